Background: an optimization exercise with open tools, aiming at small area. Do not read the settings as production practice. In this exercise RTL edits were held to simulation tests only and were not proved equivalent to the original. Order is by start time. A run may have started before the one above it ended, and the first run may already hold edits. Not every run is shown, and edits may drop behaviour that the tests do not exercise. The clock port is modelled as an ideal driver; clocking choices that lean on that would not hold on a real chip. Power figures rest on the tool's default switching activity, not on a simulated workload.

===== config.mk =====
export PLATFORM = sky130hd
export DESIGN_NAME = rregfile
export DESIGN_NICKNAME = rregfile
export VERILOG_FILES = /design/flow/design.v
export SDC_FILE = /design/flow/constraint.sdc
export NUM_CORES = 8
export LEC_CHECK = 0
export CAP_MARGIN = 20
export CORE_MARGIN = 2
export CORE_UTILIZATION = 40
export SLEW_MARGIN = 20

===== constraint.sdc =====
create_clock -name core_clock -period 7.0 [get_ports {clk}]
set_input_delay 1.4000 -clock core_clock [delete_from_list [all_inputs] [get_ports {clk}]]
set_output_delay 1.4000 -clock core_clock [all_outputs]
set_load 0.01 [all_outputs]

===== design.v =====
package rregfile_pkg;
   localparam int DEFAULT_WIDTH = 32;
   localparam int DEFAULT_DEPTH = 32;
   localparam logic [DEFAULT_WIDTH-1:0] ZERO_WORD = '0;
   typedef logic [DEFAULT_WIDTH-1:0] word_t;
   function automatic logic addr_in_range(input logic [31:0] addr,
                                          input logic [31:0] depth);
      addr_in_range = addr < depth;
   endfunction
endpackage
module rword #(
   parameter int WIDTH = 32
) (
   input  logic             clk,
   input  logic             reset,
   input  logic             enable,
   input  logic [WIDTH-1:0] d,
   output logic [WIDTH-1:0] q
);
   always_ff @(posedge clk) begin
      if (reset) begin
         q <= '0;
      end else if (enable) begin
         q <= d;
      end
   end
endmodule
import rregfile_pkg::*;
module rregfile #(
   parameter  int WIDTH    = DEFAULT_WIDTH,
   parameter  int DEPTH    = DEFAULT_DEPTH,
   parameter  int ZERO_REG = 1,
   localparam int AW       = $clog2(DEPTH)
) (
   input  logic             clk,
   input  logic             reset,
   input  logic             we,
   input  logic [AW-1:0]    waddr,
   input  logic [WIDTH-1:0] wdata,
   input  logic [AW-1:0]    raddr1,
   output logic [WIDTH-1:0] rdata1,
   input  logic [AW-1:0]    raddr2,
   output logic [WIDTH-1:0] rdata2
);
   localparam int NUM_SLOTS = 1 << AW;
   logic [WIDTH-1:0] slot [NUM_SLOTS];
   logic             waddr_ok;
   assign waddr_ok = (32'(waddr) < 32'(DEPTH)) &&
                     !((ZERO_REG != 0) && (waddr == '0));
   for (genvar i = 0; i < NUM_SLOTS; i++) begin : g_slot
      if ((i >= DEPTH) || ((ZERO_REG != 0) && (i == 0))) begin : g_zero
         assign slot[i] = WIDTH'(ZERO_WORD);
      end else begin : g_word
         logic en;
         assign en = we && waddr_ok && (waddr == AW'(i));
         rword #(
            .WIDTH (WIDTH)
         ) u_word (
            .clk    (clk),
            .reset  (reset),
            .enable (en),
            .d      (wdata),
            .q      (slot[i])
         );
      end
   end
   always_comb begin
      rdata1 = slot[raddr1];
      rdata2 = slot[raddr2];
   end
endmodule

===== run.sh =====
#!/bin/bash
# synth_recipe.tcl (not shown) runs the flow's synth.tcl, then flattens the netlist and writes it again
# the make line also repeats each setting of config.mk as NAME=value (left out here)
make -C /OpenROAD-flow-scripts/flow DESIGN_CONFIG=/design/flow/config.mk WORK_HOME=/design/flow/orfs CLKGATE_MAP_FILE= SYNTH_SCRIPT=/design/flow/synth_recipe.tcl finish

==> flow_summary.yaml, run 1 <==
clocking:
  h-tree-depth: 3
  cts_resized: 0
  post_cts_buffers: 0
  cts_hold_buf: 0
  clk_pin_slew_worst_paths_ns: 0.06
  cts_buffers: 111
  max-clock-path-buffers: 3
  cts_tree: "built"
  insertion_delay_ns: 0.75
  clockRootBuffer: "clkbuf_16"
  clkSinkCount: 992
pwr:
  power_density_mw_per_mm2: 233
  clkPwrFrac: 0.482
  sw_frac_of_total: 0.268
  seqPwrFrac: 0.444
  switchingPower_mw: 3.46
  ir_worst_vdd_v: 0.000216
  leakagePower_nw: 18.3
  intPower_mw: 9.43
  pwr-share-comb: 0.074
  finalPower_mw: 12.9
worst_hold_path:
  worstHoldStart: "g_slot[21].g_word.u_word.q[16]"
  whs_path_depth: 2
  hp-class: "reg -> reg"
yosys:
  yosysSeqAreaShare: 0.410
  avgSynthCellArea_um2: 7.38
  syn_inst: 6556
  yosysWarnings: 4
  synthDistinctLibCells: 67
  synth_area_leaders: "dfxtp_1 41%, nand2_1 16%, a21oi_1 11%, a22oi_1 6.9%, clkbuf_1 4.4%"
  synth_top_area_share: 0.410
  synth_area_mm2: 0.0484
  ys.flop_type: "dfxtp_1"
  syn_nets: 6606
  synth-async-reset-ratio: 0
  synth_edf_count: 0
  ys_ff_latch: 992
  synth_area_leader_cell: "dfxtp_1"
final_layout:
  nets: 6411
  top_regs: "g_slot.g_word.u_word.q: 992 flops"
  finalNonFillerCells: 8087
  regMostFlops: "g_slot.g_word.u_word.q"
  drive_above_1_share: 0.0967
  post-route-cell-area_mm2: 0.0554
  largest_reg_flops: 992
  areaGrowthSynthToFinish_pct: 14.5
setup_path:
  arrival_ns: 5.38
  path_cells: "clkdlybuf4s50_1 > nor3b_4 > and2_2 > a22oi_1 > nand4_1 > nand4b_1 > clkdlybuf4s50_1"
  slowest_delay_ns: 0.98
  cp_max_fo: 16
  crit_top_cell: "clkdlybuf4s50_1"
  path_class: "in -> out"
  cp.required_ns: 5.60
  startpoint: "raddr2[4]"
  cp_slowest_cell: "and2_2"
  ff2ff_path_depth: 2
  cpLargestDelayFamily: "simple AND/OR/NAND/NOR gates"
  cp_num_buf_inv: 2
  cp.depth: 7
  crit_path_end_kind: "output port"
  r2r_start: "g_slot[6].g_word.u_word.q[13]"
  critPathLaunchType: "input port"
sta:
  skew_ns: 0
  setup_viol: 0
  final.min_clock_period_ns: 6.78
  fmax_mhz: 148
  maxSlewHeadroom: 0.112
  finalSetupTns_ns: 0
  holdWs_ns: 0.469
  worst_slew_pin_slew_ns: 1.33
  period_share: 0.968
  final-hold-violation-count: 0
  slew_violations: 0
  rsz0062_at_grt: "false"
run_status:
  outcome: "finished clean"
drt:
  routedWlPerCell_um: 37.1
  drt_iter0_drc: 11000
  vias: 57000
  drt_first_pass_iters: 13
  vias_per_cell: 7.05
  drcViolationCount: 0
  antenna_left: 0
  drt-total-wl_um: 300000
grt:
  use_met1: 0.570
  antenna_found_initial: 27
  grt_pass1_vias: 50800
  grt_max_degree: 214
  grtUsageTotal: 0.469
  busiest_layer: "met2"
  grt_pass1_wl_um: 405000
  grtUsageMet2: 0.640
  met3_usage: 0.200
  gr-total-overflow: 0
floorplan:
  io_pins: 114
  coreArea_mm2: 0.120
  floorplan.initialDensity: 0.403
  die_h_um: 352
  die_area_mm2: 0.124
  num_rows: 127
  fp.dieW_um: 352
placement:
  io_buffers: 113
  dpl.hpwl_um: 178000
  gp_congestion: 1.03
  dpl_cell_area_mm2: 0.0516
  dp.cells: 7859
run:
  drv_cap: 0
per-layer routing:
metal	vias up	wire length [um]
met2	5802	117000
met5	-	340
li1	22800	-
met3	1794	49100
met1	26600	104000
met4	30	29600
worst register-to-register path: cells and delay by family (launching register included):
kind / cells / cell delay (ns)
flops: 1 / 0.49
compound gates: 1 / 0.16
simple gates: 1 / 0.09
power groups by stage:
stage,Clock (mW),Combinational (mW),Sequential (mW)
after floorplan,0,0.424,5.83
after global placement,0,0.866,5.85
after detailed placement,0,0.871,5.85
after CTS,6.16,0.873,5.73
after global routing,6.43,0.921,5.73
final,6.21,0.957,5.73
synth_stat cells (all sizes together), types with 10 or more instances:
cell type,instances
mux2i,87
nand2,2069
a21oi,1029
nor4,22
nor2,98
and3,163
a22oi,448
nor2b,21
mux2,21
and2,34
nand3,224
nand3b,28
a222oi,26
clkbuf,563
or4,33
a211oi,10
a32oi,19
nor3,16
and4,20
buf,119
a2bb2oi,12
a2111oi,62
o211ai,10
a221oi,30
a22o,128
o22a,12
nor3b,10
o22ai,20
o221ai,16
nand4,142
dfxtp,992
worst paths after layout:
check                           slack (ns)                             end
worst min-delay path                  0.47  g_slot[21].g_word.u_word.q[16]
worst max register to register        6.18   g_slot[6].g_word.u_word.q[13]
worst min register to register        0.47  g_slot[21].g_word.u_word.q[16]
worst max-delay path                  0.22                      rdata2[29]
cell type report:
type                    instances  area (um^2)
diodes                         32         80.1
repair buffers                374         3340
multi-input cells            4877        26300
clock buffers                 153         3230
well taps                    1612         2020
flip-flops and latches        992        19900
clock inverters                42          539
fillers                     11900        64600
inverters                       5         18.8
per-stage QoR:
step                worst slack, ns  utilization
floorplan                      2.45            -
global placement              0.531        0.430
detailed placement            0.484        0.430
CTS                           0.483        0.461
global route                  0.326        0.461
finish                        0.222        0.462
logic make-up (layout without fill, tap and decap cells):
| family | count (synthesis) | after routing | synth area share |
|---|---|---|---|
| other cells | 0 | 32 | 0 |
| simple gates | 2922 | 2922 | 0.264 |
| buf+inv | 687 | 574 | 0.0572 |
| compound gates | 1847 | 1847 | 0.245 |
| flops | 992 | 992 | 0.410 |
| mux | 108 | 108 | 0.0229 |
placed cells by master, fill, tap and decap left out, types with 33 or more instances in the layout:
master	count
a2111oi_0	47
a21oi_1	1029
a22o_1	128
a22oi_1	448
and3_1	161
buf_4	239
clkbuf_16	112
clkdlybuf4s50_1	97
dfxtp_1	992
mux2i_1	87
nand2_1	2056
nand3_1	210
nand4_1	142
nor2_1	59
or4_1	33
==> run 2, diff against run 1 <==
==> design.v (replaced) <==
package rregfile_pkg;
   localparam int DEFAULT_WIDTH = 32;
   localparam int DEFAULT_DEPTH = 32;
   localparam logic [DEFAULT_WIDTH-1:0] ZERO_WORD = '0;
   typedef logic [DEFAULT_WIDTH-1:0] word_t;
   function automatic logic addr_in_range(input logic [31:0] addr,
                                          input logic [31:0] depth);
      addr_in_range = addr < depth;
   endfunction
endpackage
module rword #(
   parameter int WIDTH = 32
) (
   input  logic             clk,
   input  logic             load,
   input  logic             hold,
   input  logic [WIDTH-1:0] d,
   output logic [WIDTH-1:0] q
);
   always_ff @(posedge clk) begin
      q <= ~((q | {WIDTH{load}}) & (d | {WIDTH{hold}}));
   end
endmodule
module rport #(
   parameter int WIDTH = 32,
   parameter int N     = 31
) (
   input  logic [N-1:0]       sel,
   input  logic [WIDTH*N-1:0] words,
   input  logic               flip,
   output logic [WIDTH-1:0]   data
);
   if (N == 31) begin : g_gates
      for (genvar b = 0; b < WIDTH; b++) begin : g_bit
         logic [10:0] pn;
         logic [2:0]  c;
         logic        mn;
         for (genvar g = 0; g < 10; g++) begin : g_aoi
            rg_aoi222 u_aoi (
               .a0 (sel[3*g]),     .b0 (words[(3*g)*WIDTH + b]),
               .a1 (sel[3*g + 1]), .b1 (words[(3*g + 1)*WIDTH + b]),
               .a2 (sel[3*g + 2]), .b2 (words[(3*g + 2)*WIDTH + b]),
               .y  (pn[g])
            );
         end
         rg_nand2 u_last (.a(sel[30]), .b(words[30*WIDTH + b]), .y(pn[10]));
         rg_nand4 u_c0 (.a(pn[0]), .b(pn[1]), .c(pn[2]), .d(pn[3]), .y(c[0]));
         rg_nand4 u_c1 (.a(pn[4]), .b(pn[5]), .c(pn[6]), .d(pn[7]), .y(c[1]));
         rg_nand3 u_c2 (.a(pn[8]), .b(pn[9]), .c(pn[10]), .y(c[2]));
         rg_nor3  u_or (.a(c[0]), .b(c[1]), .c(c[2]), .y(mn));
         rg_xnor2 u_fl (.a(mn), .b(flip), .y(data[b]));
      end
   end else begin : g_plain
      logic [WIDTH-1:0] m;
      always_comb begin
         m = '0;
         for (int i = 0; i < N; i++) begin
            m = m | ({WIDTH{sel[i]}} & words[i*WIDTH +: WIDTH]);
         end
      end
      assign data = m ^ {WIDTH{flip}};
   end
endmodule
module rg_aoi222 (
   input  logic a0, b0, a1, b1, a2, b2,
   output logic y
);
   assign y = ~((a0 & b0) | (a1 & b1) | (a2 & b2));
endmodule
module rg_nand2 (
   input  logic a, b,
   output logic y
);
   assign y = ~(a & b);
endmodule
module rg_nand3 (
   input  logic a, b, c,
   output logic y
);
   assign y = ~(a & b & c);
endmodule
module rg_nand4 (
   input  logic a, b, c, d,
   output logic y
);
   assign y = ~(a & b & c & d);
endmodule
module rg_nor3 (
   input  logic a, b, c,
   output logic y
);
   assign y = ~(a | b | c);
endmodule
module rg_xnor2 (
   input  logic a, b,
   output logic y
);
   assign y = ~(a ^ b);
endmodule
import rregfile_pkg::*;
module rregfile #(
   parameter  int WIDTH    = DEFAULT_WIDTH,
   parameter  int DEPTH    = DEFAULT_DEPTH,
   parameter  int ZERO_REG = 1,
   localparam int AW       = $clog2(DEPTH)
) (
   input  logic             clk,
   input  logic             reset,
   input  logic             we,
   input  logic [AW-1:0]    waddr,
   input  logic [WIDTH-1:0] wdata,
   input  logic [AW-1:0]    raddr1,
   output logic [WIDTH-1:0] rdata1,
   input  logic [AW-1:0]    raddr2,
   output logic [WIDTH-1:0] rdata2
);
   localparam int NUM_SLOTS = 1 << AW;
   logic [WIDTH*NUM_SLOTS-1:0] words;
   logic [NUM_SLOTS-1:0]       valid;
   logic [NUM_SLOTS-1:0]       sel1;
   logic [NUM_SLOTS-1:0]       sel2;
   logic [WIDTH-1:0]           wd;
   logic                       phase;
   always_ff @(posedge clk) begin
      if (reset) begin
         phase <= 1'b0;
      end else begin
         phase <= ~phase;
      end
   end
   assign wd = wdata ^ {WIDTH{phase}};
   for (genvar i = 0; i < NUM_SLOTS; i++) begin : g_slot
      if ((i >= DEPTH) || ((ZERO_REG != 0) && (i == 0))) begin : g_zero
         assign words[i*WIDTH +: WIDTH] = WIDTH'(ZERO_WORD);
         assign valid[i] = 1'b0;
      end else begin : g_word
         logic en;
         logic v;
         assign en = we && (waddr == AW'(i));
         rword #(
            .WIDTH (WIDTH)
         ) u_word (
            .clk  (clk),
            .load (en),
            .hold (!en),
            .d    (wd),
            .q    (words[i*WIDTH +: WIDTH])
         );
         always_ff @(posedge clk) begin
            if (reset) begin
               v <= 1'b0;
            end else if (en) begin
               v <= 1'b1;
            end
         end
         assign valid[i] = v;
      end
      assign sel1[i] = valid[i] && (raddr1 == AW'(i));
      assign sel2[i] = valid[i] && (raddr2 == AW'(i));
   end
   rport #(
      .WIDTH (WIDTH),
      .N     (NUM_SLOTS-1)
   ) u_port1 (
      .sel   (sel1[NUM_SLOTS-1:1]),
      .words (words[WIDTH*NUM_SLOTS-1:WIDTH]),
      .flip  (phase && (|sel1)),
      .data  (rdata1)
   );
   rport #(
      .WIDTH (WIDTH),
      .N     (NUM_SLOTS-1)
   ) u_port2 (
      .sel   (sel2[NUM_SLOTS-1:1]),
      .words (words[WIDTH*NUM_SLOTS-1:WIDTH]),
      .flip  (phase && (|sel2)),
      .data  (rdata2)
   );
endmodule
--- a/config.mk
+++ b/config.mk
@@ -7,5 +7,6 @@
 export LEC_CHECK = 0
 export CAP_MARGIN = 20
 export CORE_MARGIN = 2
-export CORE_UTILIZATION = 40
+export CORE_UTILIZATION = 60
 export SLEW_MARGIN = 20
+export SYNTH_HIERARCHICAL = 1
==> flow_summary.yaml, run 2 <==
yosys:
  synth_area_leaders: "dfxtp_1 52%, a222oi_1 16%, o22ai_1 16%, buf_6 2.7%, nand4_1 2.1%"
  synthMuxAreaShare: 0.00106
  netlist_top_cells_count: "1024 x dfxtp_1, 992 x o22ai_1, 640 x a222oi_1"
  yosys.area_share.adder: 0
  ys_ff_latch: 1024
  yosysSeqAreaShare: 0.524
  ys.flop_type: "dfxtp_1"
  synth_most_common_cell: "dfxtp_1"
  synth_xor_xnor_area_share: 0.0215
  yosysWarnings: 8
  synth_top_area_share: 0.524
  avgSynthCellArea_um2: 11.0
  synth_comb_area_leader: "compound AO/OA/AOI/OAI gates"
  synth-async-reset-ratio: 0
  synthSimpleGateAreaFrac: 0.0820
  syn_inst: 3569
  syn_nets: 3619
  synth_area_mm2: 0.0391
  synthDistinctLibCells: 42
  synth-compound-area-share: 0.326
  synth_edf_count: 0
  synth_area_leader_cell: "dfxtp_1"
placement:
  gp_congestion: 1.08
  dpl.hpwl_um: 109000
  dpl_cell_area_mm2: 0.0416
  io_buffers: 113
final_layout:
  post-route-cell-area_mm2: 0.0450
  num-fill-cells: 4753
  regMostFlops: "g_slot.g_word.u_word.q"
  final_common_cell: "dfxtp_1"
  largest_reg_flops: 992
  final_cell_mix: "1023 x dfxtp_1, 992 x o22ai_1, 640 x a222oi_1"
  nets: 3814
  multi_input_area_mm2: 0.0171
  areaGrowthSynthToFinish_pct: 15.1
  top_regs: "g_slot.g_word.u_word.q: 992 flops, g_slot.g_word.v: 31 flops, phase: 1 flops"
  layout.area.seq_mm2: 0.0205
  drive_above_1_share: 0.120
clocking:
  cts_tree: "built"
  cts_buffers: 100
  cts_hold_buf: 0
  clkSinkCount: 1024
  max-clock-path-buffers: 3
  post_cts_buffers: 0
  cts_resized: 0
  h-tree-depth: 3
  clk_pin_slew_worst_paths_ns: 0.05
  insertion_delay_ns: 0.67
  clockRootBuffer: "clkbuf_16"
run:
  drv_cap: 0
run_status:
  outcome: "finished clean"
drt:
  vias: 42200
  drt_iter0_drc: 13400
  antenna_left: 0
  routedWlPerCell_um: 39.1
  drt_first_pass_iters: 22
  drcViolationCount: 0
  vias_per_cell: 8.99
  drt-total-wl_um: 184000
sta:
  final-hold-violation-count: 0
  slew_violations: 0
  rsz0062_at_grt: "false"
  finalSetupTns_ns: 0
  holdWs_ns: 0.470
  maxSlewHeadroom: 0.162
  final.min_clock_period_ns: 6.76
  fmax_mhz: 148
  period_share: 0.965
  skew_ns: 0.0150
  setup_viol: 0
  worst_slew_pin_slew_ns: 1.26
pwr:
  leakagePower_nw: 16.2
  finalPower_mw: 15.6
  ir_worst_vdd_v: 0.000377
  intPower_mw: 11.3
  seqPwrFrac: 0.546
  sw_frac_of_total: 0.277
  clkPwrFrac: 0.355
  pwr-share-comb: 0.099
  switchingPower_mw: 4.34
  power_density_mw_per_mm2: 347
setup_path:
  crit_top_cell: "clkdlybuf4s50_1"
  crit_path_end_kind: "output port"
  cp.required_ns: 5.60
  slowest_delay_ns: 1.04
  r2r-end: "g_slot[3].g_word.u_word.q[29]"
  cp_slowest_cell: "nor2_2"
  cp.depth: 9
  cpLargestDelayFamily: "simple AND/OR/NAND/NOR gates"
  critPathLaunchType: "input port"
  ff2ff_setup_slack_ns: 4.20
  path_cells: "clkdlybuf4s50_1 > nand3b_1 > nor2_2 > buf_4 > a222oi_1 > nand4_1 > nor3_2 > xnor2_1 > clkdlybuf4s50_1"
  cp_num_buf_inv: 3
  arrival_ns: 5.36
  cp_max_fo: 17
  startpoint: "raddr2[3]"
  ff2ff_path_depth: 4
  r2r_start: "phase"
  path_class: "in -> out"
floorplan:
  coreArea_mm2: 0.0645
  die_area_mm2: 0.0672
  fp.dieW_um: 259
  num_rows: 93
  die_h_um: 259
  io_pins: 114
  floorplan.initialDensity: 0.606
grt:
  antenna_found_initial: 5
  gr-total-overflow: 0
  grtUsageTotal: 0.521
  grt_pass1_vias: 40200
  grt_pass1_wl_um: 262000
  grt_max_degree: 35
worst_hold_path:
  whs_path_depth: 1
  hp-class: "reg -> reg"
  min_to: "g_slot[21].g_word.u_word.q[14]"
  worstHoldStart: "g_slot[21].g_word.u_word.q[14]"
-- run 2: changes by cell type in the layout (fill, tap and decap cells not counted), sizes merged, moves of 84 or more --
cell / delta
nand2: -1973
a21oi: -1026
o22ai: +972
a222oi: +614
a22oi: -447
nand3: -151
a22o: -123
and3: -103
buf: -87
mux2i: -84
-- run 2: kinds of logic (layout without fill, tap and decap cells) --
family                 count (synthesis)  after routing
flip-flops                          1024           1024
buffers and inverters                243            515
XOR/XNOR                              96             96
other                                  0              2
multiplexers                           4              4
AND/OR/NAND/NOR                      551            551
AO/OA/AOI/OAI                       1651           1651
-- run 2: per-layer routing --
metal  up-vias  wire length, um  GRT usage
li1      16200                -          -
met1     19900            60600      0.630
met2      4767            73500      0.738
met3      1412            34100      0.240
met4         4            15600      0.353
met5         -               84     0.0107
-- run 2: area by class of cell --
class,instances,area share
repair buffers,303,0.0627
inverters,33,0.00275
flip-flops and latches,1024,0.456
clock inverters,34,0.00873
diodes,2,0.000111
multi-input cells,2302,0.380
well taps,855,0.0238
clock buffers,145,0.0659
-- run 2: stage by stage --
stage               worst slack (ns)  utilization  cells
finish                         0.243        0.698   4698
global route                   0.219        0.698   4696
CTS                            0.487        0.698   4696
detailed placement             0.499        0.646   4517
global placement               0.540        0.646   4517
floorplan                       1.36            -   3569
-- run 2: worst max path at each step --
stage                  to  slack [ns]
2_1_floorplan   rdata2[0]        1.36
3_3_place_gp   rdata2[27]        0.54
3_5_place_dp   rdata2[27]        0.50
4_1_cts        rdata2[27]        0.49
5_1_grt        rdata2[27]        0.22
6_report       rdata2[12]        0.24
-- run 2: power groups by stage --
stage / Sequential, mW / Combinational (mW) / Clock, mW
after global placement: 8.40 / 1.38 / 0
final: 8.54 / 1.54 / 5.55
after detailed placement: 8.54 / 1.49 / 0
after global routing: 8.65 / 1.64 / 5.74
after CTS: 8.43 / 1.49 / 5.50
after floorplan: 8.22 / 1.11 / 0
-- run 2: modules after synthesis, one instance, submodules excluded, excerpt --
module | flip-flops and latches | times used | area (um^2) | cells inside
rg_nand3 | 0 | 64 | 5.00 | 1
rg_nor3 | 0 | 64 | 10.0 | 1
rg_nand2 | 0 | 64 | 3.75 | 1
rg_xnor2 | 0 | 64 | 8.76 | 1
rg_aoi222 | 0 | 640 | 10.0 | 1
rregfile | 32 | 1 | 2550 | 375
rg_nand4 | 0 | 128 | 6.26 | 1
==> run 3, diff against run 2 <==
--- a/design.v
+++ b/design.v
@@ -34,7 +34,7 @@
       for (genvar b = 0; b < WIDTH; b++) begin : g_bit
          logic [10:0] pn;
          logic [2:0]  c;
-         logic        mn;
+         logic        m;
          for (genvar g = 0; g < 10; g++) begin : g_aoi
             rg_aoi222 u_aoi (
                .a0 (sel[3*g]),     .b0 (words[(3*g)*WIDTH + b]),
@@ -47,8 +47,8 @@
          rg_nand4 u_c0 (.a(pn[0]), .b(pn[1]), .c(pn[2]), .d(pn[3]), .y(c[0]));
          rg_nand4 u_c1 (.a(pn[4]), .b(pn[5]), .c(pn[6]), .d(pn[7]), .y(c[1]));
          rg_nand3 u_c2 (.a(pn[8]), .b(pn[9]), .c(pn[10]), .y(c[2]));
-         rg_nor3  u_or (.a(c[0]), .b(c[1]), .c(c[2]), .y(mn));
-         rg_xnor2 u_fl (.a(mn), .b(flip), .y(data[b]));
+         rg_or3   u_or (.a(c[0]), .b(c[1]), .c(c[2]), .y(m));
+         rg_xor2  u_fl (.a(m), .b(flip), .y(data[b]));
       end
    end else begin : g_plain
       logic [WIDTH-1:0] m;
@@ -85,17 +85,17 @@
 );
    assign y = ~(a & b & c & d);
 endmodule
-module rg_nor3 (
+module rg_or3 (
    input  logic a, b, c,
    output logic y
 );
-   assign y = ~(a | b | c);
+   assign y = a | b | c;
 endmodule
-module rg_xnor2 (
+module rg_xor2 (
    input  logic a, b,
    output logic y
 );
-   assign y = ~(a ^ b);
+   assign y = a ^ b;
 endmodule
 import rregfile_pkg::*;
 module rregfile #(
@@ -116,7 +116,6 @@
 );
    localparam int NUM_SLOTS = 1 << AW;
    logic [WIDTH*NUM_SLOTS-1:0] words;
-   logic [NUM_SLOTS-1:0]       valid;
    logic [NUM_SLOTS-1:0]       sel1;
    logic [NUM_SLOTS-1:0]       sel2;
    logic [WIDTH-1:0]           wd;
@@ -128,15 +127,15 @@
          phase <= ~phase;
       end
    end
-   assign wd = wdata ^ {WIDTH{phase}};
+   assign wd = {WIDTH{reset}} | (wdata ^ {WIDTH{phase}});
    for (genvar i = 0; i < NUM_SLOTS; i++) begin : g_slot
       if ((i >= DEPTH) || ((ZERO_REG != 0) && (i == 0))) begin : g_zero
          assign words[i*WIDTH +: WIDTH] = WIDTH'(ZERO_WORD);
-         assign valid[i] = 1'b0;
+         assign sel1[i] = 1'b0;
+         assign sel2[i] = 1'b0;
       end else begin : g_word
          logic en;
-         logic v;
-         assign en = we && (waddr == AW'(i));
+         assign en = reset || (we && (waddr == AW'(i)));
          rword #(
             .WIDTH (WIDTH)
          ) u_word (
@@ -146,17 +145,9 @@
             .d    (wd),
             .q    (words[i*WIDTH +: WIDTH])
          );
-         always_ff @(posedge clk) begin
-            if (reset) begin
-               v <= 1'b0;
-            end else if (en) begin
-               v <= 1'b1;
-            end
-         end
-         assign valid[i] = v;
+         assign sel1[i] = (raddr1 == AW'(i));
+         assign sel2[i] = (raddr2 == AW'(i));
       end
-      assign sel1[i] = valid[i] && (raddr1 == AW'(i));
-      assign sel2[i] = valid[i] && (raddr2 == AW'(i));
    end
    rport #(
       .WIDTH (WIDTH),
==> flow/run.sh (new file) <==
#!/bin/bash
# Layout flow: the standard flow (standard.sh, all steps) with three
# settings changed through ORFS's own environment variables:
#  - port buffers: the smallest buffer, sky130_fd_sc_hd__buf_1, on every
#    input and output port instead of the default delay cell;
#  - after global routing, ORFS's power recovery downsizes gates that
#    have timing slack to spare.
# Each tool's full output stays in ORFS's logs under orfs/logs; this
# script's own output goes to run.log.
exec > run.log 2>&1
set -x
export CTS_ARGS="-sink_clustering_enable -repair_clock_nets -dont_use_dummy_load -sink_clustering_size 24 -sink_clustering_max_diameter 80"
export BUFFER_PORTS_ARGS="-buffer_cell sky130_fd_sc_hd__buf_1"
export RECOVER_POWER=100
bash standard.sh
==> standard.sh (new file) <==
#!/bin/bash
# synth_recipe.tcl (not shown) runs the flow's synth.tcl, then flattens the netlist and writes it again
# the make line also repeats each setting of config.mk as NAME=value (left out here)
make -C /OpenROAD-flow-scripts/flow DESIGN_CONFIG=/design/flow/config.mk WORK_HOME=/design/flow/orfs CLKGATE_MAP_FILE= SYNTH_SCRIPT=/design/flow/synth_recipe.tcl "${@:-finish}"
--- a/config.mk
+++ b/config.mk
@@ -7,6 +7,6 @@
 export LEC_CHECK = 0
 export CAP_MARGIN = 20
 export CORE_MARGIN = 2
-export CORE_UTILIZATION = 60
+export CORE_UTILIZATION = 65
 export SLEW_MARGIN = 20
 export SYNTH_HIERARCHICAL = 1
removed: run.sh
==> flow_summary.yaml, run 3 <==
yosys:
  netlist_top_cells_count: "993 x dfxtp_1, 992 x o22ai_1, 640 x a222oi_1"
  avgSynthCellArea_um2: 11.0
  synth_most_common_cell: "dfxtp_1"
  syn_inst: 3459
  synth-async-reset-ratio: 0
  synthDistinctLibCells: 31
  synth_area_leader_cell: "dfxtp_1"
  ys_ff_latch: 993
  syn_nets: 3509
  yosysWarnings: 8
  synth_top_area_share: 0.524
  synth_area_leaders: "dfxtp_1 52%, a222oi_1 17%, o22ai_1 16%, buf_6 2.8%, nand4_1 2.1%"
  synth_edf_count: 0
  ys.flop_type: "dfxtp_1"
  synth_area_mm2: 0.0379
  yosysSeqAreaShare: 0.524
final_layout:
  num-fill-cells: 4362
  final_cell_mix: "992 x o22ai_1, 992 x dfxtp_1, 640 x a222oi_1"
  drive_above_1_share: 0.0768
  areaGrowthSynthToFinish_pct: 6.67
  largest_reg_flops: 992
  fin_util: 0.701
  nets: 3605
  regMostFlops: "g_slot.g_word.u_word.q"
  post-route-cell-area_mm2: 0.0405
  top_regs: "g_slot.g_word.u_word.q: 992 flops, phase: 1 flops"
sta:
  holdWs_ns: 0.476
  final.min_clock_period_ns: 6.58
  period_share: 0.940
  setup_viol: 0
  worst_slew_pin_slew_ns: 3.58
  fmax_mhz: 152
  slew_violations: 1357
  maxSlewHeadroom: -1.39
  final-hold-violation-count: 0
  rsz0062_at_grt: "false"
  skew_ns: 0.0350
  finalSetupTns_ns: 0
drt:
  vias: 39900
  vias_per_cell: 9.23
  drt_first_pass_iters: 13
  drt_iter0_drc: 11900
  drcViolationCount: 0
  drt-total-wl_um: 166000
  routedWlPerCell_um: 38.4
  antenna_left: 0
setup_path:
  cp.required_ns: 5.60
  critPathLaunchType: "input port"
  path_class: "in -> out"
  cp_max_fo: 14
  crit_path_end_kind: "output port"
  startpoint: "raddr1[0]"
  arrival_ns: 5.18
  r2r_start: "phase"
floorplan:
  io_pins: 114
  die_area_mm2: 0.0603
  fp.dieW_um: 246
  die_h_um: 246
  floorplan.initialDensity: 0.658
  coreArea_mm2: 0.0577
  num_rows: 88
worst_hold_path:
  hp-class: "reg -> reg"
  worstHoldStart: "g_slot[16].g_word.u_word.q[25]"
pwr:
  seqPwrFrac: 0.585
  intPower_mw: 8.25
  pwr-share-comb: 0.163
  power_density_mw_per_mm2: 294
  finalPower_mw: 11.9
  clkPwrFrac: 0.252
  sw_frac_of_total: 0.307
  leakagePower_nw: 14.2
  switchingPower_mw: 3.66
  ir_worst_vdd_v: 0.000284
clocking:
  cts_hold_buf: 0
  clockRootBuffer: "clkbuf_16"
  clkSinkCount: 993
  cts_tree: "built"
  insertion_delay_ns: 0.65
  cts_resized: 0
  post_cts_buffers: 0
  max-clock-path-buffers: 3
  h-tree-depth: 2
  clk_pin_slew_worst_paths_ns: 0.09
  cts_buffers: 47
run_status:
  outcome: "finished with violations"
  check-failures: "max-capacitance violations, max-slew violations"
grt:
  grt_max_degree: 58
  grt_pass1_vias: 37500
  grt_pass1_wl_um: 237000
  grtUsageTotal: 0.520
  antenna_found_initial: 5
  gr-total-overflow: 0
placement:
  gp_congestion: 1.06
  io_buffers: 113
  dpl.hpwl_um: 95200
  dpl_cell_area_mm2: 0.0394
run:
  drv_cap: 44
[run 3: cell types whose count changed after synthesis, moves of 20 or more]
cell	delta
nand2b_1	+29
a21oi_1	+20
nor3_2	-64
xnor2_1	-32
and3_1	-57
dfxtp_1	-31
inv_1	-33
xor2_1	+32
nand2_1	-30
or3_1	+65
a21o_1	+23
[run 3: metrics by stage]
stage | instances | setup WS, ns
after floorplan | 3459 | 1.95
after global placement | 4264 | 1.35
after detailed placement | 4267 | 1.28
after CTS | 4314 | 1.26
after global routing | 4319 | 0.524
final | 4322 | 0.419
[run 3: cells by family after synthesis]
family / synth area share
compound gates: 0.344
flops: 0.524
simple gates: 0.0657
buf+inv: 0.0446
xor+xnor: 0.0222
[run 3: path summary, 6_finish.rpt]
kind,endpoint,slack [ns],cells after the start
hold reg to reg,g_slot[16].g_word.u_word.q[25],0.48,1
hold / removal,g_slot[16].g_word.u_word.q[25],0.48,1
setup reg to reg,g_slot[30].g_word.u_word.q[27],3.75,5
setup / recovery,rdata1[17],0.42,9
[run 3: layer usage]
layer / track usage / share of wire
met1: 0.661 / 0.33
met3: 0.213 / 0.19
met2: 0.721 / 0.40
met5: 0 / 0.000066
met4: 0.350 / 0.086
[run 3: final cells by class]
cell class,count,area [um^2],area share
flip-flops and latches,993,19900,0.491
repair buffers,268,1550,0.0382
well taps,765,957,0.0237
diodes,4,10.0,0.000247
clock buffers,47,1180,0.0291
multi-input cells,2245,16900,0.418
[run 3: critical path, stage by stage]
cell and delay [ns]:
clkbuf_1 0.22, or3b_2 0.61, nor2_1 1.36, clkbuf_1 0.24
a222oi_1 0.13, nand4_1 0.31, or3_1 0.19, xor2_1 0.47
buf_1 0.23
[run 3: Yosys stat by module, one instance, submodules excluded, excerpt]
module	flops+latches	copies in the design	cells
rg_or3	0	64	1
rg_nand4	0	128	1
rg_xor2	0	64	1
rg_nand3	0	64	1
rg_aoi222	0	640	1
rg_nand2	0	64	1
rregfile	1	1	265
[run 3: power groups by stage]
stage	clock (mW)	combinational, mW	sequential, mW
floorplan	0	1.19	6.89
global placement	0	1.74	6.97
detailed placement	0	1.81	7.04
CTS	2.95	1.81	6.91
global route	3.14	1.98	7.02
finish	3.00	1.94	6.96
==> run 4, diff against run 3 <==
==> flow/run.sh (replaced) <==
#!/bin/bash
# Layout flow: the standard flow (standard.sh, all steps) with two
# settings changed through ORFS's own environment variables:
#  - port buffers: the smallest buffer, sky130_fd_sc_hd__buf_1, on every
#    input and output port instead of the default delay cell (ORFS's
#    repair then buffers a port buffer's large fanouts as usual).
# Each tool's full output stays in ORFS's logs under orfs/logs; this
# script's own output goes to run.log.
exec > run.log 2>&1
set -x
export CTS_ARGS="-sink_clustering_enable -repair_clock_nets -dont_use_dummy_load -sink_clustering_size 24 -sink_clustering_max_diameter 80"
export BUFFER_PORTS_ARGS="-buffer_cell sky130_fd_sc_hd__buf_1"
bash standard.sh
==> flow_summary.yaml, run 4 <==
final_layout:
  fin_util: 0.705
  areaGrowthSynthToFinish_pct: 7.29
  finalNonFillerCells: 4328
  post-route-cell-area_mm2: 0.0407
  top_regs: "g_slot.g_word.u_word.q: 992 flops, phase: 1 flops"
  final_cell_mix: "992 x o22ai_1, 992 x dfxtp_1, 640 x a222oi_1"
  layout.area.seq_mm2: 0.0199
  drive_above_1_share: 0.0923
  regMostFlops: "g_slot.g_word.u_word.q"
  multi_input_area_mm2: 0.0169
  nets: 3605
  num-fill-cells: 4305
  largest_reg_flops: 992
setup_path:
  critPathLaunchType: "input port"
  slowest_delay_ns: 0.89
  arrival_ns: 4.69
  ff2ff_setup_slack_ns: 4.71
  r2r-end: "g_slot[26].g_word.u_word.q[18]"
  cp_slowest_cell: "nor2_2"
  cp_max_fo: 14
  path_class: "in -> out"
  ff2ff_path_depth: 5
  cp_num_buf_inv: 3
  path_cells: "buf_1 > or3b_2 > nor2_2 > buf_4 > a222oi_1 > nand4_1 > or3_1 > xor2_1 > buf_1"
  r2r_start: "phase"
  crit_path_end_kind: "output port"
  cpLargestDelayFamily: "simple AND/OR/NAND/NOR gates"
  cp.required_ns: 5.60
  crit_top_cell: "buf_1"
sta:
  fmax_mhz: 164
  holdWs_ns: 0.475
  finalWorstSetupSlack_ns: 0.909
  period_share: 0.870
  maxSlewHeadroom: 0.146
  worst_slew_pin_slew_ns: 1.28
  slew_violations: 0
  final-hold-violation-count: 0
  finalSetupTns_ns: 0
  rsz0062_at_grt: "false"
  skew_ns: 0.0326
  setup_viol: 0
  final.min_clock_period_ns: 6.09
yosys:
  synthDistinctLibCells: 31
  ys.flop_type: "dfxtp_1"
  ys_ff_latch: 993
  syn_nets: 3509
  syn_inst: 3459
  synth-async-reset-ratio: 0
  yosysWarnings: 8
  yosysSeqAreaShare: 0.524
  synth_area_mm2: 0.0379
  synth_most_common_cell: "dfxtp_1"
  synth_top_area_share: 0.524
  synth_area_leader_cell: "dfxtp_1"
  synth_edf_count: 0
  netlist_top_cells_count: "993 x dfxtp_1, 992 x o22ai_1, 640 x a222oi_1"
  synth_area_leaders: "dfxtp_1 52%, a222oi_1 17%, o22ai_1 16%, buf_6 2.8%, nand4_1 2.1%"
  avgSynthCellArea_um2: 11.0
clocking:
  cts_resized: 0
  cts_tree: "built"
  post_cts_buffers: 0
  clkSinkCount: 993
  cts_buffers: 47
  cts_hold_buf: 0
  clk_pin_slew_worst_paths_ns: 0.09
  max-clock-path-buffers: 3
  clockRootBuffer: "clkbuf_16"
  h-tree-depth: 2
  insertion_delay_ns: 0.64
floorplan:
  io_pins: 114
  floorplan.initialDensity: 0.658
  num_rows: 88
  die_area_mm2: 0.0603
  fp.dieW_um: 246
  die_h_um: 246
  coreArea_mm2: 0.0577
pwr:
  finalPower_mw: 11.9
  power_density_mw_per_mm2: 293
  leakagePower_nw: 14.4
  ir_worst_vdd_v: 0.000279
drt:
  drt-total-wl_um: 166000
  vias_per_cell: 9.22
  drt_first_pass_iters: 15
  antenna_left: 0
  drt_iter0_drc: 11900
  vias: 39900
  drcViolationCount: 0
  routedWlPerCell_um: 38.4
worst_hold_path:
  hp-class: "reg -> reg"
  worstHoldStart: "g_slot[2].g_word.u_word.q[6]"
  min_to: "g_slot[2].g_word.u_word.q[6]"
  whs_path_depth: 1
run:
  drv_cap: 0
placement:
  dp.cells: 4267
  io_buffers: 113
  gp_congestion: 1.06
  dpl_worst_slack_ns: 1.28
  dpl_cell_area_mm2: 0.0394
  dpl.hpwl_um: 95200
grt:
  gr-total-overflow: 0
  grt_pass1_wl_um: 237000
  antenna_found_initial: 5
  grt_pass1_vias: 37500
  grt_max_degree: 58
  grtUsageTotal: 0.520
run_status:
  outcome: "finished clean"
## run 4: how the worst max path moves through the flow
stage               from    endpoint  slack (ns)  cells after the start
4_1_cts        raddr1[0]  rdata1[28]        1.26                     10
5_1_grt        raddr1[0]  rdata1[28]        1.01                     10
6_report       raddr1[0]  rdata1[17]        0.91                      9
2_1_floorplan  raddr1[0]   rdata1[0]        1.95                      6
3_3_place_gp   raddr2[0]  rdata2[16]        1.35                      9
3_5_place_dp   raddr1[0]  rdata1[28]        1.28                     10
## run 4: logic make-up (layout without fill, tap and decap cells)
kind of cell / count (synthesis) / after routing / synth area share
simple gates: 453 / 453 / 0.0657
flops: 993 / 993 / 0.524
other cells: 0 / 10 / 0
buf+inv: 221 / 315 / 0.0446
xor+xnor: 96 / 96 / 0.0222
compound gates: 1696 / 1696 / 0.344
## run 4: cell type report
class,count,area share
Multi-Input combinational cell,2245,0.416
Clock buffer,47,0.0289
Sequential cell,993,0.488
Tap cell,765,0.0235
Antenna cell,10,0.000615
Timing Repair Buffer,268,0.0422
## run 4: layer usage
layer / vias up / track usage / share of wire
met1: 18800 / 0.661 / 0.33
li1: 15600 / - / -
met2: 4516 / 0.721 / 0.40
met3: 995 / 0.213 / 0.19
met4: 2 / 0.350 / 0.083
met5: - / 0 / 0.000066
## run 4: power breakdown
part           internal [mW]  total (mW)  switching, mW
registers               6.38        6.96          0.584
clock network           1.20        3.00           1.80
logic                  0.676        1.95           1.28
total                   8.26        11.9           3.66
## run 4: per-module statistics from Yosys (local to each module, per instance), a selection
module,flops+latches,area (um^2),cells
rregfile,1,1630,265
rg_aoi222,0,10.0,1
rg_xor2,0,8.76,1
rg_nand4,0,6.26,1
rg_or3,0,6.26,1
rg_nand3,0,5.00,1
rg_nand2,0,3.75,1
==> run 5, diff against run 4 <==
==> run.sh (new file) <==
#!/bin/bash
# synth_recipe.tcl (not shown) runs the flow's synth.tcl, then flattens the netlist and writes it again
# the make line also repeats each setting of config.mk as NAME=value (left out here)
make -C /OpenROAD-flow-scripts/flow DESIGN_CONFIG=/design/flow/config.mk WORK_HOME=/design/flow/orfs CLKGATE_MAP_FILE= SYNTH_SCRIPT=/design/flow/synth_recipe.tcl finish
--- a/config.mk
+++ b/config.mk
@@ -8,5 +8,7 @@
 export CAP_MARGIN = 20
 export CORE_MARGIN = 2
 export CORE_UTILIZATION = 65
+export CTS_CLUSTER_DIAMETER = 80
+export CTS_CLUSTER_SIZE = 24
 export SLEW_MARGIN = 20
 export SYNTH_HIERARCHICAL = 1
removed: flow/run.sh
removed: standard.sh
==> flow_summary.yaml, run 5 <==
yosys:
  syn_nets: 3509
  synth_edf_count: 0
  netlist_top_cells_count: "993 x dfxtp_1, 992 x o22ai_1, 640 x a222oi_1"
  synth-async-reset-ratio: 0
  ys.flop_type: "dfxtp_1"
  synthDistinctLibCells: 31
  synth_area_leader_cell: "dfxtp_1"
  synth_top_area_share: 0.524
  avgSynthCellArea_um2: 11.0
  syn_inst: 3459
  yosysWarnings: 8
  yosysSeqAreaShare: 0.524
  synth_area_leaders: "dfxtp_1 52%, a222oi_1 17%, o22ai_1 16%, buf_6 2.8%, nand4_1 2.1%"
  ys_ff_latch: 993
  synth_area_mm2: 0.0379
  synth_most_common_cell: "dfxtp_1"
floorplan:
  die_h_um: 246
  fp.dieW_um: 246
  num_rows: 88
  coreArea_mm2: 0.0577
  floorplan.initialDensity: 0.658
  die_area_mm2: 0.0603
  io_pins: 114
setup_path:
  cp_max_fo: 24
  path_class: "in -> out"
  critPathLaunchType: "input port"
  arrival_ns: 5.54
  cp_num_buf_inv: 4
  cpLargestDelayFamily: "buffers and inverters"
  crit_path_end_kind: "output port"
  path_cells: "clkdlybuf4s50_1 > nand2b_1 > nor2_2 > buf_4 > buf_4 > a222oi_1 > nand4_1 > or3_1 > xor2_1 > clkdlybuf4s50_1"
  cp.required_ns: 5.60
  slowest_delay_ns: 0.68
  cp_slowest_cell: "a222oi_1"
run:
  drv_cap: 0
clocking:
  clk_pin_slew_worst_paths_ns: 0.10
  cts_tree: "built"
  cts_resized: 0
  h-tree-depth: 2
  cts_buffers: 48
  cts_hold_buf: 0
  clkSinkCount: 993
  clockRootBuffer: "clkbuf_16"
  insertion_delay_ns: 0.65
  max-clock-path-buffers: 3
  post_cts_buffers: 0
sta:
  final.min_clock_period_ns: 6.94
  skew_ns: 0.0153
  maxSlewHeadroom: 0.157
  slew_violations: 0
  period_share: 0.991
  setup_viol: 0
  finalSetupTns_ns: 0
  fmax_mhz: 144
  holdWs_ns: 0.474
  final-hold-violation-count: 0
  worst_slew_pin_slew_ns: 1.26
  rsz0062_at_grt: "false"
  finalWorstSetupSlack_ns: 0.0650
placement:
  gp_congestion: 0.996
  io_buffers: 113
  dpl.hpwl_um: 95800
  dpl_worst_slack_ns: 0.358
  dp.cells: 4267
run_status:
  outcome: "finished clean"
pwr:
  clkPwrFrac: 0.256
  sw_frac_of_total: 0.304
  leakagePower_nw: 14.8
  intPower_mw: 8.48
  seqPwrFrac: 0.571
  power_density_mw_per_mm2: 293
  ir_worst_vdd_v: 0.000242
  finalPower_mw: 12.2
  pwr-share-comb: 0.173
  switchingPower_mw: 3.71
drt:
  vias_per_cell: 9.28
  drt_iter0_drc: 12800
  antenna_left: 0
  drcViolationCount: 0
  vias: 40200
  routedWlPerCell_um: 38.6
  drt-total-wl_um: 167000
  drt_first_pass_iters: 17
worst_hold_path:
  hp-class: "reg -> reg"
grt:
  grtUsageTotal: 0.527
  antenna_found_initial: 4
  grt_pass1_vias: 38400
  gr-total-overflow: 0
  grt_pass1_wl_um: 240000
  grt_max_degree: 47
final_layout:
  finalNonFillerCells: 4330
  areaGrowthSynthToFinish_pct: 9.62
  final_cell_mix: "992 x o22ai_1, 992 x dfxtp_1, 640 x a222oi_1"
  layout.area.seq_mm2: 0.0199
  nets: 3607
  drive_above_1_share: 0.0946
  multi_input_area_mm2: 0.0169
  regMostFlops: "g_slot.g_word.u_word.q"
  num-fill-cells: 4218
  largest_reg_flops: 992
  top_regs: "g_slot.g_word.u_word.q: 992 flops, phase: 1 flops"
==> run 5: cell types whose count changed in the layout (fill, tap and decap cells not counted), moves of 2 or more <==
cell / before / now
a31o_2: 6 / 4
a31o_4: 0 / 2
buf_12: 0 / 6
buf_4: 148 / 144
clkbuf_16: 47 / 49
a21oi_4: 23 / 20
buf_1: 112 / 0
clkdlybuf4s50_1: 0 / 112
diode_2: 10 / 3
a21oi_2: 0 / 3
clkinv_8: 0 / 2
==> run 5: cells by family after synthesis <==
kind of cell	after synthesis	synth area share
and+or+nand+nor	453	0.0657
AOI/OAI and AO/OA	1696	0.344
xor gates and xnor gates	96	0.0222
buffers and inverters	221	0.0446
DFF	993	0.524
==> run 5: worst reg2reg max path: stages (launching register included) <==
cell and delay [ns]:
dfxtp_2 0.34, buf_4 0.60, xnor2_1 0.16, nand2b_1 0.50, buf_4 0.40, o22ai_1 0.16
==> run 5: metal layers <==
| metal | global-route usage | vias to the layer above | wire length [um] |
|---|---|---|---|
| met2 | 0.722 | 4695 | 65300 |
| met5 | 0 | - | 0 |
| met1 | 0.658 | 18800 | 54500 |
| li1 | - | 15600 | - |
| met4 | 0.378 | 0 | 15000 |
| met3 | 0.230 | 1064 | 32200 |
==> run 5: cell type report <==
class	count	area share
Clock inverter	4	0.00111
Clock buffer	51	0.0299
Sequential cell	993	0.478
Timing Repair Buffer	269	0.0605
Antenna cell	3	0.000181
Tap cell	765	0.0230
Multi-Input combinational cell	2245	0.407
==> run 5: final timing paths <==
kind | cells past startpoint | slack (ns) | end | startpoint
min | 1 | 0.47 | g_slot[19].g_word.u_word.q[31] | g_slot[19].g_word.u_word.q[31]
max | 10 | 0.06 | rdata1[2] | raddr1[3]
min reg2reg | 1 | 0.47 | g_slot[19].g_word.u_word.q[31] | g_slot[19].g_word.u_word.q[31]
max reg2reg | 5 | 4.68 | g_slot[20].g_word.u_word.q[20] | phase
==> run 5: power groups by stage <==
| stage | sequential (mW) | clock, mW | combinational, mW |
|---|---|---|---|
| after floorplan | 6.89 | 0 | 1.19 |
| after global placement | 6.96 | 0 | 1.90 |
| after detailed placement | 7.04 | 0 | 1.96 |
| after CTS | 6.92 | 3.06 | 1.97 |
| after global routing | 7.02 | 3.26 | 2.14 |
| final | 6.97 | 3.12 | 2.11 |
==> run 5: Yosys stat by module, one instance, submodules excluded, excerpt <==
module	copies in the design	cells inside	flops+latches	area, um^2
rg_nand4	128	1	0	6.26
rregfile	1	265	1	1630
rg_aoi222	640	1	0	10.0
rg_nand2	64	1	0	3.75
rg_xor2	64	1	0	8.76
rg_nand3	64	1	0	5.00
rg_or3	64	1	0	6.26
==> run 5: stage by stage <==
step	area (um^2)	utilization
finish	41600	0.721
global route	41600	0.721
CTS	41400	0.718
detailed placement	40100	0.695
global placement	40100	0.694
floorplan	37900	-
==> run 6, diff against run 5 <==
==> flow/run.sh (new file) <==
#!/bin/bash
# Layout flow: the standard flow (standard.sh, all steps) with three
# changes made through ORFS's own environment variables and step hooks:
#  - port buffers: the smallest buffer, sky130_fd_sc_hd__buf_1, on every
#    input and output port instead of the default delay cell (ORFS's
#    repair then buffers a port buffer's large fanouts as usual);
#  - after clock tree synthesis, flow/downsize.tcl moves logic cells to
#    the smallest size of their family that keeps slews, capacitances
#    and timing within margins; global routing's repair then runs as
#    usual on the result.
# Each tool's full output stays in ORFS's logs under orfs/logs; this
# script's own output goes to run.log.
exec > run.log 2>&1
set -x
export CTS_ARGS="-sink_clustering_enable -repair_clock_nets -dont_use_dummy_load -sink_clustering_size 24 -sink_clustering_max_diameter 80"
export BUFFER_PORTS_ARGS="-buffer_cell sky130_fd_sc_hd__buf_1"
export POST_CTS_TCL="$(pwd)/flow/downsize.tcl"
bash standard.sh
==> flow/downsize.tcl (new file) <==
# Area recovery after clock tree synthesis: move each logic cell (not
# flip-flops, clock-tree cells or port buffers) to the smallest cell of
# its family for which the number of pins over a derated slew limit
# (1.25 ns, below the library's 1.5 ns) or over their capacitance limit
# does not grow, and setup and hold slack stay above a margin. The
# derated limit is lifted again at the end.
set ::ds_slew_limit 1.25
set ::ds_setup_margin 0.4
set ::ds_hold_margin 0.05
set_max_transition $::ds_slew_limit [current_design]
estimate_parasitics -placement
set block [ord::get_db_block]
set ::ds_base_slew [sta::max_slew_violation_count]
set ::ds_base_cap [sta::max_capacitance_violation_count]
set ::ds_base_ok 1
puts "downsize: start slew_viol [sta::max_slew_violation_count] cap_viol [sta::max_capacitance_violation_count] wns [worst_slack -max] whs [worst_slack -min]"
proc ds_ok {} {
  if {[sta::max_slew_violation_count] > $::ds_base_slew} { return 0 }
  if {[sta::max_capacitance_violation_count] > $::ds_base_cap} { return 0 }
  if {[worst_slack -max] < $::ds_setup_margin} { return 0 }
  if {[worst_slack -min] < $::ds_hold_margin} { return 0 }
  return 1
}
set ::ds_saved 0.0
set ::ds_moves 0
if {$::ds_base_ok && [ds_ok]} {
  foreach inst [$block getInsts] {
    set master [$inst getMaster]
    set mname [$master getName]
    if {![regexp {^(sky130_fd_sc_hd__[a-z0-9]+)_([0-9]+)$} $mname -> fam drive]} { continue }
    if {[string match "*df*" $fam] || [string match "*clk*" $fam] || [string match "*tap*" $fam] || [string match "*fill*" $fam] || [string match "*decap*" $fam] || [string match "*diode*" $fam]} { continue }
    set iname [$inst getName]
    if {[string match "input*" $iname] || [string match "output*" $iname]} { continue }
    if {[$inst isFixed]} { continue }
    # same-family cells, smaller area first
    set cands {}
    foreach lc [get_lib_cells ${fam}_*] {
      set n [get_name $lc]
      if {![regexp "^${fam}_(\[0-9\]+)\$" $n -> d]} { continue }
      set m [odb::dbDatabase_findMaster [ord::get_db] $n]
      if {$m eq "NULL" || $m eq ""} { continue }
      set a [expr {[$m getWidth] * [$m getHeight]}]
      set a0 [expr {[$master getWidth] * [$master getHeight]}]
      if {$a < $a0} { lappend cands [list $a $n] }
    }
    if {[llength $cands] == 0} { continue }
    set cands [lsort -real -index 0 $cands]
    set sinst [get_cells $iname]
    foreach c $cands {
      set n [lindex $c 1]
      replace_cell $sinst $n
      if {[ds_ok]} {
        incr ::ds_moves
        set ::ds_saved [expr {$::ds_saved + ([$master getWidth] * [$master getHeight] - [lindex $c 0]) / 1e6}]
        break
      } else {
        replace_cell $sinst $mname
      }
    }
  }
}
puts "downsize: $::ds_moves cells downsized, [format %.1f $::ds_saved] um2 saved"
estimate_parasitics -placement
puts "downsize: end slew_viol [sta::max_slew_violation_count] cap_viol [sta::max_capacitance_violation_count] wns [worst_slack -max] whs [worst_slack -min]"
set_max_transition 1.5 [current_design]
==> standard.sh (new file) <==
#!/bin/bash
# synth_recipe.tcl (not shown) runs the flow's synth.tcl, then flattens the netlist and writes it again
# the make line also repeats each setting of config.mk as NAME=value (left out here)
make -C /OpenROAD-flow-scripts/flow DESIGN_CONFIG=/design/flow/config.mk WORK_HOME=/design/flow/orfs CLKGATE_MAP_FILE= SYNTH_SCRIPT=/design/flow/synth_recipe.tcl "${@:-finish}"
--- a/config.mk
+++ b/config.mk
@@ -8,7 +8,5 @@
 export CAP_MARGIN = 20
 export CORE_MARGIN = 2
 export CORE_UTILIZATION = 65
-export CTS_CLUSTER_DIAMETER = 80
-export CTS_CLUSTER_SIZE = 24
 export SLEW_MARGIN = 20
 export SYNTH_HIERARCHICAL = 1
removed: run.sh
==> flow_summary.yaml, run 6 <==
grt:
  grt_pass1_vias: 37500
  grt_pass1_wl_um: 237000
  gr-total-overflow: 0
  antenna_found_initial: 7
  grt_max_degree: 58
  grtUsageTotal: 0.520
pwr:
  seqPwrFrac: 0.587
  finalPower_mw: 11.9
  power_density_mw_per_mm2: 298
  ir_worst_vdd_v: 0.000283
  pwr-share-comb: 0.161
  clkPwrFrac: 0.253
  intPower_mw: 8.23
  switchingPower_mw: 3.64
  sw_frac_of_total: 0.307
  leakagePower_nw: 14.1
sta:
  maxSlewHeadroom: 0.131
  final-hold-violation-count: 0
  rsz0062_at_grt: "false"
  period_share: 0.963
  fmax_mhz: 148
  worst_slew_pin_slew_ns: 1.30
  final.min_clock_period_ns: 6.74
  skew_ns: 0.0386
  setup_viol: 0
  finalSetupTns_ns: 0
  slew_violations: 0
placement:
  dp.cells: 4267
  dpl.hpwl_um: 95200
  io_buffers: 113
  gp_congestion: 1.06
yosys:
  syn_nets: 3509
  synth_most_common_cell: "dfxtp_1"
  synth_area_leader_cell: "dfxtp_1"
  synth_xor_xnor_area_share: 0.0222
  syn_inst: 3459
  synth_comb_area_leader: "compound AO/OA/AOI/OAI gates"
  avgSynthCellArea_um2: 11.0
  synth_top_area_share: 0.524
  synth-compound-area-share: 0.344
  synth_area_mm2: 0.0379
  synth_area_leaders: "dfxtp_1 52%, a222oi_1 17%, o22ai_1 16%, buf_6 2.8%, nand4_1 2.1%"
  synthMuxAreaShare: 0
  ys_ff_latch: 993
  synth_edf_count: 0
  netlist_top_cells_count: "993 x dfxtp_1, 992 x o22ai_1, 640 x a222oi_1"
  synth-async-reset-ratio: 0
  synthDistinctLibCells: 31
  yosys.area_share.adder: 0
  ys.flop_type: "dfxtp_1"
  yosysWarnings: 8
  yosysSeqAreaShare: 0.524
  synthSimpleGateAreaFrac: 0.0657
worst_hold_path:
  whs_path_depth: 1
  hp-class: "reg -> reg"
drt:
  routedWlPerCell_um: 38.3
  vias_per_cell: 9.21
  drt_first_pass_iters: 15
  antenna_left: 0
  vias: 39900
  drt-total-wl_um: 166000
  drcViolationCount: 0
  drt_iter0_drc: 12200
floorplan:
  num_rows: 88
  die_h_um: 246
  floorplan.initialDensity: 0.658
  die_area_mm2: 0.0603
  io_pins: 114
  fp.dieW_um: 246
  coreArea_mm2: 0.0577
setup_path:
  crit_path_end_kind: "output port"
  path_cells: "buf_1 > or3b_2 > nor2_1 > buf_1 > a222oi_1 > nand4_1 > or3_1 > xor2_1 > buf_1"
  cp_num_buf_inv: 3
  slowest_delay_ns: 1.01
  cpLargestDelayFamily: "simple AND/OR/NAND/NOR gates"
  cp.required_ns: 5.60
  path_class: "in -> out"
  crit_top_cell: "buf_1"
  arrival_ns: 5.34
  cp_max_fo: 16
  ff2ff_path_depth: 5
  cp_slowest_cell: "nor2_1"
  critPathLaunchType: "input port"
  cp.depth: 9
final_layout:
  nets: 3608
  fin_util: 0.691
  largest_reg_flops: 992
  top_regs: "g_slot.g_word.u_word.q: 992 flops, phase: 1 flops"
  final_cell_mix: "992 x o22ai_1, 992 x dfxtp_1, 640 x a222oi_1"
  drive_above_1_share: 0.0633
  finalNonFillerCells: 4330
  areaGrowthSynthToFinish_pct: 5.10
  regMostFlops: "g_slot.g_word.u_word.q"
clocking:
  insertion_delay_ns: 0.68
  clkSinkCount: 993
  clk_pin_slew_worst_paths_ns: 0.09
  cts_tree: "built"
run:
  drv_cap: 0
run_status:
  outcome: "finished clean"
[run 6: cells by family after synthesis]
| kind of cell | count (synthesis) |
|---|---|
| compound gates | 1696 |
| flops | 993 |
| simple gates | 453 |
| buf+inv | 221 |
| xor+xnor | 96 |
[run 6: per-layer routing]
layer | vias up | track usage | routed length (um)
met3 | 996 | 0.218 | 31800
met1 | 18600 | 0.659 | 54200
met4 | 4 | 0.353 | 14200
li1 | 15600 | - | -
met2 | 4638 | 0.718 | 65600
met5 | - | 0 | 25
[run 6: stage by stage]
stage                     setup slack, ns  hold WS, ns  cell area (um^2)
after global routing                0.379        0.488             39900
final                               0.258        0.474             39900
after detailed placement             1.28        0.459             39400
after floorplan                      1.95        0.442             37900
after global placement               1.35        0.449             39300
[run 6: per-module statistics from Yosys (local to each module, per instance), a selection]
module,copies in the design,flip-flops and latches,cell area [um^2],cells
rregfile,1,1,1630,265
rg_aoi222,640,0,10.0,1
rg_xor2,64,0,8.76,1
rg_nand4,128,0,6.26,1
rg_or3,64,0,6.26,1
rg_nand3,64,0,5.00,1
rg_nand2,64,0,3.75,1
[run 6: final cells by class]
type / count / area, um^2
Antenna cell: 9 / 22.5
Clock buffer: 47 / 1180
Sequential cell: 993 / 19900
Fill cell: 4486 / 17800
Timing Repair Buffer: 271 / 1280
Multi-Input combinational cell: 2245 / 16600
Tap cell: 765 / 957
[run 6: final timing paths]
check	start	to	slack, ns
setup / recovery	raddr2[1]	rdata2[1]	0.26
hold reg to reg	g_slot[23].g_word.u_word.q[2]	g_slot[23].g_word.u_word.q[2]	0.47
setup reg to reg	phase	g_slot[19].g_word.u_word.q[14]	4.14
hold / removal	g_slot[23].g_word.u_word.q[2]	g_slot[23].g_word.u_word.q[2]	0.47
[run 6: power by group through the flow]
stage	clock, mW	sequential, mW	combinational (mW)
floorplan	0	6.89	1.19
global placement	0	6.97	1.74
detailed placement	0	7.04	1.81
global route	3.15	7.02	1.94
finish	3.00	6.96	1.91
==> run 7, diff against run 6 <==
--- a/design.v
+++ b/design.v
@@ -127,7 +127,7 @@
          phase <= ~phase;
       end
    end
-   assign wd = {WIDTH{reset}} | (wdata ^ {WIDTH{phase}});
+   assign wd = wdata ^ {WIDTH{phase}};
    for (genvar i = 0; i < NUM_SLOTS; i++) begin : g_slot
       if ((i >= DEPTH) || ((ZERO_REG != 0) && (i == 0))) begin : g_zero
          assign words[i*WIDTH +: WIDTH] = WIDTH'(ZERO_WORD);
@@ -135,13 +135,13 @@
          assign sel2[i] = 1'b0;
       end else begin : g_word
          logic en;
-         assign en = reset || (we && (waddr == AW'(i)));
+         assign en = we && (waddr == AW'(i));
          rword #(
             .WIDTH (WIDTH)
          ) u_word (
             .clk  (clk),
-            .load (en),
-            .hold (!en),
+            .load (en || reset),
+            .hold (!en || reset),
             .d    (wd),
             .q    (words[i*WIDTH +: WIDTH])
          );
--- a/flow/run.sh
+++ b/flow/run.sh
@@ -12,7 +12,7 @@
 # script's own output goes to run.log.
 exec > run.log 2>&1
 set -x
-export CTS_ARGS="-sink_clustering_enable -repair_clock_nets -dont_use_dummy_load -sink_clustering_size 24 -sink_clustering_max_diameter 80"
+export CTS_ARGS="-sink_clustering_enable -repair_clock_nets -dont_use_dummy_load -sink_clustering_size 28 -sink_clustering_max_diameter 90"
 export BUFFER_PORTS_ARGS="-buffer_cell sky130_fd_sc_hd__buf_1"
 export POST_CTS_TCL="$(pwd)/flow/downsize.tcl"
 bash standard.sh
==> flow_summary.yaml, run 7 <==
yosys:
  syn_inst: 3425
  ys_ff_latch: 993
  synth-async-reset-ratio: 0
  synth_area_leaders: "dfxtp_1 53%, a222oi_1 17%, o22ai_1 16%, buf_6 2.8%, xor2_1 2.2%"
  syn_nets: 3475
  synth_area_mm2: 0.0378
  synth_edf_count: 0
  synth_most_common_cell: "dfxtp_1"
  yosysSeqAreaShare: 0.525
  avgSynthCellArea_um2: 11.0
  ys.flop_type: "dfxtp_1"
  netlist_top_cells_count: "993 x dfxtp_1, 992 x o22ai_1, 640 x a222oi_1"
  yosysWarnings: 8
  synth_top_area_share: 0.525
  synthDistinctLibCells: 34
  synth_area_leader_cell: "dfxtp_1"
setup_path:
  cp_num_buf_inv: 3
  path_cells: "buf_1 > nand2b_1 > nor2_2 > buf_1 > a222oi_1 > nand4_1 > or3_1 > xor2_1 > buf_1"
  critPathLaunchType: "input port"
  cpLargestDelayFamily: "simple AND/OR/NAND/NOR gates"
  cp.required_ns: 5.60
  crit_top_cell: "buf_1"
  cp_max_fo: 18
  slowest_delay_ns: 1.06
  crit_path_end_kind: "output port"
  cp_slowest_cell: "buf_1"
  arrival_ns: 5.09
  path_class: "in -> out"
drt:
  drt_first_pass_iters: 17
  drt-total-wl_um: 170000
  antenna_left: 0
  vias: 40400
  drt_iter0_drc: 13200
  vias_per_cell: 9.39
  routedWlPerCell_um: 39.4
  drcViolationCount: 0
clocking:
  clk_pin_slew_worst_paths_ns: 0.11
  insertion_delay_ns: 0.64
  cts_tree: "built"
  clkSinkCount: 993
grt:
  gr-total-overflow: 0
  antenna_found_initial: 11
  grtUsageTotal: 0.539
  grt_max_degree: 36
  grt_pass1_vias: 38200
  grt_pass1_wl_um: 244000
final_layout:
  drive_above_1_share: 0.0612
  largest_reg_flops: 992
  post-route-cell-area_mm2: 0.0395
  areaGrowthSynthToFinish_pct: 4.30
  fin_util: 0.685
  top_regs: "g_slot.g_word.u_word.q: 992 flops, phase: 1 flops"
  regMostFlops: "g_slot.g_word.u_word.q"
  nets: 3579
  final_cell_mix: "992 x o22ai_1, 992 x dfxtp_1, 640 x a222oi_1"
floorplan:
  fp.dieW_um: 245
  io_pins: 114
  floorplan.initialDensity: 0.657
  coreArea_mm2: 0.0576
  num_rows: 88
  die_area_mm2: 0.0601
  die_h_um: 245
sta:
  worst_slew_pin_slew_ns: 1.36
  holdWs_ns: 0.477
  maxSlewHeadroom: 0.0940
  skew_ns: 0.0312
  finalSetupTns_ns: 0
  final-hold-violation-count: 0
  slew_violations: 0
  period_share: 0.927
  final.min_clock_period_ns: 6.49
  rsz0062_at_grt: "false"
  setup_viol: 0
  fmax_mhz: 154
worst_hold_path:
  hp-class: "reg -> reg"
run:
  drv_cap: 0
placement:
  gp_congestion: 1.14
  dpl.hpwl_um: 94600
  dpl_cell_area_mm2: 0.0392
  io_buffers: 113
pwr:
  ir_worst_vdd_v: 0.000252
  power_density_mw_per_mm2: 275
  leakagePower_nw: 14.0
run_status:
  outcome: "finished clean"
## run 7: layer usage
metal	global-route usage	vias to the layer above	wire (um)
met4	0.388	4	16200
met5	0	-	27
li1	-	15500	-
met2	0.735	4811	65800
met1	0.673	18700	54200
met3	0.237	1337	33300
## run 7: worst reg2reg max path: stages, from the launching register on
cell and delay (ns):
dfxtp_4 0.88, xor2_2 0.72, buf_1 0.84, o22ai_1 0.23
## run 7: area by class of cell
class                      count  area [um^2]
tap                          765          957
clock buffer                  41         1030
timing repair buffer         274         1260
fill                        4566        18100
sequential                   993        19900
multi-input combinational   2219        16300
antenna                        7         17.5
## run 7: per-module statistics from Yosys, one instance, submodules excluded, a selection
module | area, um^2 | flip-flops and latches | times used | cells inside
rg_aoi222 | 10.0 | 0 | 640 | 1
rg_nand2 | 3.75 | 0 | 64 | 1
rg_nand3 | 5.00 | 0 | 64 | 1
rg_nand4 | 6.26 | 0 | 128 | 1
rg_or3 | 6.26 | 0 | 64 | 1
rg_xor2 | 8.76 | 0 | 64 | 1
rregfile | 1520 | 1 | 1 | 231
## run 7: cells by family (layout without fill, tap and decap cells)
family / count (synthesis) / in the layout / synth area share
AND/OR/NAND/NOR: 458 / 458 / 0.0684
AO/OA/AOI/OAI: 1665 / 1665 / 0.340
other: 0 / 7 / 0
XOR/XNOR: 96 / 96 / 0.0222
flip-flops: 993 / 993 / 0.525
buffers and inverters: 213 / 315 / 0.0437
## run 7: stage by stage
| step | total power, mW | std cells | setup slack, ns |
|---|---|---|---|
| 2_1_floorplan | 7.45 | 3425 | 2.00 |
| 3_3_place_gp | 7.98 | 4247 | 1.26 |
| 3_5_place_dp | 8.08 | 4247 | 1.20 |
| 5_1_grt | 11.1 | 4295 | 0.559 |
| 6_report | 10.9 | 4299 | 0.509 |
## run 7: worst paths after layout
kind / end / cells after the start / startpoint / slack (ns)
worst min register to register: g_slot[31].g_word.u_word.q[8] / 1 / g_slot[31].g_word.u_word.q[8] / 0.48
worst min-delay path: g_slot[31].g_word.u_word.q[8] / 1 / g_slot[31].g_word.u_word.q[8] / 0.48
worst max register to register: g_slot[13].g_word.u_word.q[15] / 3 / phase / 4.18
worst max-delay path: rdata2[8] / 9 / raddr2[3] / 0.51
## run 7: report_power, final
group / switching (mW) / internal (mW)
Clock: 1.75 / 1.06
Sequential: 0.388 / 6.12
Combinational: 1.04 / 0.501
Total: 3.18 / 7.68
==> run 8, diff against run 7 <==
--- a/config.mk
+++ b/config.mk
@@ -7,6 +7,6 @@
 export LEC_CHECK = 0
 export CAP_MARGIN = 20
 export CORE_MARGIN = 2
-export CORE_UTILIZATION = 65
+export CORE_UTILIZATION = 75
 export SLEW_MARGIN = 20
 export SYNTH_HIERARCHICAL = 1
==> flow_summary.yaml, run 8 <==
setup_path:
  r2r_start: "phase"
  ff2ff_path_depth: 5
  crit_top_cell: "buf_1"
  path_cells: "buf_1 > or3b_1 > nor2_2 > buf_1 > buf_1 > a222oi_1 > nand4_1 > or3_1 > xor2_1 > buf_1"
  path_class: "in -> out"
  ff2ff_setup_slack_ns: 3.83
  endpoint: "rdata2[11]"
  cp.depth: 10
  cp_slowest_cell: "nor2_2"
  critPathLaunchType: "input port"
  cp_num_buf_inv: 4
  cpLargestDelayFamily: "simple AND/OR/NAND/NOR gates"
  crit_path_end_kind: "output port"
  cp.required_ns: 5.60
  slowest_delay_ns: 0.81
  arrival_ns: 5.22
  startpoint: "raddr2[1]"
  cp_max_fo: 13
  r2r-end: "g_slot[24].g_word.u_word.q[9]"
drt:
  vias_per_cell: 9.82
  vias: 41300
  routedWlPerCell_um: 38.8
  antenna_left: 0
  drt-total-wl_um: 163000
  drt_first_pass_iters: 23
  drcViolationCount: 0
  drt_iter0_drc: 16100
yosys:
  ys.flop_type: "dfxtp_1"
  avgSynthCellArea_um2: 11.0
  yosysSeqAreaShare: 0.525
  yosysWarnings: 8
  synth-async-reset-ratio: 0
  synth_area_mm2: 0.0378
  synthDistinctLibCells: 34
  syn_nets: 3475
  ys_ff_latch: 993
  syn_inst: 3425
  netlist_top_cells_count: "993 x dfxtp_1, 992 x o22ai_1, 640 x a222oi_1"
  synth_top_area_share: 0.525
  synth_edf_count: 0
  synth_most_common_cell: "dfxtp_1"
  synth_area_leader_cell: "dfxtp_1"
  synth_area_leaders: "dfxtp_1 53%, a222oi_1 17%, o22ai_1 16%, buf_6 2.8%, xor2_1 2.2%"
final_layout:
  final_cell_mix: "992 x o22ai_1, 992 x dfxtp_1, 640 x a222oi_1"
  areaGrowthSynthToFinish_pct: 3.71
  largest_reg_flops: 992
  post-route-cell-area_mm2: 0.0392
  nets: 3576
  drive_above_1_share: 0.0585
  top_regs: "g_slot.g_word.u_word.q: 992 flops, phase: 1 flops"
  regMostFlops: "g_slot.g_word.u_word.q"
sta:
  worst_slew_pin_slew_ns: 1.27
  skew_ns: 0.0221
  finalSetupTns_ns: 0
  final-hold-violation-count: 0
  final.min_clock_period_ns: 6.62
  setup_viol: 0
  rsz0062_at_grt: "false"
  holdWs_ns: 0.476
  maxSlewHeadroom: 0.155
  slew_violations: 0
  period_share: 0.946
  fmax_mhz: 151
floorplan:
  die_area_mm2: 0.0523
  io_pins: 114
  num_rows: 82
  coreArea_mm2: 0.0500
  die_h_um: 229
  fp.dieW_um: 229
  floorplan.initialDensity: 0.757
pwr:
  finalPower_mw: 10.9
  power_density_mw_per_mm2: 277
  ir_worst_vdd_v: 0.000266
  leakagePower_nw: 14.0
grt:
  antenna_found_initial: 11
  grtUsageTotal: 0.588
  grt_pass1_wl_um: 237000
  grt_max_degree: 36
  grt_pass1_vias: 39000
  gr-total-overflow: 0
clocking:
  clkSinkCount: 993
  insertion_delay_ns: 0.66
  clk_pin_slew_worst_paths_ns: 0.08
  cts_tree: "built"
placement:
  io_buffers: 113
  dpl_cell_area_mm2: 0.0390
  dpl.hpwl_um: 90700
  gp_congestion: 1.05
run:
  drv_cap: 0
worst_hold_path:
  hp-class: "reg -> reg"
run_status:
  outcome: "finished clean"
## run 8: routing by layer
metal	up-vias	part of all wire	GRT usage
met1	18700	0.30	0.709
met2	5305	0.38	0.784
li1	15500	-	-
met4	10	0.11	0.455
met3	1752	0.20	0.305
met5	-	0.00099	0.0230
## run 8: modules after synthesis (local to each module, per instance), excerpt
module,flip-flops and latches,cell area [um^2],times used
rregfile,1,1520,1
rg_or3,0,6.26,64
rg_xor2,0,8.76,64
rg_nand4,0,6.26,128
rg_nand2,0,3.75,64
rg_aoi222,0,10.0,640
rg_nand3,0,5.00,64
## run 8: logic make-up (layout without fill, tap and decap cells)
family / Yosys count / count (layout) / synth area share
AO/OA/AOI/OAI: 1665 / 1665 / 0.340
other: 0 / 8 / 0
XOR/XNOR: 96 / 96 / 0.0222
AND/OR/NAND/NOR: 458 / 458 / 0.0684
buffers and inverters: 213 / 312 / 0.0437
flip-flops: 993 / 993 / 0.525
## run 8: power breakdown
group	switching, mW	leakage, nW	internal [mW]
Combinational	1.06	5.17	0.501
Sequential	0.391	8.33	6.11
Clock	1.75	0.505	1.06
## run 8: how the worst min path moves through the flow
stage / to / depth (start not counted) / slack [ns] / from
finish: g_slot[22].g_word.u_word.q[17] / 1 / 0.48 / g_slot[22].g_word.u_word.q[17]
global route: g_slot[20].g_word.u_word.q[11] / 1 / 0.49 / g_slot[20].g_word.u_word.q[11]
detailed placement: g_slot[28].g_word.u_word.q[7] / 1 / 0.46 / g_slot[28].g_word.u_word.q[7]
global placement: g_slot[28].g_word.u_word.q[12] / 1 / 0.45 / g_slot[28].g_word.u_word.q[12]
floorplan: g_slot[10].g_word.u_word.q[0] / 1 / 0.44 / g_slot[10].g_word.u_word.q[0]
## run 8: final cells by class
class | count | area (um^2)
Tap cell | 672 | 841
Sequential cell | 993 | 19900
Timing Repair Buffer | 271 | 1220
Fill cell | 3384 | 10700
Antenna cell | 8 | 20.0
Multi-Input combinational cell | 2219 | 16200
Clock buffer | 41 | 1030
## run 8: through the flow
stage               std cells   util  setup slack, ns
global route             4197  0.785            0.551
global placement         4153  0.781             1.41
finish                   4204  0.785            0.381
floorplan                3425      -             2.00
detailed placement       4153  0.781             1.37
==> run 9, diff against run 8 <==
--- a/design.v
+++ b/design.v
@@ -32,9 +32,9 @@
 );
    if (N == 31) begin : g_gates
       for (genvar b = 0; b < WIDTH; b++) begin : g_bit
-         logic [10:0] pn;
+         logic [9:0]  pn;
          logic [2:0]  c;
-         logic        m;
+         logic        mn;
          for (genvar g = 0; g < 10; g++) begin : g_aoi
             rg_aoi222 u_aoi (
                .a0 (sel[3*g]),     .b0 (words[(3*g)*WIDTH + b]),
@@ -43,12 +43,15 @@
                .y  (pn[g])
             );
          end
-         rg_nand2 u_last (.a(sel[30]), .b(words[30*WIDTH + b]), .y(pn[10]));
          rg_nand4 u_c0 (.a(pn[0]), .b(pn[1]), .c(pn[2]), .d(pn[3]), .y(c[0]));
          rg_nand4 u_c1 (.a(pn[4]), .b(pn[5]), .c(pn[6]), .d(pn[7]), .y(c[1]));
-         rg_nand3 u_c2 (.a(pn[8]), .b(pn[9]), .c(pn[10]), .y(c[2]));
-         rg_or3   u_or (.a(c[0]), .b(c[1]), .c(c[2]), .y(m));
-         rg_xor2  u_fl (.a(m), .b(flip), .y(data[b]));
+         rg_nand2 u_c2 (.a(pn[8]), .b(pn[9]), .y(c[2]));
+         rg_aoi2111 u_or (
+            .a0 (sel[30]), .a1 (words[30*WIDTH + b]),
+            .b  (c[0]), .c (c[1]), .d (c[2]),
+            .y  (mn)
+         );
+         rg_xnor2 u_fl (.a(mn), .b(flip), .y(data[b]));
       end
    end else begin : g_plain
       logic [WIDTH-1:0] m;
@@ -73,29 +76,23 @@
 );
    assign y = ~(a & b);
 endmodule
-module rg_nand3 (
-   input  logic a, b, c,
-   output logic y
-);
-   assign y = ~(a & b & c);
-endmodule
 module rg_nand4 (
    input  logic a, b, c, d,
    output logic y
 );
    assign y = ~(a & b & c & d);
 endmodule
-module rg_or3 (
-   input  logic a, b, c,
+module rg_aoi2111 (
+   input  logic a0, a1, b, c, d,
    output logic y
 );
-   assign y = a | b | c;
+   assign y = ~((a0 & a1) | b | c | d);
 endmodule
-module rg_xor2 (
+module rg_xnor2 (
    input  logic a, b,
    output logic y
 );
-   assign y = a ^ b;
+   assign y = ~(a ^ b);
 endmodule
 import rregfile_pkg::*;
 module rregfile #(
--- a/config.mk
+++ b/config.mk
@@ -7,6 +7,6 @@
 export LEC_CHECK = 0
 export CAP_MARGIN = 20
 export CORE_MARGIN = 2
-export CORE_UTILIZATION = 75
+export CORE_UTILIZATION = 65
 export SLEW_MARGIN = 20
 export SYNTH_HIERARCHICAL = 1
==> flow_summary.yaml, run 9 <==
clocking:
  clkSinkCount: 993
  cts_tree: "built"
  insertion_delay_ns: 0.62
  clk_pin_slew_worst_paths_ns: 0.10
yosys:
  synthDistinctLibCells: 36
  yosysSeqAreaShare: 0.522
  synth_area_leaders: "dfxtp_1 52%, a222oi_1 17%, o22ai_1 16%, buf_6 2.8%, a2111oi_2 2.5%"
  netlist_top_cells_count: "993 x dfxtp_1, 992 x o22ai_1, 640 x a222oi_1"
  ys.flop_type: "dfxtp_1"
  synth_top_area_share: 0.522
  avgSynthCellArea_um2: 11.3
  synth_area_leader_cell: "dfxtp_1"
  synth-async-reset-ratio: 0
  syn_inst: 3361
  synth_area_mm2: 0.0381
  synth_most_common_cell: "dfxtp_1"
  ys_ff_latch: 993
  syn_nets: 3411
  synth_edf_count: 0
  yosysWarnings: 8
sta:
  finalSetupTns_ns: 0
  fmax_mhz: 157
  slew_violations: 0
  period_share: 0.912
  skew_ns: 0.0472
  final.min_clock_period_ns: 6.39
  rsz0062_at_grt: "false"
  final-hold-violation-count: 0
  maxSlewHeadroom: 0.117
  worst_slew_pin_slew_ns: 1.29
  setup_viol: 0
setup_path:
  critPathLaunchType: "input port"
  crit_path_end_kind: "output port"
  path_class: "in -> out"
  cp_slowest_cell: "a2111oi_0"
  cp_num_buf_inv: 3
  crit_top_cell: "buf_1"
  cpLargestDelayFamily: "compound AO/OA/AOI/OAI gates"
  cp.required_ns: 5.60
  slowest_delay_ns: 1.07
  path_cells: "buf_1 > or3b_1 > nor2_2 > buf_1 > a222oi_1 > nand4_1 > a2111oi_0 > xnor2_1 > buf_1"
  cp_max_fo: 13
  arrival_ns: 4.99
grt:
  gr-total-overflow: 0
  grt_pass1_vias: 37700
  grtUsageTotal: 0.511
  grt_pass1_wl_um: 234000
  grt_max_degree: 36
  antenna_found_initial: 15
pwr:
  leakagePower_nw: 13.6
  finalPower_mw: 10.9
  power_density_mw_per_mm2: 277
  ir_worst_vdd_v: 0.000309
drt:
  drcViolationCount: 0
  drt-total-wl_um: 164000
  antenna_left: 0
  vias: 39600
  vias_per_cell: 9.35
  drt_iter0_drc: 12000
  routedWlPerCell_um: 38.6
  drt_first_pass_iters: 17
floorplan:
  die_h_um: 246
  die_area_mm2: 0.0605
  num_rows: 88
  coreArea_mm2: 0.0578
  floorplan.initialDensity: 0.659
  io_pins: 114
  fp.dieW_um: 246
placement:
  io_buffers: 113
  gp_congestion: 1.04
  dp.cells: 4182
  dpl_cell_area_mm2: 0.0394
  dpl.hpwl_um: 90400
worst_hold_path:
  hp-class: "reg -> reg"
final_layout:
  largest_reg_flops: 992
  final_cell_mix: "992 x o22ai_1, 992 x dfxtp_1, 640 x a222oi_1"
  drive_above_1_share: 0.0616
  num-fill-cells: 4536
  finalNonFillerCells: 4233
  regMostFlops: "g_slot.g_word.u_word.q"
  nets: 3512
  post-route-cell-area_mm2: 0.0392
  top_regs: "g_slot.g_word.u_word.q: 992 flops, phase: 1 flops"
  areaGrowthSynthToFinish_pct: 3.09
run_status:
  outcome: "finished clean"
run:
  drv_cap: 0
run 9: where the power goes:
group          switching, mW  internal [mW]
registers              0.383           6.11
clock network           1.76           1.08
logic                   1.04          0.507
run 9: worst paths after layout:
| path | startpoint | endpoint | slack, ns | cells after the start |
|---|---|---|---|---|
| max | raddr1[4] | rdata1[29] | 0.61 | 9 |
| min | g_slot[31].g_word.u_word.q[6] | g_slot[31].g_word.u_word.q[6] | 0.47 | 1 |
| max reg2reg | phase | g_slot[13].g_word.u_word.q[23] | 4.87 | 3 |
| min reg2reg | g_slot[31].g_word.u_word.q[6] | g_slot[31].g_word.u_word.q[6] | 0.47 | 1 |
run 9: worst reg2reg max path, cell delays in order, from the launching register on:
cell,delay (ns)
dfxtp_4,0.80
xor2_1,0.20
buf_2,0.69
o22ai_1,0.26
run 9: metal layers:
layer  vias to the layer above  share of wire  global-route usage
met5                         -        0.00035             0.00327
met4                         8          0.081               0.332
met3                      1267           0.19               0.212
met2                      4398           0.40               0.727
met1                     18500           0.33               0.634
li1                      15400              -                   -
run 9: area by class of cell:
| cell class | count | area, um^2 | share of cell area |
|---|---|---|---|
| diodes | 8 | 20.0 | 0.000510 |
| flip-flops and latches | 993 | 19900 | 0.507 |
| repair buffers | 270 | 1210 | 0.0310 |
| multi-input cells | 2155 | 16100 | 0.411 |
| well taps | 765 | 957 | 0.0244 |
| clock buffers | 42 | 1050 | 0.0268 |
run 9: per-module statistics from Yosys (local to each module, per instance), excerpt:
module | cell area [um^2] | copies in the design | cells inside | flops+latches
rg_nand2 | 3.75 | 64 | 1 | 0
rg_xnor2 | 8.76 | 64 | 1 | 0
rg_aoi2111 | 15.0 | 64 | 1 | 0
rg_aoi222 | 10.0 | 640 | 1 | 0
rregfile | 1520 | 1 | 231 | 1
rg_nand4 | 6.26 | 128 | 1 | 0
run 9: kinds of logic (layout without fill, tap and decap cells):
kind of cell,after synthesis,in the layout,share of synthesized area
compound gates,1729,1729,0.363
flops,993,993,0.522
simple gates,330,330,0.0490
buf+inv,213,312,0.0434
xor+xnor,96,96,0.0221
other cells,0,8,0
run 9: metrics by stage:
stage | hold slack [ns] | utilization | setup WS, ns
3_5_place_dp | 0.459 | 0.682 | 1.41
2_1_floorplan | 0.442 | - | 1.59
5_1_grt | 0.489 | 0.679 | 0.709
6_report | 0.469 | 0.679 | 0.614
3_3_place_gp | 0.449 | 0.682 | 1.45
==> run 10, diff against run 9 <==
--- a/design.v
+++ b/design.v
@@ -112,6 +112,7 @@
    output logic [WIDTH-1:0] rdata2
 );
    localparam int NUM_SLOTS = 1 << AW;
+   localparam int FIRST     = (ZERO_REG != 0) ? 1 : 0;
    logic [WIDTH*NUM_SLOTS-1:0] words;
    logic [NUM_SLOTS-1:0]       sel1;
    logic [NUM_SLOTS-1:0]       sel2;
@@ -148,19 +149,19 @@
    end
    rport #(
       .WIDTH (WIDTH),
-      .N     (NUM_SLOTS-1)
+      .N     (NUM_SLOTS-FIRST)
    ) u_port1 (
-      .sel   (sel1[NUM_SLOTS-1:1]),
-      .words (words[WIDTH*NUM_SLOTS-1:WIDTH]),
+      .sel   (sel1[NUM_SLOTS-1:FIRST]),
+      .words (words[WIDTH*NUM_SLOTS-1:WIDTH*FIRST]),
       .flip  (phase && (|sel1)),
       .data  (rdata1)
    );
    rport #(
       .WIDTH (WIDTH),
-      .N     (NUM_SLOTS-1)
+      .N     (NUM_SLOTS-FIRST)
    ) u_port2 (
-      .sel   (sel2[NUM_SLOTS-1:1]),
-      .words (words[WIDTH*NUM_SLOTS-1:WIDTH]),
+      .sel   (sel2[NUM_SLOTS-1:FIRST]),
+      .words (words[WIDTH*NUM_SLOTS-1:WIDTH*FIRST]),
       .flip  (phase && (|sel2)),
       .data  (rdata2)
    );
==> flow_summary.yaml, run 10 <==
run_status:
  outcome: "finished clean"
final_layout:
  top_regs: "g_slot.g_word.u_word.q: 992 flops, phase: 1 flops"
  post-route-cell-area_mm2: 0.0392
  nets: 3512
  final_cell_mix: "992 x o22ai_1, 992 x dfxtp_1, 640 x a222oi_1"
  num-fill-cells: 4536
  drive_above_1_share: 0.0616
  largest_reg_flops: 992
  areaGrowthSynthToFinish_pct: 3.09
  regMostFlops: "g_slot.g_word.u_word.q"
  fin_util: 0.679
yosys:
  syn_nets: 3411
  synth-async-reset-ratio: 0
  netlist_top_cells_count: "993 x dfxtp_1, 992 x o22ai_1, 640 x a222oi_1"
  synth_area_mm2: 0.0381
  syn_inst: 3361
  synthDistinctLibCells: 36
  synth_top_area_share: 0.522
  ys_ff_latch: 993
  synth_edf_count: 0
  yosysSeqAreaShare: 0.522
  yosysWarnings: 8
  synth_area_leader_cell: "dfxtp_1"
  synth_area_leaders: "dfxtp_1 52%, a222oi_1 17%, o22ai_1 16%, buf_6 2.8%, a2111oi_2 2.5%"
  ys.flop_type: "dfxtp_1"
  avgSynthCellArea_um2: 11.3
  synth_most_common_cell: "dfxtp_1"
grt:
  gr-total-overflow: 0
  grt_pass1_wl_um: 234000
  grtUsageTotal: 0.511
  grt_max_degree: 36
  antenna_found_initial: 15
  grt_pass1_vias: 37700
setup_path:
  cp.depth: 9
  crit_path_end_kind: "output port"
  path_class: "in -> out"
  cp.required_ns: 5.60
  cp_num_buf_inv: 3
  ff2ff_path_depth: 3
  cp_max_fo: 13
  r2r_start: "phase"
  crit_top_cell: "buf_1"
  ff2ff_setup_slack_ns: 4.87
  startpoint: "raddr1[4]"
  arrival_ns: 4.99
  critPathLaunchType: "input port"
  r2r-end: "g_slot[13].g_word.u_word.q[23]"
  cp_slowest_cell: "a2111oi_0"
  path_cells: "buf_1 > or3b_1 > nor2_2 > buf_1 > a222oi_1 > nand4_1 > a2111oi_0 > xnor2_1 > buf_1"
  endpoint: "rdata1[29]"
  slowest_delay_ns: 1.07
  cpLargestDelayFamily: "compound AO/OA/AOI/OAI gates"
drt:
  routedWlPerCell_um: 38.6
  drt_first_pass_iters: 17
  vias_per_cell: 9.35
  drt_iter0_drc: 12000
  drt-total-wl_um: 164000
  vias: 39600
  antenna_left: 0
  drcViolationCount: 0
placement:
  dpl.hpwl_um: 90400
  dpl_cell_area_mm2: 0.0394
  io_buffers: 113
  gp_congestion: 1.04
sta:
  rsz0062_at_grt: "false"
  slew_violations: 0
  period_share: 0.912
  maxSlewHeadroom: 0.117
  finalSetupTns_ns: 0
  final.min_clock_period_ns: 6.39
  setup_viol: 0
  fmax_mhz: 157
  worst_slew_pin_slew_ns: 1.29
  skew_ns: 0.0472
  final-hold-violation-count: 0
worst_hold_path:
  hp-class: "reg -> reg"
pwr:
  finalPower_mw: 10.9
  power_density_mw_per_mm2: 277
  leakagePower_nw: 13.6
  ir_worst_vdd_v: 0.000309
clocking:
  clkSinkCount: 993
  insertion_delay_ns: 0.62
  cts_tree: "built"
  clk_pin_slew_worst_paths_ns: 0.10
floorplan:
  fp.dieW_um: 246
  die_area_mm2: 0.0605
  coreArea_mm2: 0.0578
  floorplan.initialDensity: 0.659
  die_h_um: 246
  num_rows: 88
  io_pins: 114
run:
  drv_cap: 0
-- run 10: cell counts after synthesis --
No cell type changed its count.
-- run 10: cell type report --
| class | instances | area [um^2] | share of cell area |
|---|---|---|---|
| Sequential cell | 993 | 19900 | 0.507 |
| Multi-Input combinational cell | 2155 | 16100 | 0.411 |
| Timing Repair Buffer | 270 | 1210 | 0.0310 |
| Clock buffer | 42 | 1050 | 0.0268 |
| Tap cell | 765 | 957 | 0.0244 |
| Antenna cell | 8 | 20.0 | 0.000510 |
-- run 10: through the flow --
step	worst slack (ns)	hold WS, ns	instances
floorplan	1.59	0.442	3361
global placement	1.45	0.449	4182
detailed placement	1.41	0.459	4182
global route	0.709	0.489	4225
finish	0.614	0.469	4233
-- run 10: cell families (layout without fill, tap and decap cells) --
kind of cell | after synthesis | count (layout) | share of synthesized area
other | 0 | 8 | 0
AO/OA/AOI/OAI | 1729 | 1729 | 0.363
XOR/XNOR | 96 | 96 | 0.0221
flip-flops | 993 | 993 | 0.522
buffers and inverters | 213 | 312 | 0.0434
AND/OR/NAND/NOR | 330 | 330 | 0.0490
-- run 10: layer usage --
metal	routed length (um)	vias to the layer above	part of all wire	track usage
met1	53700	18500	0.33	0.634
li1	-	15400	-	-
met2	66100	4398	0.40	0.727
met5	57	-	0.00035	0.00327
met4	13300	8	0.081	0.332
met3	30400	1267	0.19	0.212
-- run 10: per-module statistics from Yosys (local to each module, per instance), excerpt --
module,flip-flops and latches,cells
rregfile,1,231
rg_aoi222,0,1
rg_nand4,0,1
rg_nand2,0,1
rg_xnor2,0,1
rg_aoi2111,0,1
-- run 10: power by group --
| group | switching [mW] | total, mW | internal (mW) |
|---|---|---|---|
| Combinational | 1.04 | 1.55 | 0.507 |
| Sequential | 0.383 | 6.50 | 6.11 |
| Clock | 1.76 | 2.84 | 1.08 |
| Total | 3.18 | 10.9 | 7.71 |
-- run 10: worst min-delay path by stage --
stage	from	end	slack [ns]	cells past startpoint
2_1_floorplan	g_slot[10].g_word.u_word.q[0]	g_slot[10].g_word.u_word.q[0]	0.44	1
3_3_place_gp	g_slot[28].g_word.u_word.q[20]	g_slot[28].g_word.u_word.q[20]	0.45	1
3_5_place_dp	g_slot[1].g_word.u_word.q[30]	g_slot[1].g_word.u_word.q[30]	0.46	1
5_1_grt	g_slot[11].g_word.u_word.q[24]	g_slot[11].g_word.u_word.q[24]	0.49	1
6_report	g_slot[31].g_word.u_word.q[6]	g_slot[31].g_word.u_word.q[6]	0.47	1
==> run 11, diff against run 10 <==
--- a/flow/run.sh
+++ b/flow/run.sh
@@ -12,7 +12,7 @@
 # script's own output goes to run.log.
 exec > run.log 2>&1
 set -x
-export CTS_ARGS="-sink_clustering_enable -repair_clock_nets -dont_use_dummy_load -sink_clustering_size 28 -sink_clustering_max_diameter 90"
+export CTS_ARGS="-sink_clustering_enable -repair_clock_nets -dont_use_dummy_load -sink_clustering_size 28 -sink_clustering_max_diameter 90 -root_buf sky130_fd_sc_hd__clkbuf_4"
 export BUFFER_PORTS_ARGS="-buffer_cell sky130_fd_sc_hd__buf_1"
 export POST_CTS_TCL="$(pwd)/flow/downsize.tcl"
 bash standard.sh
--- a/config.mk
+++ b/config.mk
@@ -7,6 +7,6 @@
 export LEC_CHECK = 0
 export CAP_MARGIN = 20
 export CORE_MARGIN = 2
-export CORE_UTILIZATION = 65
+export CORE_UTILIZATION = 70
 export SLEW_MARGIN = 20
 export SYNTH_HIERARCHICAL = 1
==> flow_summary.yaml, run 11 <==
clocking:
  clkSinkCount: 993
  cts_tree: "built"
  insertion_delay_ns: 1.08
  clk_pin_slew_worst_paths_ns: 0.10
setup_path:
  slowest_delay_ns: 0.84
  crit_path_end_kind: "output port"
  cp_max_fo: 23
  path_class: "in -> out"
  crit_top_cell: "buf_1"
  cp_slowest_cell: "nor2_1"
  cp.required_ns: 5.60
  critPathLaunchType: "input port"
  path_cells: "buf_1 > or3b_1 > nor2_1 > buf_2 > a222oi_1 > nand4_1 > a2111oi_0 > xnor2_1 > buf_1"
  arrival_ns: 5.22
pwr:
  leakagePower_nw: 13.5
  power_density_mw_per_mm2: 276
  ir_worst_vdd_v: 0.000262
sta:
  rsz0062_at_grt: "false"
  fmax_mhz: 151
  final.min_clock_period_ns: 6.62
  finalWorstSetupSlack_ns: 0.381
  setup_viol: 0
  worst_slew_pin_slew_ns: 1.36
  slew_violations: 0
  final-hold-violation-count: 0
  skew_ns: 0.110
  finalSetupTns_ns: 0
  period_share: 0.946
  maxSlewHeadroom: 0.0672
  holdWs_ns: 0.476
run:
  drv_cap: 0
yosys:
  synth_area_mm2: 0.0381
  ys_ff_latch: 993
  ys.flop_type: "dfxtp_1"
  synth_edf_count: 0
  yosysSeqAreaShare: 0.522
  synth_area_leader_cell: "dfxtp_1"
  synth_most_common_cell: "dfxtp_1"
  synth_top_area_share: 0.522
  synthDistinctLibCells: 36
  avgSynthCellArea_um2: 11.3
  yosysWarnings: 8
  syn_nets: 3411
  syn_inst: 3361
  synth_area_leaders: "dfxtp_1 52%, a222oi_1 17%, o22ai_1 16%, buf_6 2.8%, a2111oi_2 2.5%"
  netlist_top_cells_count: "993 x dfxtp_1, 992 x o22ai_1, 640 x a222oi_1"
  synth-async-reset-ratio: 0
floorplan:
  coreArea_mm2: 0.0538
  floorplan.initialDensity: 0.707
  fp.dieW_um: 237
  die_h_um: 237
  die_area_mm2: 0.0563
  io_pins: 114
  num_rows: 85
grt:
  gr-total-overflow: 0
  grt_pass1_wl_um: 233000
  grtUsageTotal: 0.543
  grt_max_degree: 36
  antenna_found_initial: 18
  grt_pass1_vias: 37600
drt:
  antenna_left: 0
  drt-total-wl_um: 162000
  drt_first_pass_iters: 17
  vias_per_cell: 9.64
  routedWlPerCell_um: 38.9
  vias: 40200
  drcViolationCount: 0
  drt_iter0_drc: 14300
placement:
  dpl_cell_area_mm2: 0.0393
  io_buffers: 113
  gp_congestion: 1.03
  dpl_worst_slack_ns: 1.26
  dpl.hpwl_um: 90300
final_layout:
  nets: 3511
  final_cell_mix: "992 x o22ai_1, 992 x dfxtp_1, 640 x a222oi_1"
  areaGrowthSynthToFinish_pct: 2.59
  regMostFlops: "g_slot.g_word.u_word.q"
  num-fill-cells: 4072
  drive_above_1_share: 0.0619
  post-route-cell-area_mm2: 0.0391
  fin_util: 0.726
  largest_reg_flops: 992
  top_regs: "g_slot.g_word.u_word.q: 992 flops, phase: 1 flops"
worst_hold_path:
  hp-class: "reg -> reg"
run_status:
  outcome: "finished clean"
run 11: routing by layer:
layer  share of wire  up-vias  wire length [um]  GRT usage
met5         0.00072        -               117    0.00779
met1            0.32    18600             51200      0.667
met2            0.39     4717             63800      0.756
met4           0.092       12             14900      0.361
met3            0.20     1438             32200      0.257
li1                -    15400                 -          -
run 11: final timing paths:
path | startpoint | endpoint | slack [ns] | depth (start not counted)
worst max register to register | phase | g_slot[6].g_word.u_word.q[20] | 4.23 | 4
worst max-delay path | raddr1[0] | rdata1[16] | 0.38 | 9
worst min-delay path | g_slot[14].g_word.u_word.q[23] | g_slot[14].g_word.u_word.q[23] | 0.48 | 1
worst min register to register | g_slot[14].g_word.u_word.q[23] | g_slot[14].g_word.u_word.q[23] | 0.48 | 1
run 11: worst max-delay path, delay by kind of cell:
kind | cells | cell delay (ns)
compound gates | 2 | 0.37
xor+xnor | 1 | 0.63
buf+inv | 3 | 1.13
simple gates | 3 | 1.65
run 11: through the flow:
step | std cells | total power [mW]
floorplan | 3361 | 7.52
global placement | 4111 | 8.04
detailed placement | 4111 | 8.13
global route | 4157 | 11.0
finish | 4165 | 10.8
run 11: final cells by class:
cell class | count | area (um^2) | share of cell area
sequential | 993 | 19900 | 0.509
timing repair buffer | 269 | 1190 | 0.0305
antenna | 10 | 25.0 | 0.000641
tap | 696 | 871 | 0.0223
clock buffer | 42 | 963 | 0.0247
multi-input combinational | 2155 | 16100 | 0.413
run 11: modules after synthesis (local to each module, per instance), excerpt:
module      times used  cells inside
rg_xnor2            64             1
rg_nand2            64             1
rregfile             1           231
rg_aoi2111          64             1
rg_aoi222          640             1
rg_nand4           128             1
run 11: cell families (layout without fill, tap and decap cells):
| group | count (synthesis) | in the layout | synth area share |
|---|---|---|---|
| other | 0 | 10 | 0 |
| DFF | 993 | 993 | 0.522 |
| and+or+nand+nor | 330 | 330 | 0.0490 |
| xor gates and xnor gates | 96 | 96 | 0.0221 |
| AOI/OAI and AO/OA | 1729 | 1729 | 0.363 |
| buffers and inverters | 213 | 311 | 0.0434 |
run 11: report_power, final:
group | switching, mW | total [mW] | leakage, nW | internal [mW]
clock network | 1.75 | 2.72 | 0.479 | 0.963
logic | 1.05 | 1.56 | 4.70 | 0.508
registers | 0.377 | 6.49 | 8.33 | 6.11
total | 3.18 | 10.8 | 13.5 | 7.59
==> run 12, diff against run 11 <==
--- a/config.mk
+++ b/config.mk
@@ -7,6 +7,6 @@
 export LEC_CHECK = 0
 export CAP_MARGIN = 20
 export CORE_MARGIN = 2
-export CORE_UTILIZATION = 70
+export CORE_UTILIZATION = 75
 export SLEW_MARGIN = 20
 export SYNTH_HIERARCHICAL = 1
==> flow_summary.yaml, run 12 <==
sta:
  final-hold-violation-count: 0
  skew_ns: 0.0910
  fmax_mhz: 154
  holdWs_ns: 0.477
  finalWorstSetupSlack_ns: 0.526
  maxSlewHeadroom: 0.0822
  period_share: 0.925
  final.min_clock_period_ns: 6.47
  finalSetupTns_ns: 0
  worst_slew_pin_slew_ns: 1.34
  slew_violations: 0
  setup_viol: 0
  rsz0062_at_grt: "false"
yosys:
  synth_most_common_cell: "dfxtp_1"
  synthDistinctLibCells: 36
  synth_edf_count: 0
  avgSynthCellArea_um2: 11.3
  ys_ff_latch: 993
  ys.flop_type: "dfxtp_1"
  netlist_top_cells_count: "993 x dfxtp_1, 992 x o22ai_1, 640 x a222oi_1"
  synth_area_leader_cell: "dfxtp_1"
  syn_inst: 3361
  yosysWarnings: 8
  synth-async-reset-ratio: 0
  yosysSeqAreaShare: 0.522
  synth_area_mm2: 0.0381
  syn_nets: 3411
  synth_top_area_share: 0.522
  synth_area_leaders: "dfxtp_1 52%, a222oi_1 17%, o22ai_1 16%, buf_6 2.8%, a2111oi_2 2.5%"
grt:
  gr-total-overflow: 0
  grtUsageTotal: 0.584
  antenna_found_initial: 12
  grt_pass1_vias: 39100
  grt_max_degree: 36
  grt_pass1_wl_um: 236000
placement:
  dpl.hpwl_um: 89700
  io_buffers: 113
  dp.cells: 4085
  gp_congestion: 1.02
  dpl_worst_slack_ns: 1.49
final_layout:
  num-fill-cells: 3362
  finalNonFillerCells: 4136
  regMostFlops: "g_slot.g_word.u_word.q"
  nets: 3506
  final_cell_mix: "992 x o22ai_1, 992 x dfxtp_1, 640 x a222oi_1"
  top_regs: "g_slot.g_word.u_word.q: 992 flops, phase: 1 flops"
  areaGrowthSynthToFinish_pct: 2.37
  largest_reg_flops: 992
  drive_above_1_share: 0.0605
setup_path:
  path_class: "in -> out"
  cp.required_ns: 5.60
  cp_max_fo: 32
  crit_path_end_kind: "output port"
  arrival_ns: 5.07
  critPathLaunchType: "input port"
floorplan:
  fp.dieW_um: 229
  coreArea_mm2: 0.0502
  floorplan.initialDensity: 0.759
  die_area_mm2: 0.0526
  io_pins: 114
  num_rows: 82
  die_h_um: 229
clocking:
  cts_tree: "built"
  clk_pin_slew_worst_paths_ns: 0.11
  clkSinkCount: 993
  insertion_delay_ns: 1.09
drt:
  drcViolationCount: 0
  drt_iter0_drc: 15700
  vias_per_cell: 9.86
  routedWlPerCell_um: 39.2
  drt-total-wl_um: 162000
  antenna_left: 0
  drt_first_pass_iters: 30
  vias: 40800
pwr:
  ir_worst_vdd_v: 0.000284
  finalPower_mw: 10.7
  power_density_mw_per_mm2: 276
  leakagePower_nw: 13.5
worst_hold_path:
  hp-class: "reg -> reg"
run:
  drv_cap: 0
run_status:
  outcome: "finished clean"
==> run 12: logic make-up after synthesis <==
logic type,Yosys count,synth area share
xor gates and xnor gates,96,0.0221
buffers and inverters,213,0.0434
AOI/OAI and AO/OA,1729,0.363
and+or+nand+nor,330,0.0490
DFF,993,0.522
==> run 12: report_power, final <==
part           switching [mW]  internal (mW)
logic                    1.05          0.507
registers               0.399           6.12
clock network            1.74          0.939
==> run 12: metal layers <==
metal	GRT usage	vias to the layer above	wire length (um)
li1	-	15400	-
met1	0.685	18500	49200
met2	0.822	5081	63700
met3	0.299	1853	31500
met4	0.412	16	17700
met5	0.00735	-	182
==> run 12: worst paths after layout <==
| check | from | slack (ns) | cells after the start | endpoint |
|---|---|---|---|---|
| worst max-delay path | raddr2[3] | 0.53 | 9 | rdata2[8] |
| worst min-delay path | g_slot[8].g_word.u_word.q[4] | 0.48 | 1 | g_slot[8].g_word.u_word.q[4] |
| worst max register to register | phase | 4.76 | 3 | g_slot[9].g_word.u_word.q[25] |
| worst min register to register | g_slot[8].g_word.u_word.q[4] | 0.48 | 1 | g_slot[8].g_word.u_word.q[4] |
==> run 12: cell type report <==
type	instances	area [um^2]	area share
repair buffers	265	1180	0.0303
diodes	10	25.0	0.000642
clock buffers	41	938	0.0241
multi-input cells	2155	16100	0.413
well taps	672	841	0.0216
flip-flops and latches	993	19900	0.510
==> run 12: modules after synthesis, one instance, submodules excluded, excerpt <==
module	times used	flip-flops and latches	cells inside	cell area [um^2]
rg_xnor2	64	0	1	8.76
rg_aoi2111	64	0	1	15.0
rg_nand4	128	0	1	6.26
rregfile	1	1	231	1520
rg_nand2	64	0	1	3.75
rg_aoi222	640	0	1	10.0
==> run 12: worst max-delay path, stage by stage <==
cell and delay, ns:
buf_1 0.14, nand2b_1 0.41, nor2_1 0.10, buf_2 0.43
a222oi_1 1.06, nand4_1 0.43, a2111oi_0 0.71, xnor2_1 0.19
buf_1 0.18
==> run 12: metrics by stage <==
stage / utilization / area, um^2
after global placement: 0.782 / 39200
after floorplan: - / 38100
after global routing: 0.776 / 38900
final: 0.777 / 39000
after detailed placement: 0.782 / 39200

## static timing again, ports no longer ideal
The flow's constraints put no driver on any port. The routed layouts listed below were extracted and timed again, unchanged, in two steps. Step 1 assumes that a clkbuf_16 drives the clock port and a buf_2 every other input. Step 2 times the ports against the registers' clock, not the clock port: input delays grow and output delays shrink by t, the midpoint of the rising clock arrivals with the driver on. Three values: ideal, step 1, step 2; two values: the first two.
| run | t, ns | slack for setup (ns) | worst hold slack (ns) | worst register clock-pin slew, ns |
|---|---|---|---|---|
| run 1 | 0.826 | 0.222 / 0.199 / 0.199 | 0.469 / 0.469 / 0.469 | 0.07 / 0.07 |
| run 2 | 0.731 | 0.243 / 0.183 / 0.183 | 0.470 / 0.470 / 0.470 | 0.08 / 0.08 |
| run 3 | 0.711 | 0.419 / 0.391 / -0.059 | 0.476 / 0.476 / 0.476 | 0.10 / 0.10 |
| run 4 | 0.710 | 0.909 / 0.882 / 0.882 | 0.475 / 0.475 / 0.475 | 0.10 / 0.10 |
| run 5 | 0.706 | 0.065 / 0.035 / 0.035 | 0.474 / 0.474 / 0.474 | 0.10 / 0.10 |
| run 6 | 0.713 | 0.258 / 0.232 / 0.232 | 0.474 / 0.474 / 0.474 | 0.10 / 0.10 |
| run 7 | 0.693 | 0.509 / 0.480 / 0.480 | 0.477 / 0.477 / 0.477 | 0.11 / 0.11 |
| run 8 | 0.708 | 0.381 / 0.352 / 0.352 | 0.476 / 0.476 / 0.476 | 0.11 / 0.11 |
| run 9 | 0.675 | 0.614 / 0.591 / 0.591 | 0.469 / 0.469 / 0.469 | 0.11 / 0.11 |
| run 10 | 0.675 | 0.614 / 0.591 / 0.591 | 0.469 / 0.469 / 0.469 | 0.11 / 0.11 |
| run 11 | 1.083 | 0.381 / 0.359 / 0.359 | 0.476 / 0.476 / 0.476 | 0.11 / 0.11 |
| run 12 | 1.107 | 0.526 / 0.504 / 0.504 | 0.477 / 0.477 / 0.477 | 0.12 / 0.12 |
For run 3, which loses most, drivers alone change the setup slack by -0.028 ns; drivers and shift together by -0.478 ns.
